This design comes from an exercise in tuning for small area and few clock cycles per item on the open sky130 flow, not from production work.
The RTL was checked by simulation tests, not by an equivalence proof against the original design.
The runs stand in the order in which they began. Some may have run side by side, so a run need not build on the results above it, and the first need not be the original design.
Some runs may be left out. An edit can pass the tests and still lose a function that they never use.

`design/flow/run.sh`:
```
#!/bin/bash
# synth_recipe.tcl (not shown) runs the flow's synth.tcl, then flattens the netlist and writes it again
# the make line also repeats each setting of config.mk as NAME=value (left out here)
make -C /OpenROAD-flow-scripts/flow DESIGN_CONFIG=/design/flow/config.mk WORK_HOME=/design/flow/orfs CLKGATE_MAP_FILE= SYNTH_SCRIPT=/design/flow/synth_recipe.tcl finish
```
`design/flow/config.mk`:
```
export PLATFORM = sky130hd
export DESIGN_NAME = ransac_inlier_scorer
export DESIGN_NICKNAME = ransac_inlier_scorer
export VERILOG_FILES = /design/flow/design.v
export SDC_FILE = /design/flow/constraint.sdc
export NUM_CORES = 4
export LEC_CHECK = 0
export CAP_MARGIN = 20
export CORE_MARGIN = 2
export CORE_UTILIZATION = 40
export SLEW_MARGIN = 20
```
`design/flow/constraint.sdc`:
```
create_clock -name core_clock -period 10.0 [get_ports {clock}]
set_input_delay 2.0000 -clock core_clock [delete_from_list [all_inputs] [get_ports {clock}]]
set_output_delay 2.0000 -clock core_clock [all_outputs]
set_load 0.01 [all_outputs]
```
`design/flow/design.v`:
```
package ransac_fixed;
    localparam int FRAC_BITS = 16;
    typedef logic signed [31:0] fixed_t;
    typedef struct packed {
        fixed_t x;
        fixed_t y;
        fixed_t z;
    } point_t;
    typedef struct packed {
        fixed_t a;
        fixed_t b;
        fixed_t c;
        fixed_t d;
    } plane_t;
    typedef struct packed {
        logic valid;
    } scorer_tag_t;
    localparam int VALUE_BITS = 32;
    function automatic logic signed [31:0] fixed_mul(input logic signed [31:0] a, input logic signed [31:0] b);
        logic signed [63:0] wide_a;
        logic signed [63:0] wide_b;
        logic signed [63:0] product;
        wide_a  = a;
        wide_b  = b;
        product = wide_a * wide_b;
        fixed_mul = product[FRAC_BITS+31:FRAC_BITS];
    endfunction
    function automatic logic signed [31:0] fixed_abs(input logic signed [31:0] a);
        fixed_abs = (a < 32'sd0) ? -a : a;
    endfunction
    function automatic logic fixed_le(input logic signed [31:0] a, input logic signed [31:0] b);
        fixed_le = (a <= b);
    endfunction
endpackage
module fast_point_distance_to_plane #(
    parameter int multiply_latency = 4
) (
    input  logic                      clock,
    input  ransac_fixed::plane_t      plane,
    input  ransac_fixed::point_t      point,
    input  ransac_fixed::scorer_tag_t in_pipeline,
    output ransac_fixed::fixed_t      distance,
    output ransac_fixed::scorer_tag_t out_pipeline
);
    logic [multiply_latency-1:0][31:0] px_r;
    logic [multiply_latency-1:0][31:0] py_r;
    logic [multiply_latency-1:0][31:0] pz_r;
    logic [multiply_latency-1:0][31:0] d_r;
    logic [multiply_latency-1:0]       tag_r;
    ransac_fixed::fixed_t      sum_r;
    ransac_fixed::scorer_tag_t sum_tag_r;
    ransac_fixed::fixed_t      dist_r;
    ransac_fixed::scorer_tag_t dist_tag_r;
    always_ff @(posedge clock) begin
        px_r[0]  <= ransac_fixed::fixed_mul(plane.a, point.x);
        py_r[0]  <= ransac_fixed::fixed_mul(plane.b, point.y);
        pz_r[0]  <= ransac_fixed::fixed_mul(plane.c, point.z);
        d_r[0]   <= plane.d;
        tag_r[0] <= in_pipeline.valid;
        for (int i = 1; i < multiply_latency; i++) begin
            px_r[i]  <= px_r[i-1];
            py_r[i]  <= py_r[i-1];
            pz_r[i]  <= pz_r[i-1];
            d_r[i]   <= d_r[i-1];
            tag_r[i] <= tag_r[i-1];
        end
        sum_r      <= ransac_fixed::fixed_t'(px_r[multiply_latency-1] + py_r[multiply_latency-1]
                    + pz_r[multiply_latency-1] + d_r[multiply_latency-1]);
        sum_tag_r.valid <= tag_r[multiply_latency-1];
        dist_r     <= ransac_fixed::fixed_abs(sum_r);
        dist_tag_r <= sum_tag_r;
    end
    assign distance     = dist_r;
    assign out_pipeline = dist_tag_r;
endmodule
module ransac_inlier_scorer #(
    parameter int COUNT_BITS       = 32,
    parameter int MULTIPLY_LATENCY = ransac_fixed::VALUE_BITS / 8,
    parameter int FLUSH_CYCLES     = 4 * MULTIPLY_LATENCY + 8
) (
    input  logic                  clock,
    input  logic                  reset_n,
    input  logic                  start_valid,
    output logic                  start_ready,
    input  logic [127:0]          plane,
    input  logic [31:0]           threshold,
    input  logic [COUNT_BITS-1:0] point_count,
    input  logic                  point_valid,
    output logic                  point_ready,
    input  logic [95:0]           point,
    output logic                  done_valid,
    input  logic                  done_ready,
    output logic [COUNT_BITS-1:0] inlier_count,
    output logic                  busy
);
    typedef enum logic [2:0] {
        FLUSH  = 3'd0,
        IDLE   = 3'd1,
        STREAM = 3'd2,
        DRAIN  = 3'd3,
        DONE   = 3'd4
    } state_t;
    localparam logic [31:0]           FLUSH_LAST = 32'(FLUSH_CYCLES - 1);
    localparam logic [COUNT_BITS-1:0] COUNT_ONE  = COUNT_BITS'(1);
    state_t                state_r;
    logic [31:0]           flush_count_r;
    ransac_fixed::plane_t                plane_r;
    ransac_fixed::fixed_t                threshold_r;
    logic [COUNT_BITS-1:0] count_r;
    logic [COUNT_BITS-1:0] issued_r;
    logic [COUNT_BITS-1:0] received_r;
    logic [COUNT_BITS-1:0] inliers_r;
    logic [COUNT_BITS-1:0] inlier_count_r;
    logic                  start_ready_r;
    logic                  point_ready_r;
    logic                  done_valid_r;
    logic                  busy_r;
    ransac_fixed::scorer_tag_t           issue_tag_s;
    ransac_fixed::scorer_tag_t           return_tag_s;
    ransac_fixed::fixed_t                distance_s;
    logic                  point_fire_s;
    logic                  collect_s;
    logic                  hit_s;
    logic [COUNT_BITS-1:0] issued_next_s;
    logic [COUNT_BITS-1:0] received_next_s;
    logic [COUNT_BITS-1:0] inliers_next_s;
    fast_point_distance_to_plane #(
        .multiply_latency  (MULTIPLY_LATENCY)
    ) u_distance (
        .clock        (clock),
        .plane        (plane_r),
        .point        (point),
        .in_pipeline  (issue_tag_s),
        .distance     (distance_s),
        .out_pipeline (return_tag_s)
    );
    always_comb begin
        point_fire_s      = (state_r == STREAM) && point_valid && point_ready_r;
        issue_tag_s.valid = point_fire_s;
        collect_s         = ((state_r == STREAM) || (state_r == DRAIN)) && return_tag_s.valid;
        hit_s             = collect_s && ransac_fixed::fixed_le(distance_s, threshold_r);
        issued_next_s     = point_fire_s ? (issued_r + COUNT_ONE) : issued_r;
        received_next_s   = collect_s ? (received_r + COUNT_ONE) : received_r;
        inliers_next_s    = hit_s ? (inliers_r + COUNT_ONE) : inliers_r;
    end
    always_ff @(posedge clock or negedge reset_n) begin
        if (!reset_n) begin
            state_r        <= FLUSH;
            flush_count_r  <= '0;
            plane_r        <= '0;
            threshold_r    <= '0;
            count_r        <= '0;
            issued_r       <= '0;
            received_r     <= '0;
            inliers_r      <= '0;
            inlier_count_r <= '0;
            start_ready_r  <= 1'b0;
            point_ready_r  <= 1'b0;
            done_valid_r   <= 1'b0;
            busy_r         <= 1'b1;
        end else begin
            case (state_r)
                FLUSH: begin
                    if (flush_count_r == FLUSH_LAST) begin
                        state_r       <= IDLE;
                        flush_count_r <= '0;
                        start_ready_r <= 1'b1;
                        busy_r        <= 1'b0;
                    end else begin
                        flush_count_r <= flush_count_r + 32'd1;
                    end
                end
                IDLE: begin
                    if (start_valid && start_ready_r) begin
                        plane_r       <= plane;
                        threshold_r   <= threshold;
                        count_r       <= point_count;
                        issued_r      <= '0;
                        received_r    <= '0;
                        inliers_r     <= '0;
                        start_ready_r <= 1'b0;
                        busy_r        <= 1'b1;
                        if (point_count == '0) begin
                            state_r        <= DONE;
                            done_valid_r   <= 1'b1;
                            inlier_count_r <= '0;
                        end else begin
                            state_r       <= STREAM;
                            point_ready_r <= 1'b1;
                        end
                    end
                end
                STREAM: begin
                    issued_r      <= issued_next_s;
                    received_r    <= received_next_s;
                    inliers_r     <= inliers_next_s;
                    point_ready_r <= (issued_next_s != count_r);
                    if (issued_next_s == count_r) begin
                        state_r <= DRAIN;
                    end
                end
                DRAIN: begin
                    received_r <= received_next_s;
                    inliers_r  <= inliers_next_s;
                    if (received_next_s == issued_r) begin
                        state_r        <= DONE;
                        done_valid_r   <= 1'b1;
                        inlier_count_r <= inliers_next_s;
                    end
                end
                DONE: begin
                    if (done_ready) begin
                        state_r       <= IDLE;
                        done_valid_r  <= 1'b0;
                        start_ready_r <= 1'b1;
                        busy_r        <= 1'b0;
                    end
                end
                default: begin
                    state_r       <= FLUSH;
                    flush_count_r <= '0;
                    start_ready_r <= 1'b0;
                    point_ready_r <= 1'b0;
                    done_valid_r  <= 1'b0;
                    busy_r        <= 1'b1;
                end
            endcase
        end
    end
    assign start_ready  = start_ready_r;
    assign point_ready  = point_ready_r;
    assign done_valid   = done_valid_r;
    assign inlier_count = inlier_count_r;
    assign busy         = busy_r;
endmodule
```
==> results of run 1 <==
==> metrics by stage <==
step	utilization	setup WS, ns	TNS (ns)	instance area (sq um)	hold slack [ns]
CTS	0.4449	0.7404	0	130600	0.2691
detailed placement	0.4320	-0.09863	-0.2314	126800	0.3121
finish	0.4450	0.6696	0	130600	0.2754
global route	0.4450	0.09322	0	130600	0.2693
global placement	0.4320	-0.1411	-0.3749	126800	0.3095
floorplan	-	0.9044	0	118000	0.3096
==> synth_stat cells (all sizes together), types with 6 or more instances <==
| cell type | count |
|---|---|
| o22ai | 8 |
| o31ai | 19 |
| nand2b | 46 |
| nand4b | 7 |
| o2111ai | 7 |
| dfxtp | 582 |
| inv | 2417 |
| ha | 557 |
| xnor2 | 288 |
| or4 | 12 |
| a31oi | 17 |
| o311ai | 8 |
| a21boi | 6 |
| and2 | 1280 |
| o21bai | 17 |
| o21a | 20 |
| nand2 | 2076 |
| xor2 | 120 |
| a21oi | 126 |
| nor2b | 45 |
| nor4b | 11 |
| nor3 | 55 |
| o41ai | 10 |
| fa | 2576 |
| and4 | 20 |
| o31a | 7 |
| o211ai | 18 |
| nor4 | 40 |
| a211oi | 17 |
| dfrtp | 358 |
| mux2 | 6 |
| nand3 | 141 |
| nand4 | 70 |
| mux2i | 35 |
| or3 | 15 |
| nor2 | 130 |
| buf | 20 |
| clkbuf | 604 |
| o21ai | 206 |
| a221oi | 7 |
| a21o | 61 |
| and3 | 38 |
| or2 | 7 |
==> kinds of logic after synthesis <==
family	count (synthesis)	share of synthesized area
AND/OR/NAND/NOR	4009	0.1660
adder cells (fa/ha/maj)	3134	0.4963
buffers and inverters	3041	0.09711
flip-flops	941	0.1749
AO/OA/AOI/OAI	595	0.03182
XOR/XNOR	408	0.03029
multiplexers	41	0.003542
==> how the worst max path moves through the flow <==
stage	to	slack, ns	depth (start not counted)
floorplan	u_distance.px_r[31]$_DFF_P_	0.90	26
global placement	u_distance.px_r[31]$_DFF_P_	-0.14	28
detailed placement	u_distance.px_r[31]$_DFF_P_	-0.1	28
CTS	u_distance.px_r[31]$_DFF_P_	0.74	28
global route	u_distance.px_r[31]$_DFF_P_	0.09	29
finish	u_distance.px_r[31]$_DFF_P_	0.67	26
==> registers in the layout, summed over array words and instances (netlist names), 3 cells and up <==
| name | count |
|---|---|
| count_r | 32 |
| flush_count_r | 32 |
| inlier_count_r | 32 |
| inliers_r | 32 |
| issued_r | 32 |
| plane_r | 128 |
| received_r | 32 |
| state_r | 3 |
| threshold_r | 32 |
| u_distance.d_r | 128 |
| u_distance.dist_r | 32 |
| u_distance.px_r | 128 |
| u_distance.py_r | 128 |
| u_distance.pz_r | 128 |
| u_distance.sum_r | 32 |
| u_distance.tag_r | 4 |
==> critical path, delay by kind of cell <==
kind / cells / cell delay [ns]
XOR/XNOR: 1 / 0.08
AO/OA/AOI/OAI: 7 / 1.92
adder cells (fa/ha/maj): 9 / 4.19
buffers and inverters: 7 / 1.37
AND/OR/NAND/NOR: 2 / 0.40
==> layout make-up <==
type,count,area [sq um],share of cell area
Sequential cell,941,20640,0.1580
Timing Repair Buffer,659,6319,0.04836
Inverter,2417,9072,0.06944
Clock inverter,63,709.4,0.005430
Antenna cell,6,15.01,0.0001149
Clock buffer,139,3088,0.02364
Multi-Input combinational cell,8187,85900,0.6575
Tap cell,3919,4903,0.03753
==> layer usage <==
metal / vias to the layer above / track usage / part of all wire
li1: 36045 / - / -
met1: 41132 / 0.2851 / 0.43
met2: 1817 / 0.3544 / 0.49
met3: 359 / 0.02186 / 0.046
met4: 2 / 0.05966 / 0.033
met5: - / 0 / 0.000040
==> impl_metrics.tcl, run 1 <==
set metrics [dict create \
    status "complete, no violations" \
    timing.rr.start "plane_r[104]$_DFFE_PN0P_" \
    cpMostUsedCell "fa_1" \
    skew_ns 0.07937 \
    reg2reg_depth 27 \
    hold_buffers 0 \
    netlist.area_leader.share 0.4371 \
    die_h_um 547.1 \
    cts_sinks 941 \
    start_util 0.4019 \
    drcViolationCount 0 \
    cts_setup_buffers 0 \
    synth_top_area_cell "fa_1" \
    ctsResizeCount 0 \
    layout-drive-gt1-share 0.04595 \
    async_flop_share 0.3815 \
    startpoint "point[71]" \
    wl_per_cell_um 18.39 \
    relSlewSlack 0.2264 \
    mostFrequentLayoutCell "fa_1" \
    min_path_type "reg2reg" \
    rows 199 \
    netlist_instances 12169 \
    drt_iter0_markers 4604 \
    yosys_warnings 2 \
    worstSetupPathType "in2reg" \
    rsz0062_at_grt "no" \
    dieWidth_um 547.1 \
    whs_path_depth 0 \
    grt_usage 0.2096 \
    holdPathEnd "u_distance.py_r[112]$_DFF_P_" \
    synth_area_leaders "fa_1 44%, dfxtp_1 9.9%, inv_1 7.7%" \
    die-area_sq_mm 0.2993 \
    hp-start "u_distance.py_r[80]$_DFF_P_" \
    cp_max_fo 20 \
    num_vias 79355 \
    syn_area_sq_mm 0.1180 \
    viasPerCell 4.859 \
    dp_hpwl_um 246400 \
    setup_viol 0 \
    crit_path_end_kind "flop" \
    fmax_mhz 107.2 \
    nFillCells 28329 \
    critical-path-max-stage-delay_ns 0.61 \
    cap_violations 0 \
    cts_tree "built" \
    synth_area_per_cell_sq_um 9.694 \
    first_pass_iters 5 \
    worst_pin_slew_ns 1.160 \
    port_buffers 328 \
    grt_max_degree 128 \
    globalplace.congestion 0.8525 \
    grt_overflow_total 0 \
    antenna_found_initial 13 \
    cts_inserted_buffers 111 \
    synth_seq_cells 941 \
    grt_pass1_wl_um 492100 \
    clk_path_buf_depth 4 \
    core_area_sq_mm 0.2936 \
    period_needed_ns 9.330 \
    wirelength_um 300400 \
    worstPathRequired_ns 10.67 \
    path_clk_slew_ns 0.06 \
    final.period_utilization 0.9330 \
    cp-start-kind "input pin" \
    root_buffer "clkbuf_16" \
    nNetsFinal 15743 \
    ys_seq_area_frac 0.1749 \
    slew_viol_final 0 \
    clk_latency_ns 0.85 \
    yosys_most_used_dff "dfxtp_1" \
    rrSetupSlack_ns 1.67 \
    fin_cells 16331 \
    worst_r2r_endpoint "u_distance.px_r[31]$_DFF_P_" \
    hold_violations 0 \
    syn2layout_area_growth_pct 10.74 \
    final_cell_mix "2576 x fa_1, 2417 x inv_1, 2075 x nand2_1, 1280 x and2_1, 582 x dfxtp_1" \
    placedCellCount 16122 \
    crit_slowest_cell "o21ai_0" \
    arrival_ns 10.00 \
    grt_pass1_vias 86484 \
    pin_count 329 \
    htree_levels 3 \
    detail-route-antenna-nets 0 \
    synth_edf_count 0 \
    synth.distinct_cells 82 \
]
Testbench counts, summed over its fixed seeds: cycles 26,067, points 24,517.
Power of run 1 is left out: the tool's default activity adds up to more than one toggle a clock period on the data nets, which glitch-free logic cannot reach.
## Run 2: large edit since run 1, in outline
design/flow/design.v: 235 -> 4392 lines; modules unchanged: 0
  fast_point_distance_to_plane: edited, 41 -> 4260 lines, shown in part
  ransac_inlier_scorer: edited, 160 -> 98 lines
==> module fast_point_distance_to_plane, changes in run 2, first 44 of 4300 lines <==
@@ -1,41 +1,4260 @@
-module fast_point_distance_to_plane #(
-    parameter int multiply_latency = 4
-) (
-    input  logic                      clock,
-    input  ransac_fixed::plane_t      plane,
-    input  ransac_fixed::point_t      point,
-    input  ransac_fixed::scorer_tag_t in_pipeline,
-    output ransac_fixed::fixed_t      distance,
-    output ransac_fixed::scorer_tag_t out_pipeline
+module fast_point_distance_to_plane (
+    input  logic [31:0] a,
+    input  logic [31:0] b,
+    input  logic [31:0] c,
+    input  logic [31:0] d,
+    input  logic [31:0] x,
+    input  logic [31:0] y,
+    input  logic [31:0] z,
+    output logic [31:0] row0,
+    output logic [31:0] row1
 );
-    logic [multiply_latency-1:0][31:0] px_r;
-    logic [multiply_latency-1:0][31:0] py_r;
-    logic [multiply_latency-1:0][31:0] pz_r;
-    logic [multiply_latency-1:0][31:0] d_r;
-    logic [multiply_latency-1:0]       tag_r;
-    ransac_fixed::fixed_t      sum_r;
-    ransac_fixed::scorer_tag_t sum_tag_r;
-    ransac_fixed::fixed_t      dist_r;
-    ransac_fixed::scorer_tag_t dist_tag_r;
-    always_ff @(posedge clock) begin
-        px_r[0]  <= ransac_fixed::fixed_mul(plane.a, point.x);
-        py_r[0]  <= ransac_fixed::fixed_mul(plane.b, point.y);
-        pz_r[0]  <= ransac_fixed::fixed_mul(plane.c, point.z);
-        d_r[0]   <= plane.d;
-        tag_r[0] <= in_pipeline.valid;
-        for (int i = 1; i < multiply_latency; i++) begin
-            px_r[i]  <= px_r[i-1];
-            py_r[i]  <= py_r[i-1];
-            pz_r[i]  <= pz_r[i-1];
-            d_r[i]   <= d_r[i-1];
-            tag_r[i] <= tag_r[i-1];
-        end
-        sum_r      <= ransac_fixed::fixed_t'(px_r[multiply_latency-1] + py_r[multiply_latency-1]
==> module ransac_inlier_scorer as of run 2 <==
module ransac_inlier_scorer (
    input  logic         clock,
    input  logic         reset_n,
    input  logic         start_valid,
    output logic         start_ready,
    input  logic [127:0] plane,
    input  logic [31:0]  threshold,
    input  logic [31:0]  point_count,
    input  logic         point_valid,
    output logic         point_ready,
    input  logic [95:0]  point,
    output logic         done_valid,
    input  logic         done_ready,
    output logic [31:0]  inlier_count,
    output logic         busy
);
    logic [31:0] a_r, b_r, c_r, d_r, thr_r;
    logic [31:0] rem_r;         
    logic        first_r;       
    logic        up_r;          
    logic        active_r;      
    logic        zero_r;        
    logic        done_r;        
    logic        s1_valid_r;    
    logic [31:0] row0_r, row1_r;
    logic        s1_last_r, s1_first_r;
    logic [31:0] count_r;       
    logic        start_fire, point_fire, last_pt, zero_go, hit, inc, restart;
    logic [31:0] row0_s, row1_s, s;
    logic [32:0] t;
    assign start_ready = up_r & ~active_r & ~done_r & ~zero_r;
    assign point_ready = active_r & (~done_r | done_ready);
    assign done_valid  = done_r;
    assign inlier_count = count_r;
    assign busy        = ~start_ready | s1_valid_r;
    assign start_fire = start_valid & start_ready;
    assign point_fire = point_valid & point_ready;
    assign last_pt    = (rem_r == 32'd1);
    assign zero_go    = zero_r & ~done_r & ~s1_valid_r;
    fast_point_distance_to_plane u_distance (
        .a    (a_r),
        .b    (b_r),
        .c    (c_r),
        .d    (d_r),
        .x    (point[95:64]),
        .y    (point[63:32]),
        .z    (point[31:0]),
        .row0 (row0_s),
        .row1 (row1_s)
    );
    assign s   = row0_r + row1_r;
    assign t   = {thr_r[31], thr_r} + ({s[31], s} ^ {33{~s[31]}}) + {32'd0, ~s[31]};
    assign hit = ~t[32] | (s == 32'h8000_0000);
    assign inc = s1_valid_r & hit;
    assign restart = (s1_valid_r & s1_first_r) | zero_go;
    always_ff @(posedge clock) begin
        if (start_fire) begin
            a_r   <= plane[127:96];
            b_r   <= plane[95:64];
            c_r   <= plane[63:32];
            d_r   <= plane[31:0];
            thr_r <= threshold;
        end
        if (start_fire) begin
            rem_r   <= point_count;
            first_r <= 1'b1;
        end else if (point_fire) begin
            rem_r   <= rem_r - 32'd1;
            first_r <= 1'b0;
        end
        row0_r     <= row0_s;
        row1_r     <= row1_s;
        s1_last_r  <= last_pt;
        s1_first_r <= first_r;
        count_r    <= (restart ? 32'd0 : count_r) + {31'd0, inc};
    end
    always_ff @(posedge clock or negedge reset_n) begin
        if (!reset_n) begin
            up_r       <= 1'b0;
            active_r   <= 1'b0;
            zero_r     <= 1'b0;
            done_r     <= 1'b0;
            s1_valid_r <= 1'b0;
        end else begin
            up_r       <= 1'b1;
            s1_valid_r <= point_fire;
            if (start_fire) begin
                active_r <= (point_count != 32'd0);
                zero_r   <= (point_count == 32'd0);
            end else begin
                if (point_fire && last_pt) active_r <= 1'b0;
                if (zero_go) zero_r <= 1'b0;
            end
            if ((s1_valid_r && s1_last_r) || zero_go) done_r <= 1'b1;
            else if (done_ready) done_r <= 1'b0;
        end
    end
endmodule
==> run 2 against run 1 <==
  * Still clean on timing, DRC and antenna
  * Register-to-register slack improved by 0.30 ns
  * Hold slack improved by 0.082 ns
  * Via count fell by 26%
  * Sequential share of layout area fell by 5.8 points
  * Synthesized cell count fell by 39%
  * Wire length rose by 15%
  * First-iteration DRC count rose by 110%
  * Worst setup slack improved by 1.1 ns
  * Critical path depth fell by 9
  * Non-clock buffer count fell by 57
  * Largest cell class unchanged
==> impl_metrics.tcl, run 2 <==
set metrics [dict create \
    min_path_type "reg2reg" \
    setup_viol 0 \
    port_buffers 328 \
    worstSetupPathType "in2reg" \
    nFillCells 17053 \
    period_needed_ns 8.204 \
    hold_buffers 0 \
    cp_max_fo 17 \
    grt_max_degree 92 \
    netlist_instances 7420 \
    ctsResizeCount 0 \
    htree_levels 2 \
    placed_area_sq_mm 0.07703 \
    mostFrequentLayoutCell "fa_1" \
    netlist.area_leader.share 0.3572 \
    slew_viol_final 0 \
    holdWs_ns 0.3578 \
    grt_pass1_wl_um 479900 \
    syn2layout_area_growth_pct 10.27 \
    die_h_um 425.7 \
    relSlewSlack 0.09810 \
    num_vias 59111 \
    crit_path_end_kind "flop" \
    cp-start-kind "input pin" \
    status "complete, no violations" \
    globalplace.congestion 1.052 \
    rsz0062_at_grt "no" \
    synth_area_leaders "fa_1 36%, a22oi_1 13%, xor2_1 10%" \
    layout-drive-gt1-share 0.06234 \
    final.period_utilization 0.8204 \
    antenna_found_initial 8 \
    cts_inserted_buffers 39 \
    fmax_mhz 121.9 \
    design_area_sq_mm 0.07842 \
    syn_area_sq_mm 0.07112 \
    grt_overflow_total 0 \
    first_pass_iters 9 \
    synth_seq_cells 296 \
    skew_ns 0.06136 \
    worst_pin_slew_ns 1.343 \
    cts_tree "built" \
    die-area_sq_mm 0.1812 \
    grt_usage 0.3777 \
    worstPathRequired_ns 10.56 \
    rows 154 \
    clk_path_buf_depth 3 \
    clk_latency_ns 0.71 \
    grt_pass1_vias 60076 \
    root_buffer "clkbuf_16" \
    yosys_most_used_dff "edfxtp_1" \
    core_area_sq_mm 0.1763 \
    wirelength_um 344000 \
    drcViolationCount 0 \
    fin_tns_setup_ns 0 \
    wl_per_cell_um 35.50 \
    dieWidth_um 425.7 \
    detail-route-antenna-nets 0 \
    ys_top_cells_by_count "1269 x fa_1, 1231 x a22oi_1, 1134 x inv_1, 841 x xor2_1, 671 x xnor2_1" \
    whs_path_depth 0 \
    viasPerCell 6.101 \
    synth.distinct_cells 81 \
    arrival_ns 8.76 \
    async_flop_share 0.01689 \
    yosys_warnings 1 \
    synth_top_area_cell "fa_1" \
    reg2reg_depth 30 \
    synth_area_per_cell_sq_um 9.584 \
    pin_count 329 \
    nNetsFinal 9090 \
    start_util 0.4034 \
    synth_most_common_cell "fa_1" \
    cts_sinks 296 \
    cap_violations 0 \
    hold_violations 0 \
    synth_edf_count 192 \
    final_cell_mix "1269 x fa_1, 1231 x a22oi_1, 1133 x inv_1, 841 x xor2_1, 671 x xnor2_1" \
    drt_iter0_markers 9836 \
    cts_setup_buffers 0 \
    dp_hpwl_um 268100 \
    ys_seq_area_frac 0.1107 \
    path_clk_slew_ns 0.06 \
]
-- run 2: changes by cell type in the layout (fill, tap and decap cells not counted), moves of 383 or more --
cell and change:
nand2_1 -1859, fa_1 -1307, inv_1 -1284, and2_1 -1270, a22oi_1 +1230, xor2_1 +721
dfxtp_1 -483, xnor2_1 +383
-- run 2: through the flow --
| stage | cells | worst slack [ns] | util |
|---|---|---|---|
| final | 9689 | 1.796 | 0.4448 |
| after global routing | 9687 | 1.320 | 0.4448 |
| after CTS | 9687 | 1.922 | 0.4448 |
| after detailed placement | 9615 | 1.364 | 0.4369 |
| after global placement | 9613 | 1.403 | 0.4366 |
| after floorplan | 7420 | 2.741 | - |
-- run 2: cells by family (layout without fill, tap and decap cells) --
group           Yosys count  in the layout  synth area share
flops                   296            296            0.1107
other cells               1              3        0.00005273
fa+ha+maj              1481           1481            0.3945
compound gates         1589           1589            0.1609
simple gates            631            631           0.04384
xor+xnor               1512           1512            0.1862
buf+inv                1888           1815            0.1007
mux                      22             22          0.003114
-- run 2: layer usage --
| layer | vias up | share of wire | track usage |
|---|---|---|---|
| met1 | 30026 | 0.37 | 0.4849 |
| met3 | 873 | 0.12 | 0.1121 |
| met4 | 8 | 0.087 | 0.2536 |
| met2 | 4350 | 0.42 | 0.5479 |
| li1 | 23854 | - | - |
| met5 | - | 0.00087 | 0.006614 |
-- run 2: final cells by class --
class / count / area (sq um) / area share
flip-flops and latches: 296 / 7873 / 0.1004
diodes: 2 / 5.005 / 0.00006382
repair buffers: 602 / 5393 / 0.06877
well taps: 2340 / 2928 / 0.03733
inverters: 1141 / 4290 / 0.05471
clock inverters: 25 / 330.3 / 0.004212
clock buffers: 47 / 1071 / 0.01366
multi-input cells: 5236 / 56530 / 0.7209
-- run 2: critical path, cell delays in order --
cell,delay [ns]
clkdlybuf4s50_1,1.11
buf_4,0.37
a22oi_1,0.11
xnor2_1,0.96
fa_1,0.59
inv_1,0.11
fa_1,0.54
fa_1,0.47
fa_1,0.59
fa_1,0.18
inv_1,0.05
fa_1,0.34
inv_1,0.08
fa_1,0.43
fa_1,0.50
inv_1,0.05
ha_1,0.26
-- run 2: path summary, 6_finish.rpt --
path | endpoint | slack, ns | startpoint
hold / removal | s1_first_r$_DFF_P_ | 0.36 | first_r$_SDFFE_PP1P_
max in group asynchronous | up_r$_DFF_PN0_ | 8.24 | reset_n
min in group asynchronous | s1_valid_r$_DFF_PN0_ | 1.56 | reset_n
setup reg to reg | count_r[28]$_DFF_P_ | 1.97 | row1_r[0]$_DFF_P_
hold reg to reg | s1_first_r$_DFF_P_ | 0.36 | first_r$_SDFFE_PP1P_
setup / recovery | row1_r[9]$_DFF_P_ | 1.80 | point[83]
Testbench counts for the RTL of run 2, summed over its fixed seeds: cycles 24,725, points 24,517.
Power of run 2 is left out for the same reason.
==> run 3: too many edits to list; what changed since run 2 <==
design/flow/design.v: 4392 -> 4387 lines; modules unchanged: 0
  fast_point_distance_to_plane: edited, 4260 -> 4260 lines, shown in part
  ransac_inlier_scorer: edited, 98 -> 93 lines
==> module fast_point_distance_to_plane, changes in run 3, first 32 of 5293 lines <==
@@ -526,110 +526,110 @@
     wire s515 = papp0_3_7 ^ papp1_1_41;
     wire c516 = papp0_3_7 & papp1_1_41;
-    wire s517 = paneg2_75 ^ papp0_4_8 ^ papp1_2_42;
-    wire c518 = (paneg2_75 & papp0_4_8) | (paneg2_75 & papp1_2_42) | (papp0_4_8 & papp1_2_42);
+    wire s517, c518;
+    assign {c518, s517} = {1'b0, paneg2_75} + {1'b0, papp0_4_8} + {1'b0, papp1_2_42};
     wire s519 = papp2_0_76 ^ c516;
     wire c520 = papp2_0_76 & c516;
-    wire s521 = papp0_5_9 ^ papp1_3_43 ^ papp2_1_77;
-    wire c522 = (papp0_5_9 & papp1_3_43) | (papp0_5_9 & papp2_1_77) | (papp1_3_43 & papp2_1_77);
+    wire s521, c522;
+    assign {c522, s521} = {1'b0, papp0_5_9} + {1'b0, papp1_3_43} + {1'b0, papp2_1_77};
     wire s523 = c518 ^ c520;
     wire c524 = c518 & c520;
-    wire s525 = paneg3_111 ^ papp0_6_10 ^ papp1_4_44;
-    wire c526 = (paneg3_111 & papp0_6_10) | (paneg3_111 & papp1_4_44) | (papp0_6_10 & papp1_4_44);
-    wire s527 = papp2_2_78 ^ papp3_0_112 ^ c522;
-    wire c528 = (papp2_2_78 & papp3_0_112) | (papp2_2_78 & c522) | (papp3_0_112 & c522);
+    wire s525, c526;
+    assign {c526, s525} = {1'b0, paneg3_111} + {1'b0, papp0_6_10} + {1'b0, papp1_4_44};
+    wire s527, c528;
+    assign {c528, s527} = {1'b0, papp2_2_78} + {1'b0, papp3_0_112} + {1'b0, c522};
     wire s529 = s525 ^ c524;
     wire c530 = s525 & c524;
-    wire s531 = papp0_7_11 ^ papp1_5_45 ^ papp2_3_79;
-    wire c532 = (papp0_7_11 & papp1_5_45) | (papp0_7_11 & papp2_3_79) | (papp1_5_45 & papp2_3_79);
-    wire s533 = papp3_1_113 ^ c526 ^ s531;
-    wire c534 = (papp3_1_113 & c526) | (papp3_1_113 & s531) | (c526 & s531);
+    wire s531, c532;
+    assign {c532, s531} = {1'b0, papp0_7_11} + {1'b0, papp1_5_45} + {1'b0, papp2_3_79};
+    wire s533, c534;
==> module ransac_inlier_scorer, changes in run 3 <==
@@ -62,11 +62,6 @@
             thr_r <= threshold;
         end
-        if (start_fire) begin
-            rem_r   <= point_count;
-            first_r <= 1'b1;
-        end else if (point_fire) begin
-            rem_r   <= rem_r - 32'd1;
-            first_r <= 1'b0;
-        end
+        rem_r   <= start_fire ? point_count : rem_r - {31'd0, point_fire};
+        first_r <= start_fire | (first_r & ~point_fire);
         row0_r     <= row0_s;
         row1_r     <= row1_s;
removed: design/flow/run.sh
==> design/flow/flow/run.sh (new file) <==
#!/bin/bash
set -o pipefail
export BUFFER_PORTS_ARGS="-buffer_cell sky130_fd_sc_hd__buf_1"
bash standard.sh 2>&1 | tee standard.log
==> design/flow/standard.sh (new file) <==
#!/bin/bash
# synth_recipe.tcl (not shown) runs the flow's synth.tcl, then flattens the netlist and writes it again
# the make line also repeats each setting of config.mk as NAME=value (left out here)
make -C /OpenROAD-flow-scripts/flow DESIGN_CONFIG=/design/flow/config.mk WORK_HOME=/design/flow/orfs CLKGATE_MAP_FILE= SYNTH_SCRIPT=/design/flow/synth_recipe.tcl "${@:-finish}"
--- a/design/flow/config.mk
+++ b/design/flow/config.mk
@@ -8,4 +8,4 @@
 export CAP_MARGIN = 20
 export CORE_MARGIN = 2
-export CORE_UTILIZATION = 40
+export CORE_UTILIZATION = 55
 export SLEW_MARGIN = 20
==> run 3 against run 2 <==
  * Still clean on timing, DRC and antenna
  * Area after synthesis fell by 5.0%
  * Register-to-register slack better by 0.66 ns
  * Die area fell by 31%
  * Clock-buffer cell count is 4 higher
  * Critical path type unchanged
  * Highest routed layer unchanged
==> impl_metrics.tcl, run 3 <==
set metrics [dict create \
    htree_levels 2 \
    num_vias 56300 \
    relSlewSlack 0.1528 \
    layout-drive-gt1-share 0.07693 \
    min_path_type "reg2reg" \
    core_area_sq_mm 0.1219 \
    arrival_ns 8.34 \
    hold_violations 0 \
    hold_buffers 0 \
    synth.distinct_cells 87 \
    cp_max_fo 10 \
    fmax_mhz 128.6 \
    path_clk_slew_ns 0.06 \
    yosys_warnings 1 \
    detail-route-antenna-nets 0 \
    clk_latency_ns 0.68 \
    wirelength_um 304500 \
    grt_max_degree 93 \
    mostFrequentLayoutCell "xor2_1" \
    syn2layout_area_growth_pct 6.601 \
    synth_area_leaders "fa_1 38%, xor2_1 17%, a22oi_1 14%" \
    skew_ns 0.03250 \
    drcViolationCount 0 \
    cts_sinks 296 \
    dp_hpwl_um 234400 \
    crit_path_end_kind "flop" \
    whs_path_depth 0 \
    cts_setup_buffers 0 \
    wl_per_cell_um 37.42 \
    syn_area_sq_mm 0.06758 \
    synth_edf_count 160 \
    netlist_instances 6563 \
    start_util 0.5545 \
    placedCellCount 8047 \
    port_buffers 328 \
    cts_inserted_buffers 41 \
    grt_pass1_wl_um 429500 \
    netlist.area_leader.share 0.3759 \
    dieWidth_um 354.5 \
    synth_area_per_cell_sq_um 10.30 \
    synth_most_common_cell "xor2_1" \
    fin_cells 8136 \
    grt_overflow_total 0 \
    nFillCells 10570 \
    viasPerCell 6.920 \
    design_area_sq_mm 0.07204 \
    ctsResizeCount 0 \
    fin_tns_setup_ns 0 \
    setup_viol 0 \
    ys_seq_area_frac 0.1118 \
    worstPathRequired_ns 10.56 \
    die-area_sq_mm 0.1257 \
    final.period_utilization 0.7778 \
    final_cell_mix "1282 x xor2_1, 1269 x fa_1, 1227 x a22oi_1, 306 x buf_1, 275 x buf_4" \
    antenna_found_initial 9 \
    globalplace.congestion 1.132 \
    pin_count 329 \
    cap_violations 0 \
    die_h_um 354.5 \
    grt_usage 0.4837 \
    worst_pin_slew_ns 1.267 \
    worstSetupPathType "in2reg" \
    period_needed_ns 7.778 \
    synth_seq_cells 296 \
    placed_area_sq_mm 0.07059 \
    cp-start-kind "input pin" \
    cts_tree "built" \
    reg2reg_depth 17 \
    slew_viol_final 0 \
    rows 128 \
    status "complete, no violations" \
    clk_path_buf_depth 3 \
    synth_top_area_cell "fa_1" \
    yosys_most_used_dff "edfxtp_1" \
    ys_top_cells_by_count "1282 x xor2_1, 1269 x fa_1, 1227 x a22oi_1, 647 x clkbuf_1, 275 x inv_1" \
    rsz0062_at_grt "no" \
    grt_pass1_vias 55934 \
    nNetsFinal 8240 \
    root_buffer "clkbuf_16" \
    async_flop_share 0.01689 \
    first_pass_iters 10 \
    drt_iter0_markers 9342 \
]
[run 3: metrics by stage]
stage                     hold slack [ns]  utilization  setup slack [ns]
after floorplan                    0.3306            -             2.317
after global placement             0.3395       0.5792             1.690
after detailed placement           0.3609       0.5792             1.691
after CTS                          0.3661       0.5907             2.363
after global routing               0.3702       0.5909             2.195
final                              0.3610       0.5911             2.222
[run 3: kinds of logic (layout without fill, tap and decap cells)]
group | Yosys count | after routing | synth area share
adder cells (fa/ha/maj) | 1481 | 1481 | 0.4152
other | 1 | 13 | 0.00005549
flip-flops | 296 | 296 | 0.1118
multiplexers | 22 | 22 | 0.003259
buffers and inverters | 1022 | 958 | 0.05764
AND/OR/NAND/NOR | 621 | 621 | 0.04547
AO/OA/AOI/OAI | 1607 | 1607 | 0.1704
XOR/XNOR | 1513 | 1513 | 0.1962
[run 3: path summary, 6_finish.rpt]
check	from	to	slack, ns
worst min-delay path	first_r$_DFF_P_	s1_first_r$_DFF_P_	0.36
min in group asynchronous	reset_n	done_r$_DFFE_PN0P_	1.18
max in group asynchronous	reset_n	active_r$_DFFE_PN0P_	8.61
worst max register to register	b_r[1]$_DFFE_PP_	row1_r[16]$_DFF_P_	2.63
worst max-delay path	point[17]	row1_r[6]$_DFF_P_	2.22
worst min register to register	first_r$_DFF_P_	s1_first_r$_DFF_P_	0.36
[run 3: worst max-delay path: stages]
cell and delay (ns):
buf_1 0.77, xor2_1 0.14, a21oi_1 1.04, fa_1 0.61, fa_1 0.48, fa_1 0.44
fa_1 0.47, fa_1 0.49, fa_1 0.48, fa_1 0.45, fa_1 0.62, inv_1 0.07
ha_1 0.27
[run 3: routing by layer]
| metal | GRT usage | routed length (um) | share of wire | vias to the layer above |
|---|---|---|---|---|
| met1 | 0.6063 | 105500 | 0.35 | 28318 |
| met2 | 0.6626 | 122300 | 0.40 | 4831 |
| li1 | - | - | - | 22106 |
| met3 | 0.2178 | 47810 | 0.16 | 1033 |
| met5 | 0.007547 | 670 | 0.0022 | - |
| met4 | 0.3366 | 28160 | 0.092 | 12 |
[run 3: layout make-up]
type                    count  area [sq um]  area share
diodes                     12         30.03   0.0004169
clock buffers              51          1156     0.01605
clock inverters            25         245.2    0.003404
inverters                 276          1044     0.01449
multi-input cells        5245         56610      0.7858
flip-flops and latches    296          7552      0.1048
well taps                1625          2033     0.02822
repair buffers            606          3371     0.04679
Testbench counts for the RTL of run 3, summed over its fixed seeds: cycles 24,725, points 24,517.
Power of run 3 is left out for the same reason.
==> run 4, diff against run 3 <==
--- a/design/flow/config.mk
+++ b/design/flow/config.mk
@@ -6,4 +6,5 @@
 export NUM_CORES = 4
 export LEC_CHECK = 0
+export ABC_AREA = 1
 export CAP_MARGIN = 20
 export CORE_MARGIN = 2
==> run 4 against run 3 <==
  * Sequential share of layout area rose by 0.24 points
  * Final cell count rose by 3.8%
  * Critical endpoint is now row1_r[16]$_DFF_P_
  * Area after synthesis decreased by 1.9%
  * Critical path depth up 3
  * Still clean
==> impl_metrics.tcl, run 4 <==
set metrics [dict create \
    status "complete, no violations" \
    fin_tns_setup_ns 0 \
    yosys_most_used_dff "edfxtp_1" \
    synth_edf_count 160 \
    slew_viol_final 0 \
    worstPathRequired_ns 10.49 \
    crit_path_end_kind "flop" \
    synth_most_common_cell "xor2_1" \
    crit_family "adder cells" \
    async_flop_share 0.01689 \
    htree_levels 2 \
    synth_area_leaders "fa_1 38%, xor2_1 19%, o22ai_1 12%" \
    antenna_found_initial 16 \
    grt_usage 0.5145 \
    port_buffers 328 \
    drcViolationCount 0 \
    final_cell_mix "1445 x xor2_1, 1314 x o22ai_1, 1269 x fa_1, 577 x inv_1, 328 x buf_1" \
    fmax_mhz 122.7 \
    nFillCells 10524 \
    first_pass_iters 7 \
    cts_sinks 296 \
    relSlewSlack 0.1664 \
    dp_hpwl_um 252100 \
    utilization 0.5880 \
    mostFrequentLayoutCell "xor2_1" \
    rows 127 \
    setup_viol 0 \
    nNetsFinal 8572 \
    hold_buffers 0 \
    cpMostUsedCell "fa_1" \
    die-area_sq_mm 0.1234 \
    crit_buf_inv 4 \
    grt_use_met1 0.6452 \
    cp_max_fo 12 \
    clk_latency_ns 0.64 \
    crit_chain "buf_1 -> inv_1 -> buf_4 -> o22ai_1 -> xor2_1 -> fa_1 -> fa_1 -> fa_1 -> fa_1 -> fa_1 -> fa_1 -> fa_1 -> fa_1 -> inv_1 -> fa_1 -> fa_1" \
    syn2layout_area_growth_pct 6.230 \
    synth_seq_cells 296 \
    ctsResizeCount 0 \
    grt_pass1_vias 56373 \
    grt_overflow_total 0 \
    cp-start-kind "input pin" \
    viasPerCell 6.925 \
    worstSetupPathType "in2reg" \
    worst_pin_slew_ns 1.250 \
    yosys_warnings 1 \
    globalplace.congestion 1.142 \
    path_clk_slew_ns 0.06 \
    die_h_um 351.2 \
    critical-path-max-stage-delay_ns 0.57 \
    ys_top_cells_by_count "1446 x xor2_1, 1314 x o22ai_1, 1269 x fa_1, 578 x inv_1, 528 x clkbuf_1" \
    syn_area_sq_mm 0.06631 \
    ys_seq_area_frac 0.1139 \
    netlist.area_leader.share 0.3831 \
    cap_violations 0 \
    synth_top_area_cell "fa_1" \
    num_vias 58493 \
    gr-usage-met2 0.7035 \
    wirelength_um 319800 \
    hold_violations 0 \
    min_path_type "reg2reg" \
    core_area_sq_mm 0.1198 \
    root_buffer "clkbuf_16" \
    detail-route-antenna-nets 0 \
    period_needed_ns 8.150 \
    grt_pass1_wl_um 439000 \
    top_usage_layer "met2" \
    dieWidth_um 351.2 \
    clk_path_buf_depth 3 \
    wl_per_cell_um 37.86 \
    met3_usage 0.2094 \
    crit_slowest_cell "xor2_1" \
    arrival_ns 8.64 \
    start_util 0.5535 \
    fin_cells 8447 \
    cts_inserted_buffers 37 \
    placedCellCount 8371 \
    final.period_utilization 0.8150 \
    cts_tree "built" \
    synth_area_per_cell_sq_um 9.745 \
    pin_count 329 \
    synth.distinct_cells 56 \
    rsz0062_at_grt "no" \
    skew_ns 0.04189 \
    drt_iter0_markers 10013 \
    layout-drive-gt1-share 0.06006 \
    grt_max_degree 92 \
    cts_setup_buffers 0 \
    netlist_instances 6805 \
]
## run 4: final timing paths
kind	startpoint	end	slack, ns	depth (start not counted)
min	first_r$_DFF_P_	s1_first_r$_DFF_P_	0.35	0
min in group asynchronous	reset_n	up_r$_DFF_PN0_	1.23	1
max in group asynchronous	reset_n	done_r$_DFFE_PN0P_	8.55	1
min reg2reg	first_r$_DFF_P_	s1_first_r$_DFF_P_	0.35	0
max	point[25]	row1_r[16]$_DFF_P_	1.85	16
max reg2reg	c_r[13]$_DFFE_PP_	row1_r[16]$_DFF_P_	1.89	16
## run 4: cell type report
class / count / area (sq um) / share of cell area
clock inverters: 18 / 180.2 / 0.002558
clock buffers: 49 / 1055 / 0.01497
well taps: 1612 / 2017 / 0.02863
flip-flops and latches: 296 / 7552 / 0.1072
multi-input cells: 5252 / 54150 / 0.7687
inverters: 642 / 2417 / 0.03431
repair buffers: 569 / 3053 / 0.04334
diodes: 9 / 22.52 / 0.0003197
## run 4: per-layer routing
metal  wire, um  vias up
met1     111000    29064
li1           -    22826
met5        604        -
met2     126900     5221
met4      32600       20
met3      48700     1362
## run 4: cells by family after synthesis
logic type | share of synthesized area
buffers and inverters | 0.07134
DFF | 0.1139
AOI/OAI and AO/OA | 0.1456
and+or+nand+nor | 0.04577
other | 0.00005655
xor gates and xnor gates | 0.2002
adders and majority gates | 0.4231
## run 4: stage by stage
stage               hold WS (ns)  cell area (sq um)  setup WS [ns]
finish                    0.3477              70450          1.850
global route              0.3565              70420          1.843
CTS                       0.3482              70410          2.041
detailed placement        0.3386              69170          1.412
global placement          0.3367              69170          1.438
floorplan                 0.3311              66310          2.263
Power of run 4 is not shown: the default activity estimate is doubtful for this run.
==> run 5, diff against run 4 <==
--- a/design/flow/design.v
+++ b/design/flow/design.v
@@ -4317,5 +4317,6 @@
     logic        done_r;        
     logic        s1_valid_r;    
-    logic [31:0] row0_r, row1_r;
+    logic [16:0] lo_r;          
+    logic [15:0] hi0_r, hi1_r;  
     logic        s1_last_r, s1_first_r;
     logic [31:0] count_r;       
@@ -4343,5 +4344,5 @@
         .row1 (row1_s)
     );
-    assign s   = row0_r + row1_r;
+    assign s   = {hi0_r + hi1_r + {15'd0, lo_r[16]}, lo_r[15:0]};
     assign t   = {thr_r[31], thr_r} + ({s[31], s} ^ {33{~s[31]}}) + {32'd0, ~s[31]};
     assign hit = ~t[32] | (s == 32'h8000_0000);
@@ -4358,6 +4359,7 @@
         rem_r   <= start_fire ? point_count : rem_r - {31'd0, point_fire};
         first_r <= start_fire | (first_r & ~point_fire);
-        row0_r     <= row0_s;
-        row1_r     <= row1_s;
+        lo_r       <= {1'b0, row0_s[15:0]} + {1'b0, row1_s[15:0]};
+        hi0_r      <= row0_s[31:16];
+        hi1_r      <= row1_s[31:16];
         s1_last_r  <= last_pt;
         s1_first_r <= first_r;
==> run 5 against run 4 <==
  * Critical endpoint is now lo_r[16]$_DFF_P_
  * Hold slack improved by 0.014 ns
  * Still clean
  * Via count down 1.1%
  * Clock-buffer cell count grew 2
  * Utilization rose by 0.95 points
  * Area after synthesis decreased by 0.64%
  * Sequential cell count down 15
  * Non-clock buffer count increased by 94
  * Sequential share of layout area down 0.47 points
  * Clock skew shrank 0.023 ns
  * Global-route usage is 0.83 points lower
  * Final cell count up 0.62%
  * Maximum frequency down 6.9%
==> impl_metrics.tcl, run 5 <==
set metrics [dict create \
    status "complete, no violations" \
    fin_tns_setup_ns 0 \
    synth_edf_count 160 \
    hp-start "first_r$_DFF_P_" \
    dieWidth_um 350.1 \
    multiInputGateArea_sq_mm 0.05399 \
    clk_latency_ns 0.62 \
    cap_violations 0 \
    netlist_instances 6776 \
    antenna_found_initial 12 \
    cp-start-kind "input pin" \
    num_vias 57868 \
    globalplace.congestion 1.140 \
    synth_area_leaders "fa_1 39%, xor2_1 19%, o22ai_1 12%" \
    arrival_ns 9.28 \
    hold_violations 0 \
    syn_area_sq_mm 0.06589 \
    yosys_most_used_dff "edfxtp_1" \
    viasPerCell 6.809 \
    path_clk_slew_ns 0.06 \
    pin_count 329 \
    async_flop_share 0.01779 \
    wl_per_cell_um 36.64 \
    cts_inserted_buffers 36 \
    holdPathEnd "s1_first_r$_DFF_P_" \
    ctsResizeCount 0 \
    synth_top_area_cell "fa_1" \
    core_area_sq_mm 0.1184 \
    final_cell_mix "1461 x xor2_1, 1314 x o22ai_1, 1271 x fa_1, 584 x inv_1, 345 x nand2_1" \
    min_path_type "reg2reg" \
    cp_max_fo 15 \
    critical-path-max-stage-delay_ns 0.54 \
    drt_iter0_markers 9454 \
    cpMostUsedCell "fa_1" \
    wirelength_um 311400 \
    netlist.area_leader.share 0.3862 \
    detail-route-antenna-nets 0 \
    worst_pin_slew_ns 1.310 \
    first_pass_iters 9 \
    fmax_mhz 114.3 \
    synth_most_common_cell "xor2_1" \
    drcViolationCount 0 \
    ys_seq_area_frac 0.1101 \
    skew_ns 0.01882 \
    rsz0062_at_grt "no" \
    cts_setup_buffers 0 \
    hold_buffers 0 \
    setup_viol 0 \
    nFillCells 10371 \
    die_h_um 350.1 \
    period_needed_ns 8.752 \
    layout-drive-gt1-share 0.07068 \
    dp_hpwl_um 248200 \
    synth_area_per_cell_sq_um 9.724 \
    htree_levels 2 \
    port_buffers 328 \
    whs_path_depth 0 \
    reg2reg_depth 33 \
    rrSetupSlack_ns 1.43 \
    regArea_sq_mm 0.007252 \
    cts_tree "built" \
    nNetsFinal 8638 \
    root_buffer "clkbuf_16" \
    crit_path_end_kind "flop" \
    relSlewSlack 0.1267 \
    crit_slowest_cell "fa_1" \
    final.period_utilization 0.8752 \
    start_util 0.5565 \
    rows 126 \
    timing.rr.start "a_r[0]$_DFFE_PP_" \
    worst_r2r_endpoint "lo_r[16]$_DFF_P_" \
    worstPathRequired_ns 10.53 \
    synth.distinct_cells 65 \
    clk_path_buf_depth 3 \
    mostFrequentLayoutCell "xor2_1" \
    yosys_warnings 1 \
    grt_max_degree 116 \
    grt_overflow_total 0 \
    syn2layout_area_growth_pct 7.350 \
    synth_seq_cells 281 \
    grt_usage 0.5061 \
    die-area_sq_mm 0.1226 \
    slew_viol_final 0 \
    grt_pass1_vias 57255 \
    worstSetupPathType "in2reg" \
    startpoint "point[72]" \
    cts_sinks 281 \
    ys_top_cells_by_count "1461 x xor2_1, 1314 x o22ai_1, 1271 x fa_1, 586 x inv_1, 506 x clkbuf_1" \
    grt_pass1_wl_um 433700 \
]
-- run 5: changes by cell type after synthesis, moves of 15 or more --
cell,previous run,this run
xor2_1,1446,1461
nand2_1,307,348
clkbuf_1,528,506
buf_1,77,96
nor2_1,204,177
dfxtp_1,131,116
-- run 5: through the flow --
stage	instance area, sq um	instances	worst slack (ns)	util	hold WS (ns)
2_1_floorplan	65890	6776	1.585	-	0.3311
5_1_grt	70720	8494	0.8856	0.5973	0.3824
3_3_place_gp	69440	8425	0.7112	0.5865	0.3410
4_1_cts	70700	8490	1.391	0.5971	0.3561
6_report	70740	8499	1.248	0.5974	0.3612
3_5_place_dp	69440	8425	0.7317	0.5865	0.3439
-- run 5: worst max-delay path by stage --
stage | endpoint | slack [ns] | cells past startpoint
after CTS | lo_r[16]$_DFF_P_ | 1.39 | 30
after detailed placement | lo_r[16]$_DFF_P_ | 0.73 | 30
final | lo_r[16]$_DFF_P_ | 1.25 | 30
after floorplan | lo_r[13]$_DFF_P_ | 1.59 | 26
after global routing | lo_r[13]$_DFF_P_ | 0.89 | 28
after global placement | lo_r[16]$_DFF_P_ | 0.71 | 30
-- run 5: critical path, delay by kind of cell --
kind | cells | cell delay (ns)
compound gates | 7 | 1.13
xor+xnor | 1 | 0.21
fa+ha+maj | 10 | 4.48
buf+inv | 7 | 1.09
simple gates | 5 | 0.35
-- run 5: layout make-up --
cell class	instances	share of cell area
antenna	9	0.0003184
tap	1600	0.02830
multi-input combinational	5232	0.7632
clock inverter	14	0.002742
clock buffer	51	0.01500
sequential	281	0.1025
inverter	649	0.03458
timing repair buffer	663	0.05331
-- run 5: cell families (layout without fill, tap and decap cells) --
family,Yosys count,after routing,synth area share
xor+xnor,1518,1518,0.2019
simple gates,676,676,0.04460
buf+inv,1263,1377,0.07225
fa+ha+maj,1482,1482,0.4262
other cells,1,10,0.00005691
compound gates,1554,1554,0.1448
flops,281,281,0.1101
mux,1,1,0.0001709
-- run 5: routing by layer --
| layer | vias up | GRT usage | wire length [um] |
|---|---|---|---|
| met4 | 16 | 0.3823 | 31670 |
| li1 | 22862 | - | - |
| met3 | 1299 | 0.2291 | 50080 |
| met5 | - | 0.008242 | 264 |
| met2 | 5206 | 0.6906 | 122200 |
| met1 | 28485 | 0.6237 | 107100 |
Testbench counts for the RTL of run 5, summed over its fixed seeds: cycles 24,725, points 24,517.
Power of run 5 is not shown: default switching activity piles up to over one toggle a cycle in this logic, so the estimate is an artifact.
==> run 6, diff against run 5 <==
==> design/flow/flow/run.sh (replaced) <==
#!/bin/bash
set -o pipefail
export BUFFER_PORTS_ARGS="-buffer_cell sky130_fd_sc_hd__buf_1"
export REMOVE_ABC_BUFFERS=1
bash standard.sh 2>&1 | tee standard.log
--- a/design/flow/config.mk
+++ b/design/flow/config.mk
@@ -10,3 +10,4 @@
 export CORE_MARGIN = 2
 export CORE_UTILIZATION = 55
+export GPL_TIMING_DRIVEN = 0
 export SLEW_MARGIN = 20
==> run 6 against run 5 <==
  * Critical path depth fell by 9
  * Area after synthesis stayed put
  * Final cell count decreased by 3.0%
  * Synthesized cell count unchanged
  * Via count decreased by 1.8%
  * Register-to-register slack lost 0.44 ns
  * Sequential cell count stayed put
  * Hold slack worse by 0.0063 ns
  * Largest cell class unchanged
  * Highest routed layer unchanged
==> impl_metrics.tcl, run 6 <==
set metrics [dict create \
    min_path_type "reg2reg" \
    netlist_instances 6776 \
    crit_slowest_cell "fa_1" \
    relSlewSlack 0.1120 \
    cpMostUsedCell "fa_1" \
    grt_usage 0.4586 \
    drt_iter0_markers 8358 \
    crit_chain "buf_1 -> clkinv_1 -> o22ai_1 -> xor2_1 -> fa_1 -> inv_1 -> fa_1 -> fa_1 -> fa_1 -> fa_1 -> fa_1 -> fa_1 -> inv_1 -> fa_1 -> ha_1 -> ha_1 -> nand2_1 -> nor2_1 -> nand2_1 -> o21ai_0 -> xor2_1" \
    rows 126 \
    wl_per_cell_um 34.03 \
    cts_tree "built" \
    arrival_ns 9.76 \
    netlist.area_leader.share 0.3862 \
    viasPerCell 6.891 \
    first_pass_iters 14 \
    cp_max_fo 19 \
    setup_viol 0 \
    start_util 0.5565 \
    clk_latency_ns 0.64 \
    clk_path_buf_depth 3 \
    grt_pass1_vias 56919 \
    final_cell_mix "1461 x xor2_1, 1314 x o22ai_1, 1271 x fa_1, 478 x inv_1, 333 x nand2_1" \
    root_buffer "clkbuf_16" \
    detail-route-antenna-nets 0 \
    wirelength_um 280500 \
    worstPathRequired_ns 10.55 \
    antenna_found_initial 4 \
    drcViolationCount 0 \
    cp-start-kind "input pin" \
    placed_area_sq_mm 0.06878 \
    rsz0062_at_grt "no" \
    num_vias 56802 \
    ctsResizeCount 0 \
    design_area_sq_mm 0.07021 \
    async_flop_share 0.01779 \
    pin_count 329 \
    cap_violations 0 \
    cts_sinks 281 \
    status "complete, no violations" \
    synth_edf_count 160 \
    mostFrequentLayoutCell "xor2_1" \
    layout-drive-gt1-share 0.05844 \
    dp_hpwl_um 208400 \
    syn2layout_area_growth_pct 6.557 \
    synth_most_common_cell "xor2_1" \
    grt_overflow_total 0 \
    die_h_um 350.1 \
    htree_levels 2 \
    ys_seq_area_frac 0.1101 \
    port_buffers 328 \
    pre_cts_slack_ns 0.2683 \
    fin_tns_setup_ns 0 \
    worstSetupPathType "in2reg" \
    die-area_sq_mm 0.1226 \
    cts_inserted_buffers 37 \
    final.period_utilization 0.9213 \
    path_clk_slew_ns 0.06 \
    nNetsFinal 8385 \
    worst_pin_slew_ns 1.313 \
    period_needed_ns 9.213 \
    synth_area_per_cell_sq_um 9.724 \
    dieWidth_um 350.1 \
    slew_viol_final 0 \
    critical-path-max-stage-delay_ns 0.74 \
    synth_area_leaders "fa_1 39%, xor2_1 19%, o22ai_1 12%" \
    core_area_sq_mm 0.1184 \
    yosys_warnings 1 \
    cts_setup_buffers 0 \
    grt_max_degree 72 \
    synth_top_area_cell "fa_1" \
    fmax_mhz 108.5 \
    yosys_most_used_dff "edfxtp_1" \
    globalplace.congestion 1.020 \
    skew_ns 0.04940 \
    grt_pass1_wl_um 403600 \
    worst_slack_ns 0.7870 \
    synth.distinct_cells 65 \
    crit_path_end_kind "flop" \
    ys_top_cells_by_count "1461 x xor2_1, 1314 x o22ai_1, 1271 x fa_1, 586 x inv_1, 506 x clkbuf_1" \
    hold_buffers 0 \
    hold_violations 0 \
    syn_area_sq_mm 0.06589 \
    synth_seq_cells 281 \
]
run 6: cell count changes in the layout (fill, tap and decap cells not counted), sizes merged:
| cell | change |
|---|---|
| clkbuf | -5 |
| buf | -256 |
| diode | -5 |
| inv | +1 |
| clkinv | +8 |
| clkinvlp | +3 |
| bufinv | -2 |
run 6: cells by family (layout without fill, tap and decap cells):
logic type | count (synthesis) | in the layout | share of synthesized area
compound gates | 1554 | 1554 | 0.1448
xor+xnor | 1518 | 1518 | 0.2019
fa+ha+maj | 1482 | 1482 | 0.4262
buf+inv | 1263 | 1126 | 0.07225
simple gates | 676 | 676 | 0.04460
flops | 281 | 281 | 0.1101
other cells | 1 | 5 | 0.00005691
mux | 1 | 1 | 0.0001709
run 6: critical path: cells and delay by family:
kind,cells,cell delay (ns)
adders and majority gates,10,5.01
buffers and inverters,4,1.32
AOI/OAI and AO/OA,2,0.71
xor gates and xnor gates,2,0.41
and+or+nand+nor,3,0.28
run 6: final timing paths:
check | from | to | slack, ns | depth (start not counted)
worst min register to register | first_r$_DFF_P_ | s1_first_r$_DFF_P_ | 0.35 | 0
worst max register to register | b_r[1]$_DFFE_PP_ | lo_r[14]$_DFF_P_ | 0.99 | 32
worst min-delay path | first_r$_DFF_P_ | s1_first_r$_DFF_P_ | 0.35 | 0
max in group asynchronous | reset_n | zero_r$_DFFE_PN0P_ | 8.61 | 1
min in group asynchronous | reset_n | active_r$_DFFE_PN0P_ | 1.19 | 1
worst max-delay path | point[93] | lo_r[15]$_DFF_P_ | 0.79 | 21
run 6: through the flow:
step	hold WS (ns)	std cells	utilization
floorplan	0.3311	6162	-
global placement	0.3414	8090	0.5642
detailed placement	0.3451	8166	0.5809
CTS	0.3558	8234	0.5916
global route	0.3622	8239	0.5929
finish	0.3550	8243	0.5930
run 6: layer usage:
| metal | global-route usage | vias up | part of all wire |
|---|---|---|---|
| met5 | 0.001570 | - | 0.000046 |
| met4 | 0.3887 | 2 | 0.11 |
| met3 | 0.1443 | 1286 | 0.13 |
| met2 | 0.6603 | 4890 | 0.42 |
| met1 | 0.5605 | 28223 | 0.33 |
| li1 | - | 22401 | - |
run 6: final cells by class:
type,instances,area [sq um]
Inverter,649,2459
Multi-Input combinational cell,5232,54220
Clock inverter,24,235.2
Sequential cell,281,7252
Fill cell,10327,48180
Antenna cell,4,10.01
Clock buffer,44,1026
Timing Repair Buffer,409,3013
Tap cell,1600,2002
Power of run 6 is left out for the same reason.
==> run 7, diff against run 6 <==
--- a/design/flow/design.v
+++ b/design/flow/design.v
@@ -4317,20 +4317,20 @@
     logic        done_r;        
     logic        s1_valid_r;    
-    logic [16:0] lo_r;          
-    logic [15:0] hi0_r, hi1_r;  
+    logic [31:0] row0_r, row1_r;
     logic        s1_last_r, s1_first_r;
     logic [31:0] count_r;       
-    logic        start_fire, point_fire, last_pt, zero_go, hit, inc, restart;
-    logic [31:0] row0_s, row1_s, s;
+    logic        start_fire, point_fire, last_pt, zero_go, hit, inc, restart, fin;
+    logic [31:0] row0_s, row1_s, s, count_s;
     logic [32:0] t;
-    assign start_ready = up_r & ~active_r & ~done_r & ~zero_r;
-    assign point_ready = active_r & (~done_r | done_ready);
-    assign done_valid  = done_r;
-    assign inlier_count = count_r;
-    assign busy        = ~start_ready | s1_valid_r;
+    assign fin          = s1_valid_r & s1_last_r;
+    assign done_valid   = done_r | fin;
+    assign inlier_count = done_r ? count_r : count_s;
+    assign start_ready  = up_r & ~active_r & ~zero_r & (~done_valid | done_ready);
+    assign point_ready  = active_r;
+    assign busy         = ~up_r | active_r | zero_r | s1_valid_r | done_r;
     assign start_fire = start_valid & start_ready;
     assign point_fire = point_valid & point_ready;
     assign last_pt    = (rem_r == 32'd1);
-    assign zero_go    = zero_r & ~done_r & ~s1_valid_r;
+    assign zero_go    = zero_r & ~done_r;
     fast_point_distance_to_plane u_distance (
         .a    (a_r),
@@ -4344,9 +4344,10 @@
         .row1 (row1_s)
     );
-    assign s   = {hi0_r + hi1_r + {15'd0, lo_r[16]}, lo_r[15:0]};
+    assign s   = row0_r + row1_r;
     assign t   = {thr_r[31], thr_r} + ({s[31], s} ^ {33{~s[31]}}) + {32'd0, ~s[31]};
     assign hit = ~t[32] | (s == 32'h8000_0000);
     assign inc = s1_valid_r & hit;
     assign restart = (s1_valid_r & s1_first_r) | zero_go;
+    assign count_s = (restart ? 32'd0 : count_r) + {31'd0, inc};
     always_ff @(posedge clock) begin
         if (start_fire) begin
@@ -4359,10 +4360,9 @@
         rem_r   <= start_fire ? point_count : rem_r - {31'd0, point_fire};
         first_r <= start_fire | (first_r & ~point_fire);
-        lo_r       <= {1'b0, row0_s[15:0]} + {1'b0, row1_s[15:0]};
-        hi0_r      <= row0_s[31:16];
-        hi1_r      <= row1_s[31:16];
+        row0_r     <= row0_s;
+        row1_r     <= row1_s;
         s1_last_r  <= last_pt;
         s1_first_r <= first_r;
-        count_r    <= (restart ? 32'd0 : count_r) + {31'd0, inc};
+        count_r    <= count_s;
     end
     always_ff @(posedge clock or negedge reset_n) begin
@@ -4383,6 +4383,6 @@
                 if (zero_go) zero_r <= 1'b0;
             end
-            if ((s1_valid_r && s1_last_r) || zero_go) done_r <= 1'b1;
-            else if (done_ready) done_r <= 1'b0;
+            if (zero_go) done_r <= 1'b1;
+            else         done_r <= (done_r | fin) & ~done_ready;
         end
     end
==> design/flow/flow/run.sh (replaced) <==
#!/bin/bash
set -o pipefail
export BUFFER_PORTS_ARGS="-buffer_cell sky130_fd_sc_hd__buf_1"
bash standard.sh 2>&1 | tee standard.log
--- a/design/flow/config.mk
+++ b/design/flow/config.mk
@@ -10,4 +10,3 @@
 export CORE_MARGIN = 2
 export CORE_UTILIZATION = 55
-export GPL_TIMING_DRIVEN = 0
 export SLEW_MARGIN = 20
==> run 7 against run 6 <==
  * Critical path depth up 13
  * Via count up 3.7%
  * First-iteration DRC count up 17%
==> impl_metrics.tcl, run 7 <==
set metrics [dict create \
    die_h_um 352.5 \
    yosys_warnings 1 \
    syn_area_sq_mm 0.06681 \
    netlist.area_leader.share 0.3802 \
    timing.rr.start "a_r[23]$_DFFE_PP_" \
    worstSetupPathType "reg2out" \
    worstPathRequired_ns 8.00 \
    yosys_most_used_dff "edfxtp_1" \
    worst_pin_slew_ns 1.312 \
    crit_path_end_kind "output port" \
    fin_tns_setup_ns 0 \
    rrSetupSlack_ns 1.99 \
    drcViolationCount 0 \
    fmax_mhz 113.8 \
    clk_path_buf_depth 3 \
    root_buffer "clkbuf_16" \
    worst_r2r_endpoint "row1_r[16]$_DFF_P_" \
    final_cell_mix "1448 x xor2_1, 1313 x o22ai_1, 1269 x fa_1, 598 x inv_1, 375 x nand2_1" \
    dp_hpwl_um 244200 \
    rows 127 \
    cts_sinks 296 \
    setup_viol 0 \
    mostFrequentLayoutCell "xor2_1" \
    detail-route-antenna-nets 0 \
    status "complete, no violations" \
    grt_usage 0.5029 \
    crit_family "simple AND/OR/NAND/NOR gates" \
    cts_tree "built" \
    holdWs_ns 0.3513 \
    grt_overflow_total 0 \
    min_path_type "reg2reg" \
    wirelength_um 315300 \
    synth_most_common_cell "xor2_1" \
    ctsResizeCount 0 \
    htree_levels 2 \
    pin_count 329 \
    antenna_found_initial 9 \
    cap_violations 0 \
    nNetsFinal 8700 \
    wl_per_cell_um 36.78 \
    final.period_utilization 0.8784 \
    clk_latency_ns 0.64 \
    start_util 0.5554 \
    first_pass_iters 13 \
    cp_max_fo 4 \
    netlist_instances 6919 \
    synth_seq_cells 296 \
    async_flop_share 0.01689 \
    path_clk_slew_ns 0.06 \
    period_needed_ns 8.784 \
    reg2reg_depth 15 \
    nFillCells 10736 \
    grt_pass1_vias 57751 \
    whs_path_depth 0 \
    hold_violations 0 \
    dieWidth_um 352.5 \
    die-area_sq_mm 0.1243 \
    drt_iter0_markers 9750 \
    synth_top_area_cell "fa_1" \
    core_area_sq_mm 0.1203 \
    synth_edf_count 160 \
    rsz0062_at_grt "no" \
    syn2layout_area_growth_pct 6.418 \
    synth_area_leaders "fa_1 38%, xor2_1 19%, o22ai_1 12%" \
    grt_max_degree 74 \
    relSlewSlack 0.1220 \
    grt_pass1_wl_um 441400 \
    synth.distinct_cells 62 \
    worst_slack_ns 1.216 \
    holdPathEnd "s1_first_r$_DFF_P_" \
    pre_cts_slack_ns 1.537 \
    globalplace.congestion 1.151 \
    slew_viol_final 0 \
    cp-start-kind "flop" \
    ys_seq_area_frac 0.1130 \
    synth_area_per_cell_sq_um 9.656 \
    hp-start "first_r$_DFF_P_" \
    port_buffers 328 \
    hold_buffers 0 \
    ys_top_cells_by_count "1452 x xor2_1, 1314 x o22ai_1, 1269 x fa_1, 599 x inv_1, 528 x clkbuf_1" \
    crit_slowest_cell "fa_1" \
    num_vias 58876 \
    critical-path-max-stage-delay_ns 0.47 \
    layout-drive-gt1-share 0.06556 \
    cts_inserted_buffers 38 \
    crit_buf_inv 3 \
    viasPerCell 6.868 \
    cts_setup_buffers 0 \
    skew_ns 0.02738 \
    arrival_ns 6.78 \
]
==> run 7: cell type report <==
cell class / instances / area, sq um / share of cell area
Antenna cell: 6 / 15.01 / 0.0002112
Tap cell: 1612 / 2017 / 0.02837
Clock inverter: 19 / 163.9 / 0.002305
Multi-Input combinational cell: 5334 / 54520 / 0.7669
Inverter: 664 / 2500 / 0.03516
Timing Repair Buffer: 592 / 3217 / 0.04525
Clock buffer: 50 / 1111 / 0.01563
Sequential cell: 296 / 7552 / 0.1062
==> run 7: kinds of logic after synthesis <==
kind of cell / count (synthesis) / share of synthesized area
adders and majority gates: 1481 / 0.4199
AOI/OAI and AO/OA: 1586 / 0.1456
DFF: 296 / 0.1130
buffers and inverters: 1289 / 0.07296
other: 1 / 0.00005613
and+or+nand+nor: 756 / 0.05023
xor gates and xnor gates: 1510 / 0.1982
==> run 7: how the worst max path moves through the flow <==
stage | startpoint | to | depth (start not counted)
after floorplan | point[19] | row1_r[16]$_DFF_P_ | 16
after global placement | point[85] | row1_r[31]$_DFF_P_ | 26
after detailed placement | point[85] | row1_r[31]$_DFF_P_ | 26
after CTS | row0_r[0]$_DFF_P_ | inlier_count[20] | 34
after global routing | row0_r[24]$_DFF_P_ | inlier_count[20] | 36
final | row0_r[0]$_DFF_P_ | inlier_count[20] | 34
==> run 7: stage by stage <==
stage | instance area [sq um] | utilization | std cells
floorplan | 66810 | - | 6919
global placement | 69740 | 0.5798 | 8497
detailed placement | 69750 | 0.5798 | 8497
CTS | 71020 | 0.5904 | 8566
global route | 71090 | 0.5910 | 8568
finish | 71100 | 0.5911 | 8573
==> run 7: routing by layer <==
layer,GRT usage,part of all wire
met5,0.008846,0.00061
met1,0.5989,0.34
met3,0.2308,0.16
met2,0.6965,0.40
met4,0.4027,0.11
Testbench counts for the RTL of run 7, summed over its fixed seeds: cycles 24,717, points 24,517.
Power of run 7 is left out for the same reason.
==> run 8, diff against run 7 <==
==> design/flow/flow/run.sh (replaced) <==
#!/bin/bash
set -o pipefail
export BUFFER_PORTS_ARGS="-buffer_cell sky130_fd_sc_hd__buf_1"
export REMOVE_ABC_BUFFERS=1
bash standard.sh 2>&1 | tee standard.log
--- a/design/flow/config.mk
+++ b/design/flow/config.mk
@@ -10,3 +10,4 @@
 export CORE_MARGIN = 2
 export CORE_UTILIZATION = 55
+export GPL_TIMING_DRIVEN = 0
 export SLEW_MARGIN = 20
==> run 8 against run 7 <==
  * Wire length down 6.3%
  * Sequential cell count stayed put
  * Critical path depth unchanged
  * Largest cell class unchanged
  * Clock skew up 0.014 ns
  * Highest routed layer unchanged
  * Register-to-register slack lost 0.63 ns
  * Hold slack better by 0.0040 ns
==> impl_metrics.tcl, run 8 <==
set metrics [dict create \
    worst_pin_slew_ns 1.291 \
    dieWidth_um 352.5 \
    relSlewSlack 0.1385 \
    period_needed_ns 9.383 \
    num_vias 59274 \
    grt_pass1_wl_um 424100 \
    muxShareOfSynthArea 0 \
    netlist_instances 6919 \
    rsz0062_at_grt "no" \
    synth_xor_area_frac 0.1982 \
    synth_edf_count 160 \
    mostFrequentLayoutCell "xor2_1" \
    worst_r2r_endpoint "row1_r[31]$_DFF_P_" \
    viasPerCell 7.049 \
    arrival_ns 7.38 \
    grt_max_degree 101 \
    path_clk_slew_ns 0.06 \
    met3_wirelength_um 45520 \
    yosys_warnings 1 \
    cap_violations 0 \
    slew_viol_final 0 \
    detail-route-antenna-nets 0 \
    syn_area_sq_mm 0.06681 \
    nFillCells 10400 \
    synth_most_common_cell "xor2_1" \
    crit_path_end_kind "output port" \
    synth-compound-area-share 0.1456 \
    final_cell_mix "1446 x xor2_1, 1314 x o22ai_1, 1269 x fa_1, 479 x inv_1, 368 x nand2_1" \
    hp-start "first_r$_DFF_P_" \
    worstPathRequired_ns 8.00 \
    ys_top_cells_by_count "1452 x xor2_1, 1314 x o22ai_1, 1269 x fa_1, 599 x inv_1, 528 x clkbuf_1" \
    cp_max_fo 4 \
    regArea_sq_mm 0.007552 \
    synth_area_leaders "fa_1 38%, xor2_1 19%, o22ai_1 12%" \
    cts_inserted_buffers 38 \
    port_buffers 328 \
    holdPathEnd "s1_first_r$_DFF_P_" \
    status "complete, no violations" \
    clk_path_buf_depth 3 \
    drt_iter0_markers 9931 \
    cts_sinks 296 \
    skew_ns 0.04178 \
    worstSetupPathType "reg2out" \
    die_h_um 352.5 \
    final.period_utilization 0.9383 \
    die-area_sq_mm 0.1243 \
    synth_area_per_cell_sq_um 9.656 \
    syn2layout_area_growth_pct 7.072 \
    dr_wl_met2_um 119500 \
    grt_pass1_vias 59784 \
    cp-start-kind "flop" \
    grt_overflow_total 0 \
    start_util 0.5554 \
    dp_hpwl_um 216800 \
    globalplace.congestion 1.023 \
    first_pass_iters 9 \
    nNetsFinal 8538 \
    drcViolationCount 0 \
    crit_slowest_cell "fa_1" \
    multiInputGateArea_sq_mm 0.05475 \
    synth_simple_gate_area_frac 0.05023 \
    antenna_found_initial 7 \
    wl_per_cell_um 35.15 \
    wirelength_um 295600 \
    synth_seq_cells 296 \
    async_flop_share 0.01689 \
    reg2reg_depth 24 \
    pin_count 329 \
    layout-drive-gt1-share 0.06507 \
    critical-path-max-stage-delay_ns 0.47 \
    rrSetupSlack_ns 1.36 \
    cts_setup_buffers 0 \
    met1Wirelength_um 97270 \
    top_layer "met5" \
    cts_tree "built" \
    core_area_sq_mm 0.1203 \
    fmax_mhz 106.6 \
    netlist.area_leader.share 0.3802 \
    holdWs_ns 0.3553 \
    grt_usage 0.4722 \
    yosys_most_used_dff "edfxtp_1" \
    synth_top_area_cell "fa_1" \
    clk_latency_ns 0.63 \
    synth-adder-area-share 0.4199 \
    htree_levels 2 \
    timing.rr.start "b_r[27]$_DFFE_PP_" \
    whs_path_depth 0 \
    synth_comb_area_leader "adder cells" \
    rows 127 \
    setup_viol 0 \
    min_path_type "reg2reg" \
    synth.distinct_cells 62 \
    hold_violations 0 \
    ys_seq_area_frac 0.1130 \
    root_buffer "clkbuf_16" \
]
run 8: per-stage QoR:
stage / setup WS (ns) / area [sq um] / cells / util / setup TNS [ns]
2_1_floorplan: 2.213 / 64430 / 6294 / - / 0
3_3_place_gp: -0.6864 / 67680 / 8234 / 0.5626 / -1.648
3_5_place_dp: 0.9138 / 70210 / 8333 / 0.5837 / 0
4_1_cts: 0.6281 / 71400 / 8402 / 0.5936 / 0
5_1_grt: 0.06739 / 71520 / 8405 / 0.5946 / 0
6_report: 0.6166 / 71530 / 8409 / 0.5947 / 0
run 8: area by class of cell:
type	count	share of cell area
Timing Repair Buffer	430	0.04875
Tap cell	1612	0.02820
Antenna cell	4	0.0001399
Multi-Input combinational cell	5334	0.7654
Clock inverter	21	0.002291
Clock buffer	48	0.01439
Sequential cell	296	0.1056
Inverter	664	0.03530
run 8: repair_timing:
item	in CTS	in global routing
hold buffers	0	0
endpoints found under the setup margin	0	1
resized for setup	0	1
run 8: cell families (layout without fill, tap and decap cells):
family          Yosys count  count (layout)
compound gates         1586            1586
xor+xnor               1510            1510
fa+ha+maj              1481            1481
buf+inv                1289            1163
simple gates            756             756
flops                   296             296
other cells               1               5
run 8: critical path, delay by kind of cell, from the launching register on:
| kind | cells | cell delay (ns) |
|---|---|---|
| DFF | 1 | 0.36 |
| xor gates and xnor gates | 2 | 0.64 |
| adders and majority gates | 5 | 1.37 |
| buffers and inverters | 3 | 0.30 |
| AOI/OAI and AO/OA | 4 | 0.94 |
| and+or+nand+nor | 20 | 3.16 |
run 8: worst max-delay path by stage:
stage / start / end / cells past startpoint / slack, ns
6_report: row1_r[0]$_DFF_P_ / inlier_count[28] / 34 / 0.62
5_1_grt: row0_r[17]$_DFF_P_ / inlier_count[28] / 33 / 0.07
4_1_cts: row1_r[0]$_DFF_P_ / inlier_count[28] / 34 / 0.63
2_1_floorplan: point[8] / row1_r[16]$_DFF_P_ / 14 / 2.21
3_5_place_dp: point[32] / row1_r[16]$_DFF_P_ / 15 / 0.91
3_3_place_gp: c_r[17]$_DFFE_PP_ / row1_r[31]$_DFF_P_ / 25 / -0.69
run 8: layer usage:
| metal | track usage | vias up |
|---|---|---|
| met2 | 0.6637 | 5756 |
| met1 | 0.5610 | 29067 |
| li1 | - | 22867 |
| met3 | 0.2032 | 1572 |
| met4 | 0.3830 | 12 |
| met5 | 0.006154 | - |
Power of run 8 is left out for the same reason.
==> run 9, diff against run 8 <==
--- a/design/flow/config.mk
+++ b/design/flow/config.mk
@@ -10,4 +10,5 @@
 export CORE_MARGIN = 2
 export CORE_UTILIZATION = 55
+export CTS_BUF_LIST = sky130_fd_sc_hd__clkbuf_8
 export GPL_TIMING_DRIVEN = 0
 export SLEW_MARGIN = 20
==> run 9 against run 8 <==
  * Still clean
  * Clock skew rose by 0.023 ns
  * Die area did not move
  * Synthesized cell count did not move
  * Clock-buffer cell count rose by 15
  * Wire length rose by 0.56%
  * Worst setup slack got worse by 0.14 ns
  * Critical path type unchanged
==> impl_metrics.tcl, run 9 <==
set metrics [dict create \
    drcViolationCount 0 \
    port_buffers 328 \
    detail-route-antenna-nets 0 \
    grt_max_degree 101 \
    grt_pass1_wl_um 424900 \
    synth_area_leaders "fa_1 38%, xor2_1 19%, o22ai_1 12%" \
    first_pass_iters 10 \
    critical-path-max-stage-delay_ns 0.62 \
    slew_viol_final 0 \
    fmax_mhz 105.0 \
    netlist.area_leader.share 0.3802 \
    globalplace.congestion 1.023 \
    die-area_sq_mm 0.1243 \
    rrSetupSlack_ns 1.33 \
    worst_r2r_endpoint "row1_r[31]$_DFF_P_" \
    synth.distinct_cells 62 \
    cp_max_fo 4 \
    die_h_um 352.5 \
    grt_overflow_total 0 \
    dieWidth_um 352.5 \
    clk_latency_ns 0.79 \
    grt_usage 0.4738 \
    synth_most_common_cell "xor2_1" \
    design_area_sq_mm 0.07159 \
    htree_levels 2 \
    final_cell_mix "1446 x xor2_1, 1314 x o22ai_1, 1269 x fa_1, 499 x inv_1, 368 x nand2_1" \
    synth-adder-area-share 0.4199 \
    hold_buffers 0 \
    layout-drive-gt1-share 0.06908 \
    antenna_found_initial 5 \
    cp-start-kind "flop" \
    fin_tns_setup_ns 0 \
    rows 127 \
    path_clk_slew_ns 0.07 \
    synth-compound-area-share 0.1456 \
    yosys_most_used_dff "edfxtp_1" \
    viasPerCell 7.001 \
    skew_ns 0.06493 \
    start_util 0.5554 \
    synth_edf_count 160 \
    relSlewSlack 0.1394 \
    pin_count 329 \
    clk_path_buf_depth 3 \
    cts_setup_buffers 0 \
    synth_xor_area_frac 0.1982 \
    cts_tree "built" \
    worst_pin_slew_ns 1.289 \
    crit_slowest_cell "nor4_1" \
    syn_area_sq_mm 0.06681 \
    wirelength_um 297200 \
    muxShareOfSynthArea 0 \
    arrival_ns 7.52 \
    syn2layout_area_growth_pct 7.158 \
    wl_per_cell_um 35.19 \
    cts_inserted_buffers 57 \
    cap_violations 0 \
    synth_simple_gate_area_frac 0.05023 \
    nFillCells 10431 \
    reg2reg_depth 24 \
    status "complete, no violations" \
    grt_pass1_vias 59890 \
    final.period_utilization 0.9520 \
    num_vias 59138 \
    yosys_warnings 1 \
    root_buffer "clkbuf_8" \
    cpMostUsedCell "nand3_1" \
    synth_seq_cells 296 \
    synth_top_area_cell "fa_1" \
    period_needed_ns 9.520 \
    cts_sinks 296 \
    synth_comb_area_leader "adder cells" \
    setup_viol 0 \
    dp_hpwl_um 216800 \
    placed_area_sq_mm 0.07021 \
    whs_path_depth 0 \
    netlist_instances 6919 \
    drt_iter0_markers 9680 \
    min_path_type "reg2reg" \
    synth_area_per_cell_sq_um 9.656 \
    ctsResizeCount 0 \
    ys_top_cells_by_count "1452 x xor2_1, 1314 x o22ai_1, 1269 x fa_1, 599 x inv_1, 528 x clkbuf_1" \
    mostFrequentLayoutCell "xor2_1" \
    nNetsFinal 8559 \
    holdPathEnd "s1_first_r$_DFF_P_" \
    hold_violations 0 \
    hp-start "first_r$_DFF_P_" \
    timing.rr.start "b_r[29]$_DFFE_PP_" \
    async_flop_share 0.01689 \
    core_area_sq_mm 0.1203 \
    worstSetupPathType "reg2out" \
    ys_seq_area_frac 0.1130 \
    worstPathRequired_ns 8.00 \
    crit_path_end_kind "output port" \
]
==> run 9: metal layers <==
layer	vias to the layer above	wire length (um)	global-route usage
met3	1603	46210	0.2063
met2	5540	120000	0.6648
li1	22905	-	-
met4	12	32810	0.3820
met5	-	345	0.005000
met1	29078	97890	0.5634
==> run 9: worst max-delay path, delay by kind of cell, from the launching register on <==
family          cells  cell delay, ns
simple gates       20            3.67
fa+ha+maj           4            1.14
compound gates      4            0.65
xor+xnor            2            0.65
buf+inv             3            0.30
flops               1            0.30
==> run 9: worst max path at each step <==
stage	startpoint	end	slack, ns	depth (start not counted)
floorplan	point[8]	row1_r[16]$_DFF_P_	2.21	14
global placement	c_r[17]$_DFFE_PP_	row1_r[31]$_DFF_P_	-0.69	25
detailed placement	point[32]	row1_r[16]$_DFF_P_	0.91	15
CTS	row1_r[0]$_DFF_P_	inlier_count[28]	0.44	34
global route	row1_r[0]$_DFF_P_	inlier_count[28]	-0.04	34
finish	row0_r[14]$_DFF_P_	inlier_count[28]	0.48	33
==> run 9: area by class of cell <==
class                           count  area, sq um  share of cell area
Antenna cell                        2        5.005          0.00006991
Clock buffer                       63        867.1             0.01211
Clock inverter                     44        331.6            0.004631
Inverter                          664         2525             0.03527
Multi-Input combinational cell   5334        54770              0.7650
Timing Repair Buffer              432         3530             0.04930
Sequential cell                   296         7552              0.1055
Tap cell                         1612         2017             0.02817
==> run 9: kinds of logic after synthesis <==
family	Yosys count
AOI/OAI and AO/OA	1586
xor gates and xnor gates	1510
DFF	296
and+or+nand+nor	756
other	1
buffers and inverters	1289
adders and majority gates	1481
==> run 9: through the flow <==
| step | setup slack [ns] | hold slack (ns) | instances | utilization |
|---|---|---|---|---|
| 5_1_grt | -0.03577 | 0.3674 | 8446 | 0.5951 |
| 3_3_place_gp | -0.6864 | 0.3412 | 8234 | 0.5626 |
| 2_1_floorplan | 2.213 | 0.3311 | 6294 | - |
| 3_5_place_dp | 0.9138 | 0.3435 | 8333 | 0.5837 |
| 6_report | 0.4801 | 0.3610 | 8447 | 0.5952 |
| 4_1_cts | 0.4426 | 0.3572 | 8440 | 0.5937 |
Power of run 9 is left out for the same reason.
==> run 10, diff against run 9 <==
==> design/flow/flow/run.sh (replaced) <==
#!/bin/bash
set -o pipefail
export BUFFER_PORTS_ARGS="-buffer_cell sky130_fd_sc_hd__buf_1"
bash standard.sh 2>&1 | tee standard.log
--- a/design/flow/config.mk
+++ b/design/flow/config.mk
@@ -7,8 +7,7 @@
 export LEC_CHECK = 0
 export ABC_AREA = 1
-export CAP_MARGIN = 20
+export CAP_MARGIN = 10
 export CORE_MARGIN = 2
 export CORE_UTILIZATION = 55
 export CTS_BUF_LIST = sky130_fd_sc_hd__clkbuf_8
-export GPL_TIMING_DRIVEN = 0
-export SLEW_MARGIN = 20
+export SLEW_MARGIN = 10
==> run 10 against run 9 <==
  * Clock-buffer cell count is 3 lower
  * Global-route usage is 2.9 points higher
  * Sequential share of layout area grew 0.083 points
  * Synthesized cell count unchanged
  * Still clean
  * Largest cell class unchanged
  * Hold slack lost 0.0096 ns
==> impl_metrics.tcl, run 10 <==
set metrics [dict create \
    status "complete, no violations" \
    rows 127 \
    clk_latency_ns 0.74 \
    num_vias 58743 \
    cp_max_fo 4 \
    cts_setup_buffers 0 \
    ys_top_cells_by_count "1452 x xor2_1, 1314 x o22ai_1, 1269 x fa_1, 599 x inv_1, 528 x clkbuf_1" \
    syn2layout_area_growth_pct 6.321 \
    min_path_type "reg2reg" \
    path_clk_slew_ns 0.07 \
    yosys_most_used_dff "edfxtp_1" \
    setup_viol 0 \
    pin_count 329 \
    synth_seq_cells 296 \
    arrival_ns 6.92 \
    synth_top_area_cell "fa_1" \
    synth.distinct_cells 62 \
    ctsResizeCount 0 \
    nFillCells 10733 \
    fmax_mhz 112.1 \
    grt_max_degree 74 \
    grt_overflow_total 0 \
    async_flop_share 0.01689 \
    relSlewSlack 0.04378 \
    root_buffer "clkbuf_8" \
    syn_area_sq_mm 0.06681 \
    yosys_warnings 1 \
    synth_area_per_cell_sq_um 9.656 \
    mostFrequentLayoutCell "xor2_1" \
    clk_path_buf_depth 3 \
    die-area_sq_mm 0.1243 \
    cts_tree "built" \
    first_pass_iters 10 \
    start_util 0.5554 \
    cp-start-kind "flop" \
    utilization 0.5905 \
    skew_ns 0.03456 \
    die_h_um 352.5 \
    worst_pin_slew_ns 1.434 \
    core_area_sq_mm 0.1203 \
    worstSetupPathType "reg2out" \
    holdWs_ns 0.3514 \
    rsz0062_at_grt "no" \
    detail-route-antenna-nets 0 \
    hold_buffers 0 \
    wirelength_um 316000 \
    wl_per_cell_um 36.72 \
    synth_most_common_cell "xor2_1" \
    synth_area_leaders "fa_1 38%, xor2_1 19%, o22ai_1 12%" \
    cts_sinks 296 \
    synth_edf_count 160 \
    period_needed_ns 8.924 \
    nNetsFinal 8717 \
    grt_pass1_vias 57857 \
    layout-drive-gt1-share 0.06781 \
    final_cell_mix "1452 x xor2_1, 1314 x o22ai_1, 1269 x fa_1, 607 x inv_1, 375 x nand2_1" \
    crit_family "simple AND/OR/NAND/NOR gates" \
    globalplace.congestion 1.151 \
    final.period_utilization 0.8924 \
    netlist.area_leader.share 0.3802 \
    grt_usage 0.5028 \
    hold_violations 0 \
    dp_hpwl_um 244200 \
    htree_levels 2 \
    critical-path-max-stage-delay_ns 0.47 \
    crit_path_end_kind "output port" \
    crit_buf_inv 3 \
    drcViolationCount 0 \
    fin_tns_setup_ns 0 \
    cts_inserted_buffers 55 \
    viasPerCell 6.826 \
    cap_violations 0 \
    worstPathRequired_ns 8.00 \
    drt_iter0_markers 10017 \
    port_buffers 328 \
    ys_seq_area_frac 0.1130 \
    slew_viol_final 0 \
    dieWidth_um 352.5 \
    grt_pass1_wl_um 441400 \
    crit_slowest_cell "fa_1" \
    antenna_found_initial 9 \
    netlist_instances 6919 \
]
==> run 10: cell families after synthesis <==
| logic type | after synthesis | share of synthesized area |
|---|---|---|
| xor+xnor | 1510 | 0.1982 |
| fa+ha+maj | 1481 | 0.4199 |
| other cells | 1 | 0.00005613 |
| compound gates | 1586 | 0.1456 |
| simple gates | 756 | 0.05023 |
| flops | 296 | 0.1130 |
| buf+inv | 1289 | 0.07296 |
==> run 10: metrics by stage <==
stage                     setup slack (ns)  cells  cell area [sq um]
after floorplan                      2.263   6919              66810
after detailed placement             1.549   8497              69740
final                                1.076   8606              71030
after global placement               1.464   8497              69740
after global routing                0.3878   8603              71030
after CTS                           0.9261   8601              71000
==> run 10: worst paths after layout <==
path | start | endpoint | slack, ns | cells past startpoint
min reg2reg | first_r$_DFF_P_ | s1_first_r$_DFF_P_ | 0.35 | 0
min in group asynchronous | reset_n | done_r$_DFF_PN0_ | 1.10 | 1
max | row0_r[0]$_DFF_P_ | inlier_count[20] | 1.08 | 34
max in group asynchronous | reset_n | up_r$_DFF_PN0_ | 8.67 | 1
min | first_r$_DFF_P_ | s1_first_r$_DFF_P_ | 0.35 | 0
max reg2reg | a_r[11]$_DFFE_PP_ | row1_r[16]$_DFF_P_ | 1.89 | 15
==> run 10: worst register-to-register path, stage by stage (launching register included) <==
cell	delay [ns]
edfxtp_1	0.46
ha_1	0.24
nor2_1	1.04
inv_2	0.80
xor2_1	0.47
fa_1	0.55
fa_1	0.52
fa_1	0.52
fa_1	0.47
fa_1	0.44
fa_1	0.48
fa_1	0.51
fa_1	0.52
inv_1	0.05
fa_1	0.45
fa_1	0.48
==> run 10: metal layers <==
| metal | share of wire | global-route usage |
|---|---|---|
| met3 | 0.16 | 0.2327 |
| met5 | 0.00065 | 0.01000 |
| met2 | 0.40 | 0.7005 |
| met4 | 0.11 | 0.3885 |
| met1 | 0.33 | 0.5995 |
==> run 10: layout make-up <==
| cell class | instances | area (sq um) | area share |
|---|---|---|---|
| inverter | 664 | 2500 | 0.03519 |
| multi-input combinational | 5334 | 54480 | 0.7669 |
| timing repair buffer | 592 | 3217 | 0.04529 |
| tap | 1612 | 2017 | 0.02839 |
| sequential | 296 | 7552 | 0.1063 |
| clock buffer | 60 | 825.8 | 0.01163 |
| clock inverter | 44 | 434.2 | 0.006112 |
| antenna | 4 | 10.01 | 0.0001409 |
Power of run 10 is left out for the same reason.

afterwards: timing with drivers on the ports:
Ports are ideal in the flow. The routed layouts listed here were re-timed in OpenROAD.
Step 1 sets driving cells, clkbuf_16 on the clock port and buf_2 on the other inputs (assumed; they add their load-dependent delay and slew).
Step 2 moves the port delays by t, midway between the first and last clock arrival at a register: inputs arrive t later, outputs are due t later. That takes back most of the time a late clock gives input paths.
Three values: no drivers, after step 1, after step 2; two values: the first two.
run	shift t [ns]	setup slack, ns	latest minus earliest clock arrival (ns)	worst data-port slew with drivers (ns)
run 1	0.914	0.670 / 0.712 / -0.202	0.088 / 0.087	0.15
run 2	0.765	1.796 / 1.860 / 1.095	0.061 / 0.062	0.10
run 3	0.755	2.222 / 2.280 / 1.525	0.036 / 0.036	0.12
run 4	0.702	1.850 / 1.890 / 1.211	0.043 / 0.042	0.07
run 5	0.691	1.248 / 1.305 / 0.615	0.019 / 0.019	0.12
run 6	0.704	0.787 / 0.853 / 0.149	0.055 / 0.055	0.08
run 7	0.712	1.216 / 1.131 / 1.264	0.030 / 0.031	0.10
run 8	0.686	0.617 / 0.540 / 0.742	0.041 / 0.042	0.07
run 9	0.827	0.480 / 0.410 / 0.725	0.065 / 0.065	0.07
run 10	0.815	1.076 / 0.991 / 1.260	0.040 / 0.040	0.08
With both steps, setup timing fails in run 1, where it was met with ideal ports. For run 1, which loses most, drivers alone change the setup slack by +0.042 ns; drivers and shift together by -0.872 ns.
